This is an optimization exercise on Yosys and OpenROAD, whose aim is small area and a short achievable clock period, not a production implementation. Function was checked by simulation only, so behaviour that the tests miss may differ from the original. Runs are listed by start time; runs that overlapped did not see each other's results, and the first one shown may already differ from the original design. Some runs may be left out. An edit can pass the tests and still lose a function that they never use. Power is estimated from default activity; no workload was simulated.

==> flow/config.mk <==
export PLATFORM = sky130hd
export DESIGN_NAME = bullet_pool
export DESIGN_NICKNAME = bullet_pool
export VERILOG_FILES = /design/flow/design.v
export SDC_FILE = /design/flow/constraint.sdc
export NUM_CORES = 4
export LEC_CHECK = 0
export CAP_MARGIN = 20
export CORE_MARGIN = 2
export CORE_UTILIZATION = 40
export SLEW_MARGIN = 20
==> flow/constraint.sdc <==
create_clock -name core_clock -period 5.5 [get_ports {clk}]
set_input_delay 1.1000 -clock core_clock [delete_from_list [all_inputs] [get_ports {clk}]]
set_output_delay 1.1000 -clock core_clock [all_outputs]
set_load 0.01 [all_outputs]
==> flow/design.v <==
module bullet_pool #(
   parameter int DATA_WIDTH    = 32,
   parameter int ADDRESS_WIDTH = 6,
   parameter int DEPTH         = 64
) (
   input  logic                     clk,
   input  logic                     reset_n,
   input  logic                     alloc_req,
   input  logic [DATA_WIDTH-1:0]    alloc_data,
   output logic                     alloc_ack,
   output logic                     alloc_fail,
   output logic [ADDRESS_WIDTH-1:0] alloc_addr,
   output logic                     full,
   output logic [ADDRESS_WIDTH:0]   count,
   input  logic                     wEn,
   input  logic [ADDRESS_WIDTH-1:0] wAddr,
   input  logic [DATA_WIDTH-1:0]    dataIn,
   input  logic                     free_req,
   input  logic [ADDRESS_WIDTH-1:0] free_addr,
   input  logic                     readEn,
   input  logic [ADDRESS_WIDTH-1:0] rAddr,
   output logic [DATA_WIDTH-1:0]    dataOut,
   output logic                     rValid,
   input  logic                     scan_start,
   output logic                     scan_busy,
   output logic                     scan_valid,
   output logic [ADDRESS_WIDTH-1:0] scan_addr,
   output logic [DATA_WIDTH-1:0]    scan_data,
   output logic                     scan_done
);
   localparam int CW = ADDRESS_WIDTH + 1;
   typedef enum logic {IDLE, RUN} scan_state_t;
   logic [DATA_WIDTH-1:0]    mem [DEPTH];
   logic [DEPTH-1:0]         valid;
   logic [DEPTH-1:0]         valid_nxt;
   logic [ADDRESS_WIDTH-1:0] cand;
   logic                     do_alloc;
   logic                     do_free;
   logic                     do_upd;
   scan_state_t              state, state_nxt;
   logic [ADDRESS_WIDTH-1:0] idx, idx_nxt;
   logic                     last;
   logic                     report;
   always_comb begin
      cand = '0;
      for (int i = DEPTH - 1; i >= 0; i--)
         if (!valid[i]) cand = ADDRESS_WIDTH'(i);
   end
   assign full     = &valid;
   assign do_alloc = alloc_req & ~full;
   assign do_free  = free_req & valid[free_addr];
   assign do_upd   = wEn & valid[wAddr] & ~(free_req && (free_addr == wAddr));
   always_comb begin
      valid_nxt = valid;
      if (do_alloc) valid_nxt[cand] = 1'b1;
      if (do_free)  valid_nxt[free_addr] = 1'b0;
   end
   always_ff @(posedge clk or negedge reset_n) begin
      if (!reset_n) begin
         valid <= '0;
         count <= '0;
      end else begin
         valid <= valid_nxt;
         count <= count + CW'(do_alloc) - CW'(do_free);
      end
   end
   always_ff @(posedge clk) begin
      if (do_alloc) mem[cand]  <= alloc_data;
      if (do_upd)   mem[wAddr] <= dataIn;
   end
   always_ff @(posedge clk or negedge reset_n) begin
      if (!reset_n) begin
         alloc_ack  <= 1'b0;
         alloc_fail <= 1'b0;
         alloc_addr <= '0;
         dataOut    <= '0;
         rValid     <= 1'b0;
      end else begin
         alloc_ack  <= do_alloc;
         alloc_fail <= alloc_req & full;
         if (do_alloc) alloc_addr <= cand;
         if (readEn) begin
            dataOut <= mem[rAddr];
            rValid  <= valid[rAddr];
         end
      end
   end
   always_ff @(posedge clk or negedge reset_n) begin
      if (!reset_n) begin
         state <= IDLE;
         idx   <= '0;
      end else begin
         state <= state_nxt;
         idx   <= idx_nxt;
      end
   end
   always_comb begin
      state_nxt = state;
      idx_nxt   = idx;
      case (state)
         IDLE: if (scan_start) begin
            state_nxt = RUN;
            idx_nxt   = '0;
         end
         RUN: begin
            idx_nxt = idx + ADDRESS_WIDTH'(1);
            if (last) state_nxt = IDLE;
         end
         default: state_nxt = IDLE;
      endcase
   end
   always_comb begin
      scan_busy = (state == RUN);
      last      = (state == RUN) && (idx == ADDRESS_WIDTH'(DEPTH - 1));
      report    = (state == RUN) && valid[idx];
   end
   always_ff @(posedge clk or negedge reset_n) begin
      if (!reset_n) begin
         scan_valid <= 1'b0;
         scan_done  <= 1'b0;
         scan_addr  <= '0;
         scan_data  <= '0;
      end else begin
         scan_valid <= report;
         scan_done  <= last;
         if (report) begin
            scan_addr <= idx;
            scan_data <= mem[idx];
         end
      end
   end
endmodule
==> flow/run.sh <==
#!/bin/bash
# synth_recipe.tcl (not shown) runs the flow's synth.tcl, then flattens the netlist and writes it again
# the make line also repeats each setting of config.mk as NAME=value (left out here)
make -C /OpenROAD-flow-scripts/flow DESIGN_CONFIG=/design/flow/config.mk WORK_HOME=/design/flow/orfs CLKGATE_MAP_FILE= SYNTH_SCRIPT=/design/flow/synth_recipe.tcl finish
==> results of run 1 <==
==> Yosys cell counts (all sizes together) (6+ instances only) <==
library cell	number	share of area
a211oi	15	0.00086
a21oi	66	0.0025
a22oi	6	0.00035
and2	17	0.00082
and3	10	0.00048
and4	9	0.00060
buf	416	0.016
clkbuf	628	0.018
dfrtp	159	0.031
edfxtp	2048	0.47
ha	16	0.0015
inv	73	0.0021
mux2	2124	0.18
mux2i	25	0.0020
mux4	1403	0.24
nand2	109	0.0033
nand2b	8	0.00038
nand3	51	0.0030
nand4	37	0.0021
nor2	46	0.0014
nor2b	13	0.00062
nor3	10	0.00051
nor4	10	0.00060
o211ai	8	0.00046
o21ai	115	0.0044
o22ai	42	0.0020
o31ai	6	0.00035
xnor2	12	0.00081
xor2	7	0.00047
==> through the flow <==
step | instances | setup WS [ns] | hold WS (ns) | util | area (um^2)
after global routing | 12000 | 0.231 | 0.228 | 0.460 | 149000
after detailed placement | 11600 | 0.266 | 0.490 | 0.435 | 141000
after global placement | 11600 | 0.247 | 0.470 | 0.434 | 141000
after floorplan | 7572 | 0.447 | 0.516 | - | 130000
after CTS | 12000 | 0.425 | 0.173 | 0.460 | 149000
final | 12000 | 0.296 | 0.191 | 0.460 | 149000
==> metal layers <==
metal	wire length (um)	part of all wire
met5	191	0.00038
met3	53800	0.11
met2	232000	0.46
met1	194000	0.39
met4	21700	0.043
==> power by group through the flow <==
stage	Combinational [uW]	Clock, uW	Sequential, uW
6_report	18200	17400	19700
5_1_grt	18700	18200	19700
4_1_cts	18000	17600	19700
3_5_place_dp	17900	0	20000
3_3_place_gp	17900	0	20000
2_1_floorplan	10800	0	19600
==> logic make-up after synthesis <==
family                   after synthesis  share of synthesized area
multiplexers                        3552                      0.428
flip-flops                          2207                      0.503
buffers and inverters               1118                     0.0365
AND/OR/NAND/NOR                      342                     0.0149
AO/OA/AOI/OAI                        317                     0.0151
XOR/XNOR                              19                    0.00128
adder cells (fa/ha/maj)               17                    0.00169
==> layout by cell type (no fill, tap or decap), types with 17 or more instances in the layout <==
cell,Yosys,final
mux2_2,2113,2113
edfxtp_1,2048,2048
mux4_2,1403,1403
buf_4,102,309
clkbuf_16,0,271
buf_12,0,235
dfrtp_1,159,153
clkdlybuf4s50_1,0,104
nand2_1,101,77
inv_1,73,73
a21oi_1,66,66
o21ai_4,0,65
buf_2,135,63
clkbuf_1,624,51
clkinv_2,0,50
clkinv_1,1,48
o21ai_0,110,46
nor2_1,44,43
o22ai_1,42,42
nand4_1,31,31
nand2_4,0,31
nand3_1,25,25
nand3_4,0,24
mux2i_1,23,23
and2_1,17,17
==> state kept, by name (all words and copies together) (netlist names) <==
name,cells
alloc_fail,1
rValid,1
alloc_addr,6
count,7
scan_done,1
scan_valid,1
valid,64
scan_data,32
alloc_ack,1
state,1
dataOut,32
mem,2048
idx,6
scan_addr,6
==> layout make-up <==
cell class                      instances  area share
Antenna cell                            8    0.000134
Clock buffer                          328      0.0473
Clock inverter                        136     0.00801
Inverter                               74     0.00186
Multi-Input combinational cell       4247       0.411
Sequential cell                      2207       0.439
Tap cell                             4325      0.0363
Timing Repair Buffer                  716      0.0567
==> path summary, 6_finish.rpt <==
check                             start  slack (ns)             to
hold reg to reg            scan_addr[5]        0.49   scan_addr[5]
hold / removal                  reset_n        0.19   scan_data[7]
setup reg to reg              valid[55]        0.66    mem[56][22]
setup / recovery               valid[8]        0.30           full
max in group asynchronous       reset_n        4.20  scan_data[22]
min in group core_clock    scan_addr[5]        0.49   scan_addr[5]
==> results.txt, run 1 <==
status no timing/DRC/antenna violations; worst-case clock buffer depth 4; number of synthesized register bits 2207; Yosys cell types 80; CP max FO 11; DR WL/cell 41.7 um; initial antenna violation count 70; Flop pwr share 0.356; pin count of the biggest net entering global routing 99; cells along the critical path nand4_1, nor4_1, nand2_1, nor2_1, clkdlybuf4s50_1; Setup TNS Final 0 ns; Syn Std Cell Area 0.130 mm^2; fraction of registers with async set/reset 0.0720; vias in the first global route 81800; drt pass-1 iters 6; syn_nets 7678; Post-Synthesis Cells 7572; grt ovf 0; post-synthesis sequential area ratio 0.503; H-tree levels 5; PD cells 371 mW/mm^2; Overall Power 55300 uW; chip height 575 um; GPL Wtd Cong 0.948; Final period util 0.946; clock latency on the worst-skew pair 0.92 ns; CTS Sinks 2207; DR vias/cell 6.80; Root Driver clkbuf_16; core area 0.324 mm^2; IO Count 179; GR peak layer met2; M3 GR Usage 0.0643; Clock transition at path regs 0.06 ns; CP startpoint kind flop; final setup vio count 0; fraction of layout cells with a size suffix above 1 0.603; Clk pwr share 0.314; syn avg cell area 17.2 um^2; # DRC 0; floorplan row count 209; Fin. Hold Viols 0; Critical Path Stages 5; RSZ-0062 raised after global routing false; Setup crit end kind output pin; CTS Hold Bufs 0; Layout fillers 27800; Max-slew headroom 0.231; clk_skew 0.0447 ns; LEAKAGE 0.0489 uW; first-pass GRT wire length 689 mm; Worst-Margin Slew 1.15 ns; sw frac 0.331; CP top delay family simple AND/OR/NAND/NOR gates; yosys warns 1; Die Width 575 um; Post-Route WL 502 mm; Worst R2R Path Depth 9; CTS tree built; Starting Density 0.402; Buffers & Inverters on Critical Path 1; IO Port Bufs 178; slowest CP cell dfrtp_1; GRT Util Overall 0.300; via count 81900; CP max stage delay 0.82 ns; P_sw 18300 uW; Primary FF master, synth edfxtp_1; DP Wirelength 333 mm; Peak VDD IR 307 uV; nets 7618; Comb power frac 0.330; EDFF count, synth 2048; Post-CTS Resized 0; Area growth syn-to-layout 14.5%; Hold Crit Class in2async; DR iter-0 viols 12600; post-layout min period 5.20 ns; CP arrival 4.10 ns; antenna-violating nets left 0; setup bufs post-CTS 0; register area 0.0655 mm^2; WP data required 4.40 ns; Pint 37000 uW; met1 usage 0.412; DIE AREA 0.330 mm^2; fmax 0.192 GHz; area of the multi-input gates 0.0613 mm^2; Max Cap Violations 0; Num CTS Buffers 266; GR Layer Usage met2 0.467; Worst Path Class, Setup reg2out; max-slew violations 0
==> run 2: changes to the inputs <==
==> flow/design.v (replaced) <==
module bullet_pool #(
   parameter int DATA_WIDTH    = 32,
   parameter int ADDRESS_WIDTH = 6,
   parameter int DEPTH         = 64
) (
   input  logic                     clk,
   input  logic                     reset_n,
   input  logic                     alloc_req,
   input  logic [DATA_WIDTH-1:0]    alloc_data,
   output logic                     alloc_ack,
   output logic                     alloc_fail,
   output logic [ADDRESS_WIDTH-1:0] alloc_addr,
   output logic                     full,
   output logic [ADDRESS_WIDTH:0]   count,
   input  logic                     wEn,
   input  logic [ADDRESS_WIDTH-1:0] wAddr,
   input  logic [DATA_WIDTH-1:0]    dataIn,
   input  logic                     free_req,
   input  logic [ADDRESS_WIDTH-1:0] free_addr,
   input  logic                     readEn,
   input  logic [ADDRESS_WIDTH-1:0] rAddr,
   output logic [DATA_WIDTH-1:0]    dataOut,
   output logic                     rValid,
   input  logic                     scan_start,
   output logic                     scan_busy,
   output logic                     scan_valid,
   output logic [ADDRESS_WIDTH-1:0] scan_addr,
   output logic [DATA_WIDTH-1:0]    scan_data,
   output logic                     scan_done
);
   localparam int DW = DATA_WIDTH;
   localparam int AW = ADDRESS_WIDTH;
   localparam int CW = ADDRESS_WIDTH + 1;
   logic [DEPTH-1:0][DW-1:0] mem;
   logic [DEPTH-1:0] valid;
   logic           ph;
   logic [DEPTH-1:0] wdec, fdec, rdec, sdec, lfree;
   logic [AW-1:0]    idx;
   logic             busy;
   always_comb begin
      for (int i = 0; i < DEPTH; i++) begin
         wdec[i] = (wAddr == AW'(i));
         fdec[i] = (free_addr == AW'(i));
         rdec[i] = (rAddr == AW'(i));
         sdec[i] = (idx == AW'(i));
      end
   end
   logic [AW-1:0] cand;
   logic [7:0]    gall, gpre, gsel;
   logic [7:0][2:0] genc;
   always_comb begin
      for (int g = 0; g < 8; g++) begin
         gall[g] = &valid[8*g +: 8];
         gpre[g] = 1'b1;
         for (int h = 0; h < g; h++) gpre[g] = gpre[g] & gall[h];
         gsel[g] = gpre[g] & ~gall[g];
         genc[g] = 3'd0;
         for (int j = 7; j >= 0; j--)
            if (!valid[8*g + j]) genc[g] = 3'(j);
      end
      for (int i = 0; i < DEPTH; i++) begin
         logic pin;
         pin = 1'b1;
         for (int j = 8 * (i / 8); j < i; j++) pin = pin & valid[j];
         lfree[i] = ~valid[i] & pin & gpre[i / 8];
      end
      cand = '0;
      for (int g = 0; g < 8; g++)
         cand = cand | ({AW{gsel[g]}} & {3'(g), genc[g]});
   end
   assign full = count[AW];
   logic do_alloc, do_free;
   logic [DEPTH-1:0] wa, wu, hold, valid_nxt;
   assign do_alloc = alloc_req & ~full;
   assign do_free  = free_req & |(fdec & valid);
   always_comb begin
      for (int i = 0; i < DEPTH; i++) begin
         wa[i]        = do_alloc & lfree[i];
         wu[i]        = wEn & wdec[i] & valid[i] & ~(free_req & fdec[i]);
         hold[i]      = ~(wa[i] | wu[i]);
         valid_nxt[i] = (valid[i] & ~(free_req & fdec[i])) | wa[i];
      end
   end
   logic [DW-1:0]    adata_n, udata_n;
   logic [DEPTH-1:0] wa_n, wu_n;
   assign adata_n = ~(alloc_data ^ {DW{ph}});
   assign udata_n = ~(dataIn ^ {DW{ph}});
   assign wa_n    = ~wa;
   assign wu_n    = ~wu;
   for (genvar i = 0; i < DEPTH; i++) begin : g_word
      for (genvar b = 0; b < DW; b++) begin : g_bit
         bp_cell u_cell (
            .clk(clk), .wa_n(wa_n[i]), .a_n(adata_n[b]), .wu_n(wu_n[i]), .u_n(udata_n[b]),
            .h(hold[i]), .q(mem[i][b])
         );
      end
   end
   logic [DEPTH-1:0] rsel_n, ssel_n;
   assign rsel_n = ~rdec;
   assign ssel_n = ~sdec;
   logic [DW-1:0] rmux, smux;
   logic          rv, sv;
   for (genvar b = 0; b < DW; b++) begin : g_rd
      logic [DEPTH-1:0] col;
      always_comb
         for (int i = 0; i < DEPTH; i++) col[i] = mem[i][b];
      bp_mux64 u_rmux (.d(col), .s_n(rsel_n), .y_n(rmux[b]));
      bp_mux64 u_smux (.d(col), .s_n(ssel_n), .y_n(smux[b]));
   end
   always_comb begin
      rv = 1'b0;
      sv = 1'b0;
      for (int i = 0; i < DEPTH; i++) begin
         rv = rv | (rdec[i] & valid[i]);
         sv = sv | (sdec[i] & valid[i]);
      end
   end
   logic [DW-1:0] rval, sval;
   assign rval      = ~(rmux ^ {DW{ph}});
   assign sval      = ~(smux ^ {DW{ph}});
   assign scan_busy = busy;
   logic [CW-1:0] cnt_inc, cnt_dec, cnt_nxt;
   bp_incdec #(.W(CW)) u_incdec (.a(count), .inc(cnt_inc), .dec(cnt_dec));
   always_comb begin
      case ({do_alloc, do_free})
         2'b10:   cnt_nxt = cnt_inc;
         2'b01:   cnt_nxt = cnt_dec;
         default: cnt_nxt = count;
      endcase
   end
   logic last;
   assign last = busy & (idx == AW'(DEPTH - 1));
   always_ff @(posedge clk or negedge reset_n) begin
      if (!reset_n) begin
         valid      <= '0;
         count      <= '0;
         ph         <= 1'b0;
         alloc_ack  <= 1'b0;
         alloc_fail <= 1'b0;
         alloc_addr <= '0;
         dataOut    <= '0;
         rValid     <= 1'b0;
         busy       <= 1'b0;
         idx        <= '0;
         scan_valid <= 1'b0;
         scan_done  <= 1'b0;
         scan_addr  <= '0;
         scan_data  <= '0;
      end else begin
         valid      <= valid_nxt;
         count      <= cnt_nxt;
         ph         <= ~ph;
         alloc_ack  <= do_alloc;
         alloc_fail <= alloc_req & full;
         alloc_addr <= cand;
         if (readEn) begin
            dataOut <= rval;
            rValid <= rv;
         end
         busy       <= busy ? ~last : scan_start;
         idx        <= idx + AW'(busy);
         scan_valid <= busy & sv;
         scan_done  <= last;
         scan_addr  <= idx;
         scan_data  <= sval;
      end
   end
endmodule
module bp_cell (
   input  logic clk,
   input  logic wa_n,
   input  logic a_n,
   input  logic wu_n,
   input  logic u_n,
   input  logic h,
   output logic q
);
   logic x, d;
   bp_oai22 u_x (.a1(wa_n), .a2(a_n), .b1(wu_n), .b2(u_n), .y(x));
   bp_aoi21 u_d (.a1(h), .a2(q), .b1(x), .y(d));
   always_ff @(posedge clk) q <= d;
endmodule
module bp_incdec #(
   parameter int W = 7
) (
   input  logic [W-1:0] a,
   output logic [W-1:0] inc,
   output logic [W-1:0] dec
);
   assign inc = a + W'(1);
   assign dec = a - W'(1);
endmodule
module bp_mux64 (
   input  logic [63:0] d,
   input  logic [63:0] s_n,
   output logic        y_n
);
   logic [31:0] l1;
   logic [15:0] l2;
   logic [3:0]  l3;
   logic [1:0]  l4;
   for (genvar g = 0; g < 32; g++) begin : g_l1
      bp_oai22 u (.a1(d[2*g]), .a2(s_n[2*g]), .b1(d[2*g+1]), .b2(s_n[2*g+1]), .y(l1[g]));
   end
   for (genvar g = 0; g < 16; g++) begin : g_l2
      bp_nor2 u (.a(l1[2*g]), .b(l1[2*g+1]), .y(l2[g]));
   end
   for (genvar g = 0; g < 4; g++) begin : g_l3
      bp_nand4 u (.a(l2[4*g]), .b(l2[4*g+1]), .c(l2[4*g+2]), .d(l2[4*g+3]), .y(l3[g]));
   end
   for (genvar g = 0; g < 2; g++) begin : g_l4
      bp_nor2 u (.a(l3[2*g]), .b(l3[2*g+1]), .y(l4[g]));
   end
   bp_nand2 u_l5 (.a(l4[0]), .b(l4[1]), .y(y_n));
endmodule
module bp_oai22 (
   input  logic a1, a2, b1, b2,
   output logic y
);
   assign y = ~((a1 | a2) & (b1 | b2));
endmodule
module bp_aoi21 (
   input  logic a1, a2, b1,
   output logic y
);
   assign y = ~((a1 & a2) | b1);
endmodule
module bp_nand4 (
   input  logic a, b, c, d,
   output logic y
);
   assign y = ~(a & b & c & d);
endmodule
module bp_nor2 (
   input  logic a, b,
   output logic y
);
   assign y = ~(a | b);
endmodule
module bp_nand2 (
   input  logic a, b,
   output logic y
);
   assign y = ~(a & b);
endmodule
==> flow/flow/run.sh (new file) <==
#!/bin/bash
# Own layout flow: the standard flow, with two changes between synthesis and floorplan:
#  - AOI21 gates that synthesis upsized inside the tiny storage-bit modules are set back to
#    drive strength 1 (the resizer upsizes again wherever timing needs it);
#  - ports are buffered with buf_2 instead of the default delay-buffer cell.
# Each tool's full output goes to its own log file in this folder.
set -euo pipefail
RES=orfs/results/${FLOW_PLATFORM}/bullet_pool/base
bash standard.sh synth > flow_synth.log 2>&1
openroad -no_init -exit flow/downsize.tcl > flow_downsize.log 2>&1
touch ${RES}/1_synth.sdc
BUFFER_PORTS_ARGS="-buffer_cell sky130_fd_sc_hd__buf_2" bash standard.sh > flow_layout.log 2>&1
==> flow/flow/downsize.tcl (new file) <==
# Set AOI21 cells that synthesis sized up back to drive strength 1.
set res orfs/results/$::env(FLOW_PLATFORM)/bullet_pool/base
read_db $res/1_synth.odb
set db [ord::get_db]
set m1 [$db findMaster sky130_fd_sc_hd__a21oi_1]
set n 0
foreach inst [[ord::get_db_block] getInsts] {
  if {[[$inst getMaster] getName] eq "sky130_fd_sc_hd__a21oi_2"} {
    $inst swapMaster $m1
    incr n
  }
}
puts "downsized $n a21oi_2 cells"
write_db $res/1_synth.odb
==> flow/standard.sh (new file) <==
#!/bin/bash
# synth_recipe.tcl (not shown) runs the flow's synth.tcl, then flattens the netlist and writes it again
# the make line also repeats each setting of config.mk as NAME=value (left out here)
make -C /OpenROAD-flow-scripts/flow DESIGN_CONFIG=/design/flow/config.mk WORK_HOME=/design/flow/orfs CLKGATE_MAP_FILE= SYNTH_SCRIPT=/design/flow/synth_recipe.tcl "${@:-finish}"
--- a/flow/config.mk
+++ b/flow/config.mk
@@ -10,2 +10,5 @@
 export CORE_UTILIZATION = 40
+export CTS_CLUSTER_DIAMETER = 60
+export CTS_CLUSTER_SIZE = 20
 export SLEW_MARGIN = 20
+export SYNTH_HIERARCHICAL = 1
removed: flow/run.sh
==> run 2 against run 1 <==
Clock skew up 0.00052 ns; global-route usage up 19 points; setup slack better by 0.14 ns; first-iteration DRC count up 93%; largest power group unchanged; non-clock buffer count up 141; core utilization up 1.3 points; sequential share of layout area down 3.9 points; synthesized cell count up 49%; still clean on timing, DRC and antenna; via count up 48%; critical path type is now reg2reg.
==> results.txt, run 2 <==
Hold Crit Class in2async; most common cell after layout, fill and taps aside o22ai_1; clk_skew 0.0452 ns; Clock transition at path regs 0.08 ns; H-tree levels 4; Post-Route WL 635 mm; Setup TNS Final 0 ns; Die Width 493 um; Area growth syn-to-layout 17.8%; launch point of the worst path idx[3]; RSZ-0062 raised after global routing false; r2r startpoint idx[3]; CP max stage delay 1.04 ns; CP arrival 5.82 ns; final setup vio count 0; Fin. Hold Viols 0; Flop pwr share 0.389; DR vias/cell 7.79; P_sw 21100 uW; GRT Util Overall 0.495; WP data required 6.25 ns; slowest CP cell nor2_1; DP Wirelength 410 mm; Final period util 0.921; PD cells 439 mW/mm^2; sw frac 0.426; CTS Hold Bufs 0; DR iter-0 viols 24300; hold_ws 0.256 ns; syn_nets 11400; drt pass-1 iters 31; syn avg cell area 8.48 um^2; chip height 493 um; vias in the first global route 107000; initial antenna violation count 56; Syn Std Cell Area 0.0956 mm^2; floorplan row count 179; status no timing/DRC/antenna violations; LEAKAGE 0.0430 uW; Top reg by flops g_word.g_bit.u_cell.q; CP max FO 17; Worst Path Class, Setup reg2reg; Num CTS Buffers 177; cells along the critical path buf_4, nor4b_2, buf_4, nand2_1, o22ai_1, nor2_1, nand4_1, nor2_1, nand2_1, xnor2_1; Comb power frac 0.324; pin count of the biggest net entering global routing 73; Post-Synthesis Cells 11300; grt ovf 0; Max-slew headroom 0.0834; Post-CTS Resized 0; GPL Wtd Cong 1.08; antenna-violating nets left 0; Peak VDD IR 288 uV; CTS tree built; core area 0.238 mm^2; Root Driver clkbuf_16; IO Port Bufs 178; Clk pwr share 0.287; yosys warns 8; setup bufs post-CTS 0; # DRC 0; DIE AREA 0.243 mm^2; first-pass GRT wire length 865 mm; Setup crit end kind flop; fmax 0.197 GHz; clock latency on the worst-skew pair 0.91 ns; post-layout min period 5.06 ns; Starting Density 0.402; CP startpoint kind flop; via count 121000; Max Cap Violations 0; Worst-Margin Slew 1.37 ns; max-slew violations 0; fraction of layout cells with a size suffix above 1 0.109; number of flip-flops in the largest register 2048; IO Count 179; top flop regs g_word.g_bit.u_cell.q: 2048 flops, valid: 64 flops; fin util 0.474; DR WL/cell 40.9 um; commonest cells after routing, fill and taps aside o22ai_1 (4101), a21oi_1 (2074), dfxtp_1 (2048), nor2_1 (1211), buf_4 (618); nets 12300; Worst R2R Path Depth 10; Pint 28400 uW; CTS Sinks 2208; worst-case clock buffer depth 3
[run 2: path summary, 6_finish.rpt]
path / to / slack, ns
worst max-delay path: scan_data[24] / 0.44
worst min-delay path: count[6] / 0.26
worst max register to register: scan_data[24] / 0.44
worst min register to register: g_word[27].g_bit[25].u_cell.q / 0.46
max in group asynchronous: valid[7] / 3.78
min in group core_clock: alloc_fail / 0.42
[run 2: power by group through the flow]
| stage | Clock, uW | Combinational (uW) | Sequential, uW |
|---|---|---|---|
| global placement | 0 | 14100 | 19500 |
| detailed placement | 0 | 14100 | 19500 |
| global route | 14700 | 15700 | 19400 |
| floorplan | 0 | 6220 | 19000 |
| CTS | 14100 | 14200 | 19100 |
| finish | 14200 | 16000 | 19200 |
[run 2: final cells by class]
cell class              count  area (um^2)
well taps                3167         3960
clock buffers             194         4640
diodes                     50          125
inverters                  37          139
flip-flops and latches   2208        45000
clock inverters           133         1550
repair buffers            857         6770
fillers                 23200       125000
multi-input cells        8881        50400
[run 2: stage by stage]
stage          instances  area [um^2]  setup slack, ns  total power, uW
6_report           15500       113000            0.436            49500
2_1_floorplan      11300        95600             1.10            25200
3_5_place_dp       15100       106000            0.511            33700
5_1_grt            15500       113000            0.608            49800
4_1_cts            15500       112000             1.13            47500
3_3_place_gp       15100       106000            0.333            33500
[run 2: per-layer routing]
metal / vias up / wire [um] / global-route usage
li1: 47900 / - / -
met1: 58000 / 214000 / 0.591
met2: 11900 / 245000 / 0.680
met3: 3046 / 105000 / 0.214
met4: 32 / 70500 / 0.410
met5: - / 570 / 0.0149
[run 2: worst max-delay path, delay by kind of cell (launching register included)]
kind | cells | cell delay, ns
xor gates and xnor gates | 1 | 0.17
AOI/OAI and AO/OA | 1 | 0.20
DFF | 1 | 0.61
and+or+nand+nor | 6 | 3.37
buffers and inverters | 2 | 0.57
==> run 3: changes to the inputs <==
--- a/flow/config.mk
+++ b/flow/config.mk
@@ -12,2 +12,3 @@
 export CTS_CLUSTER_SIZE = 20
+export SETUP_SLACK_MARGIN = 2.3
 export SLEW_MARGIN = 20
==> run 3 against run 2 <==
Synthesized cell count stayed put; final cell count is 2.5% higher; wire length is 11% higher.
==> results.txt, run 3 <==
core area 0.238 mm^2; worst-case clock buffer depth 3; CP top delay family simple AND/OR/NAND/NOR gates; first-pass GRT wire length 923 mm; pin count of the biggest net entering global routing 68; DR WL met3 108 mm; max-slew violations 0; CP most frequent cell buf_8; clk_skew 0.0862 ns; post-layout min period 3.55 ns; DP Wirelength 428 mm; Root Driver clkbuf_16; DP Worst Slack 0.301 ns; Buffers & Inverters on Critical Path 5; LEAKAGE 0.0475 uW; Final period util 0.646; Top reg by flops g_word.g_bit.u_cell.q; Num CTS Buffers 180; Peak VDD IR 378 uV; Area growth syn-to-layout 27.6%; Syn Std Cell Area 0.0956 mm^2; Post-Synthesis Cells 11300; CTS tree built; Max-slew headroom 0.114; clock latency on the worst-skew pair 0.93 ns; met1 WL 227 mm; IO Count 179; Worst-Margin Slew 1.33 ns; Worst Path Class, Setup in2reg; Hold Crit Class in2async; CTS Sinks 2208; CP arrival 4.34 ns; status no timing/DRC/antenna violations; WP data required 6.28 ns; top routing layer in use met5; CTS Hold Bufs 0; top flop regs g_word.g_bit.u_cell.q: 2048 flops, valid: 64 flops; H-tree levels 4; grt ovf 0; area of the multi-input gates 0.0539 mm^2; Max Cap Violations 0; Clock transition at path regs 0.07 ns; Die Width 493 um; Setup crit end kind flop; floorplan row count 179; RSZ-0062 raised after global routing true; fmax 0.282 GHz; yosys warns 8; GPL Wtd Cong 1.06; Starting Density 0.402; CP startpoint kind primary input; PD cells 429 mW/mm^2; Post-Route WL 702 mm; DR iter-0 viols 24200; register area 0.0450 mm^2; # DRC 0; chip height 493 um; via count 125000; CP max stage delay 0.90 ns; Layout fillers 22300; Setup TNS Final 0 ns; Fin. Hold Viols 0; vias in the first global route 111000; drt pass-1 iters 27; antenna-violating nets left 0; number of flip-flops in the largest register 2048; CP max FO 8; DR WL/cell 44.1 um; IO Port Bufs 178; commonest cells after routing, fill and taps aside o22ai_1 (4100), dfxtp_1 (2048), a21oi_1 (2012), nor2_1 (1067), buf_4 (778); syn_nets 11400; slowest CP cell nand4_1; initial antenna violation count 53; Worst R2R Path Depth 12; Critical Path Stages 14; nets 12700; GRT Util Overall 0.536; DR vias/cell 7.88; cells along the critical path buf_8, buf_8, nor2b_4, clkbuf_16, nand2_8, buf_8, o22ai_1, nor2_1, nand4_1, nor2_2, buf_6, nand2_4, xnor2_1, mux2_4; syn avg cell area 8.48 um^2; fin worst setup slack 1.95 ns; DIE AREA 0.243 mm^2; met2 WL 273 mm; most common cell after layout, fill and taps aside o22ai_1; final setup vio count 0; fraction of layout cells with a size suffix above 1 0.173
## run 3: what timing repair did
item                       in CTS  in global routing
setup buffers                  75                181
pin swaps                      90                124
setup endpoints to repair    1728                644
resized for setup             445                300
gates cloned                   29                 39
## run 3: stage by stage
stage,hold slack (ns),power [uW],std cells,util,instance area (um^2)
CTS,0.290,49600,15700,0.497,118000
detailed placement,0.449,34500,15200,0.457,109000
global route,0.261,52600,15900,0.513,122000
floorplan,0.352,25300,11300,-,97100
global placement,0.439,34400,15200,0.457,109000
finish,0.209,52400,15900,0.513,122000
## run 3: power by group
part / internal (uW) / switching, uW / total [uW]
clock: 7220 / 7430 / 14700
combinational: 5190 / 13400 / 18600
sequential: 17700 / 1440 / 19100
total: 30100 / 22300 / 52400
## run 3: area by class of cell
cell class / count / share of cell area
Antenna cell: 34 / 0.000697
Tap cell: 3167 / 0.0325
Clock inverter: 129 / 0.0137
Multi-Input combinational cell: 8891 / 0.442
Clock buffer: 202 / 0.0387
Timing Repair Buffer: 1240 / 0.102
Sequential cell: 2208 / 0.369
Inverter: 37 / 0.00129
## run 3: final timing paths
path,end,startpoint,slack [ns]
min,valid[3],reset_n,0.21
max reg2reg,scan_data[21],idx[0],1.98
max,dataOut[31],rAddr[4],1.95
min in group core_clock,g_word[8].g_bit[30].u_cell.q,g_word[8].g_bit[30].u_cell.q,0.46
max in group asynchronous,valid[21],reset_n,4.00
min reg2reg,g_word[8].g_bit[30].u_cell.q,g_word[8].g_bit[30].u_cell.q,0.46
## run 3: layer usage
| layer | vias up | track usage |
|---|---|---|
| met5 | - | 0.00235 |
| met4 | 30 | 0.538 |
| met3 | 3869 | 0.212 |
| met2 | 12800 | 0.747 |
| met1 | 59900 | 0.610 |
| li1 | 48700 | - |
==> run 4: changes to the inputs <==
--- a/flow/design.v
+++ b/flow/design.v
@@ -36,3 +36,4 @@
    logic           ph;
-   logic [DEPTH-1:0] wdec, fdec, rdec, sdec, lfree;
+   logic [DEPTH-1:0] wdec, fdec, rdec, sdec, lfree, lfree_nxt, sdec_nxt;
+   logic [AW-1:0]    idx_nxt;
    logic [AW-1:0]    idx;
@@ -43,4 +44,4 @@
          fdec[i] = (free_addr == AW'(i));
-         rdec[i] = (rAddr == AW'(i));
-         sdec[i] = (idx == AW'(i));
+         rdec[i]     = (rAddr == AW'(i));
+         sdec_nxt[i] = (idx_nxt == AW'(i));
       end
@@ -48,13 +49,8 @@
    logic [AW-1:0] cand;
-   logic [7:0]    gall, gpre, gsel;
-   logic [7:0][2:0] genc;
+   logic [7:0]    gall, gpre;
    always_comb begin
       for (int g = 0; g < 8; g++) begin
-         gall[g] = &valid[8*g +: 8];
+         gall[g] = &valid_nxt[8*g +: 8];
          gpre[g] = 1'b1;
          for (int h = 0; h < g; h++) gpre[g] = gpre[g] & gall[h];
-         gsel[g] = gpre[g] & ~gall[g];
-         genc[g] = 3'd0;
-         for (int j = 7; j >= 0; j--)
-            if (!valid[8*g + j]) genc[g] = 3'(j);
       end
@@ -63,8 +59,8 @@
          pin = 1'b1;
-         for (int j = 8 * (i / 8); j < i; j++) pin = pin & valid[j];
-         lfree[i] = ~valid[i] & pin & gpre[i / 8];
+         for (int j = 8 * (i / 8); j < i; j++) pin = pin & valid_nxt[j];
+         lfree_nxt[i] = ~valid_nxt[i] & pin & gpre[i / 8];
       end
       cand = '0;
-      for (int g = 0; g < 8; g++)
-         cand = cand | ({AW{gsel[g]}} & {3'(g), genc[g]});
+      for (int i = 0; i < DEPTH; i++)
+         cand = cand | ({AW{lfree[i]}} & AW'(i));
    end
@@ -121,2 +117,3 @@
    assign scan_busy = busy;
+   assign idx_nxt   = idx + AW'(busy);
    logic [CW-1:0] cnt_inc, cnt_dec, cnt_nxt;
@@ -135,2 +132,4 @@
          valid      <= '0;
+         lfree      <= DEPTH'(1);
+         sdec       <= DEPTH'(1);
          count      <= '0;
@@ -150,2 +149,4 @@
          valid      <= valid_nxt;
+         lfree      <= lfree_nxt;
+         sdec       <= sdec_nxt;
          count      <= cnt_nxt;
@@ -160,3 +161,3 @@
          busy       <= busy ? ~last : scan_start;
-         idx        <= idx + AW'(busy);
+         idx        <= idx_nxt;
          scan_valid <= busy & sv;
--- a/flow/config.mk
+++ b/flow/config.mk
@@ -12,3 +12,3 @@
 export CTS_CLUSTER_SIZE = 20
-export SETUP_SLACK_MARGIN = 2.3
+export SETUP_SLACK_MARGIN = 2.5
 export SLEW_MARGIN = 20
==> run 4 against run 3 <==
Area after synthesis rose by 2.7%; sequential power rose by 5%; design area rose by 2.4%; flip-flop and latch count rose by 128; combinational power rose by 31%; largest power group is now combinational logic; global-route usage fell by 2.3 points; highest routed layer unchanged; worst hold slack got worse by 0.064 ns; wire length fell by 1.3%.
==> results.txt, run 4 <==
first-pass GRT wire length 911 mm; Layout fillers 22500; Clock transition at path regs 0.09 ns; vias in the first global route 113000; register area 0.0482 mm^2; Num CTS Buffers 181; GRT Util Overall 0.513; Max-slew headroom 0.0829; IO Count 179; post-layout min period 3.44 ns; Hold Crit Class in2async; H-tree levels 4; Comb power frac 0.410; worst-case clock buffer depth 3; status no timing/DRC/antenna violations; fin util 0.512; grt ovf 0; Starting Density 0.403; WP data required 6.33 ns; Die Width 500 um; # DRC 0; yosys warns 8; antenna-violating nets left 0; IO Port Bufs 178; CP top delay family simple AND/OR/NAND/NOR gates; GPL Wtd Cong 1.14; Area growth syn-to-layout 27.1%; DR vias/cell 8.09; slowest CP cell nand4_1; number of flip-flops in the largest register 2048; initial antenna violation count 51; Worst-Margin Slew 1.38 ns; r2r startpoint sdec[28]; nets 12600; syn_nets 11400; fraction of layout cells with a size suffix above 1 0.174; final setup vio count 0; sw frac 0.467; CP startpoint kind primary input; Worst Path Class, Setup in2reg; area of the multi-input gates 0.0554 mm^2; placed cells 15000; CP max FO 8; Top reg by flops g_word.g_bit.u_cell.q; RSZ-0062 raised after global routing true; P_sw 27800 uW; CP arrival 4.26 ns; Buffers & Inverters on Critical Path 4; LEAKAGE 0.0484 uW; CTS tree built; CTS Sinks 2336; Post-Synthesis Cells 11300; clk_skew 0.0559 ns; drt pass-1 iters 17; cells along the critical path buf_16, nor4bb_4, buf_4, buf_12, nand2_8, buf_12, o22ai_1, nor2_2, nand4_1, nor2_4, nand2_2, xnor2_2, mux2_4; clock latency on the worst-skew pair 0.96 ns; floorplan row count 181; Root Driver clkbuf_16; Fin. Hold Viols 0; Flop pwr share 0.338; DIE AREA 0.250 mm^2; Peak VDD IR 431 uV; Setup crit end kind flop; core area 0.244 mm^2; chip height 500 um; r2r endpoint scan_data[30]; CP most frequent cell buf_12; syn avg cell area 8.71 um^2; PD cells 477 mW/mm^2; Max Cap Violations 0; Overall Power 59600 uW; Final period util 0.625; Post-Route WL 693 mm; Setup TNS Final 0 ns; DR iter-0 viols 30100; Clk pwr share 0.252; CP max stage delay 0.82 ns; Worst R2R Path Depth 7; fmax 0.291 GHz; Syn Std Cell Area 0.0982 mm^2; Worst R2R Setup Slack 2.17 ns; Pint 31800 uW; hold_ws 0.145 ns; commonest cells after routing, fill and taps aside o22ai_1 (4055), a21oi_1 (2070), dfxtp_1 (2048), nor2_1 (1036), buf_4 (615); DR WL/cell 43.7 um; pin count of the biggest net entering global routing 122; most common cell after layout, fill and taps aside o22ai_1; via count 128000; max-slew violations 0; DP Wirelength 408 mm; fin cells 15900
## run 4: metal layers
layer	wire (um)	track usage
met4	72100	0.380
met1	230000	0.608
met5	2100	0.0318
met3	141000	0.322
met2	249000	0.654
## run 4: per-stage QoR
step	setup WS [ns]	cell area, um^2
finish	2.06	125000
global route	2.29	125000
CTS	2.40	120000
detailed placement	-0.0248	110000
global placement	0.0177	110000
floorplan	2.14	101000
## run 4: power groups by stage
| stage | combinational (uW) | clock, uW | sequential, uW |
|---|---|---|---|
| 2_1_floorplan | 8370 | 0 | 19900 |
| 3_3_place_gp | 19000 | 0 | 20300 |
| 3_5_place_dp | 19100 | 0 | 20300 |
| 4_1_cts | 20100 | 14800 | 20000 |
| 5_1_grt | 23300 | 15500 | 20200 |
| 6_report | 24400 | 15000 | 20100 |
## run 4: worst max-delay path by stage
| stage | startpoint | to | depth (start not counted) |
|---|---|---|---|
| after floorplan | free_addr[3] | count[2] | 13 |
| after global placement | rAddr[2] | dataOut[17] | 12 |
| after detailed placement | rAddr[2] | dataOut[17] | 12 |
| after CTS | count[6] | lfree[42] | 10 |
| after global routing | rAddr[1] | dataOut[24] | 13 |
| final | rAddr[1] | dataOut[24] | 13 |
## run 4: worst register-to-register path, cell delays in order, from the launching register on
cell,delay (ns)
dfrtp_1,0.44
inv_6,0.32
o22ai_1,0.22
nor2_1,0.70
nand4_1,0.80
nor2_4,0.46
nand2_1,0.14
xnor2_1,0.15
## run 4: final cells by class
type                       count  share of cell area
multi-input combinational   8820               0.443
timing repair inverter         7            0.000571
antenna                       33            0.000661
clock buffer                 211              0.0392
clock inverter               124              0.0126
sequential                  2336               0.386
inverter                      80             0.00386
tap                         3202              0.0321
timing repair buffer        1042              0.0816
## run 4: timing repair
action,in CTS,in global routing
setup buffers,178,191
hold buffers,0,0
pin swaps,130,200
cloned,54,34
gates resized for setup,448,415
endpoints found under the setup margin,1654,783
==> run 5: changes to the inputs <==
--- a/flow/config.mk
+++ b/flow/config.mk
@@ -7,9 +7,9 @@
 export LEC_CHECK = 0
-export CAP_MARGIN = 20
+export CAP_MARGIN = 10
 export CORE_MARGIN = 2
 export CORE_UTILIZATION = 40
-export CTS_CLUSTER_DIAMETER = 60
+export CTS_CLUSTER_DIAMETER = 100
 export CTS_CLUSTER_SIZE = 20
 export SETUP_SLACK_MARGIN = 2.5
-export SLEW_MARGIN = 20
+export SLEW_MARGIN = 10
 export SYNTH_HIERARCHICAL = 1
==> run 5 against run 4 <==
Critical path depth is the same; synthesized cell count unchanged; total power shrank 6.4%; die area unchanged; sequential share of layout area is 1.0 points higher; highest routed layer unchanged; via count is 0.77% lower; clock-buffer cell count decreased by 24; largest power group unchanged; first-iteration DRC count fell by 3.7%; wire length shrank 0.82%; final cell count is 0.97% lower; global-route usage about the same; register-to-register slack about the same; largest cell class unchanged.
==> results.txt, run 5 <==
RSZ-0062 raised after global routing true; fin util 0.499; DP Wirelength 408 mm; Worst R2R Path Depth 8; hold_ws 0.158 ns; syn avg cell area 8.71 um^2; yosys warns 8; IO Count 179; CTS Hold Bufs 0; Worst R2R Setup Slack 2.18 ns; DR WL/cell 43.8 um; chip height 500 um; Area growth syn-to-layout 23.9%; Max-slew headroom 0.0369; CP arrival 4.40 ns; grt ovf 0; Layout fillers 22800; antenna-violating nets left 0; IO Port Bufs 178; GPL Wtd Cong 1.14; fin worst setup slack 1.91 ns; core area 0.244 mm^2; via count 127000; DP Worst Slack 0.00876 ns; PD cells 458 mW/mm^2; pin count of the biggest net entering global routing 122; max-slew violations 0; register area 0.0482 mm^2; Top reg by flops g_word.g_bit.u_cell.q; clk_skew 0.0518 ns; drt pass-1 iters 15; Post-Route WL 688 mm; final setup vio count 0; fmax 0.278 GHz; Worst-Margin Slew 1.44 ns; Post-Synthesis Cells 11300; LEAKAGE 0.0470 uW; Die Width 500 um; Peak VDD IR 389 uV; Worst Path Class, Setup in2reg; GRT Util Overall 0.513; CP max stage delay 0.70 ns; cells along the critical path buf_16, nor4bb_4, buf_4, buf_12, nand2_8, buf_12, o22ai_1, nor2_2, nand4_1, nor2_4, nand2_2, xnor2_1, mux2_4; H-tree levels 4; most common cell after layout, fill and taps aside o22ai_1; Fin. Hold Viols 0; CP Capture Point dataOut[17]; syn_nets 11400; worst-case clock buffer depth 3; DR vias/cell 8.11; Setup TNS Final 0 ns; slowest CP cell nand4_1; first-pass GRT wire length 912 mm; commonest cells after routing, fill and taps aside o22ai_1 (4053), a21oi_1 (2070), dfxtp_1 (2048), nor2_1 (1034), buf_4 (615); Design Area, Final 0.122 mm^2; CP max FO 7; clock latency on the worst-skew pair 0.93 ns; CTS Sinks 2336; dpl cell area 0.110 mm^2; DIE AREA 0.250 mm^2; Num CTS Buffers 138; status no timing/DRC/antenna violations; number of flip-flops in the largest register 2048; Max Cap Violations 0; floorplan row count 181; Root Driver clkbuf_16; Hold Crit Class in2async; nets 12500; WP data required 6.31 ns; Starting Density 0.403; CP startpoint kind primary input; launch point of the worst path rAddr[1]; r2r endpoint scan_data[6]; r2r startpoint sdec[24]; post-layout min period 3.59 ns; area of the multi-input gates 0.0552 mm^2; Final period util 0.653; CP most frequent cell buf_12; initial antenna violation count 63; Syn Std Cell Area 0.0982 mm^2; CTS tree built; Clock transition at path regs 0.09 ns; vias in the first global route 113000; # DRC 0; Setup crit end kind flop; DR iter-0 viols 29000; fraction of layout cells with a size suffix above 1 0.162
-- run 5: critical path, delay by kind of cell --
| kind | cells | cell delay [ns] |
|---|---|---|
| mux | 1 | 0.31 |
| buf+inv | 4 | 0.63 |
| simple gates | 6 | 1.97 |
| compound gates | 1 | 0.13 |
| xor+xnor | 1 | 0.19 |
-- run 5: area by class of cell --
type | count | area share
repair inverters | 6 | 0.000514
clock inverters | 17 | 0.00169
flip-flops and latches | 2336 | 0.396
inverters | 80 | 0.00382
repair buffers | 1012 | 0.0791
well taps | 3202 | 0.0329
diodes | 39 | 0.000802
clock buffers | 187 | 0.0313
multi-input cells | 8822 | 0.454
-- run 5: what timing repair did --
action | in CTS | in global routing
pin swaps | 174 | 226
setup endpoints to repair | 1664 | 795
setup buffers | 203 | 143
resized for setup | 505 | 311
cloned | 65 | 18
-- run 5: through the flow --
| stage | total power (uW) | instances |
|---|---|---|
| 2_1_floorplan | 28200 | 11300 |
| 3_3_place_gp | 39300 | 15000 |
| 3_5_place_dp | 39400 | 15000 |
| 4_1_cts | 51300 | 15500 |
| 5_1_grt | 55100 | 15700 |
| 6_report | 55800 | 15700 |
-- run 5: report_power, final --
| group | leakage [uW] | switching, uW | internal, uW |
|---|---|---|---|
| combinational | 0.0228 | 18500 | 5760 |
| sequential | 0.0222 | 1560 | 18600 |
| clock | 0.00195 | 6460 | 4950 |
| total | 0.0470 | 26500 | 29300 |
-- run 5: per-layer routing --
metal,GRT usage,part of all wire
met5,0.0764,0.0051
met1,0.603,0.33
met4,0.378,0.10
met3,0.321,0.20
met2,0.656,0.36
-- run 5: worst min path at each step --
stage          slack [ns]      endpoint  depth (start not counted)
3_5_place_dp         0.39  scan_addr[0]                          0
3_3_place_gp         0.40  scan_addr[0]                          0
5_1_grt              0.20     scan_done                          1
6_report             0.16     scan_done                          1
4_1_cts              0.21          busy                          1
2_1_floorplan        0.37  scan_addr[0]                          0
==> run 6: changes to the inputs <==
--- a/flow/design.v
+++ b/flow/design.v
@@ -74,3 +74,3 @@
          wa[i]        = do_alloc & lfree[i];
-         wu[i]        = wEn & wdec[i] & valid[i] & ~(free_req & fdec[i]);
+         wu[i]        = wEn & wdec[i] & valid[i];
          hold[i]      = ~(wa[i] | wu[i]);
--- a/flow/config.mk
+++ b/flow/config.mk
@@ -7,3 +7,3 @@
 export LEC_CHECK = 0
-export CAP_MARGIN = 10
+export CAP_MARGIN = 20
 export CORE_MARGIN = 2
@@ -13,3 +13,3 @@
 export SETUP_SLACK_MARGIN = 2.5
-export SLEW_MARGIN = 10
+export SLEW_MARGIN = 20
 export SYNTH_HIERARCHICAL = 1
==> run 6 against run 5 <==
Still clean on timing, DRC and antenna; total power shrank 0.18%; register-to-register slack lost 0.07 ns; sequential power is essentially flat; setup slack gained 0.21 ns; global-route usage grew 1.5 points; clock-buffer cell count shrank 4; critical path type is now reg2reg.
==> results.txt, run 6 <==
status no timing/DRC/antenna violations; Worst R2R Setup Slack 2.11 ns; Max-slew headroom 0.0952; first-pass GRT wire length 931 mm; CP max FO 11; Worst Path Class, Setup reg2reg; syn_nets 11400; commonest cells after routing, fill and taps aside o22ai_1 (4073), a21oi_1 (2062), dfxtp_1 (2048), nor2_1 (1110), buf_4 (723); CP arrival 4.09 ns; Area growth syn-to-layout 24.0%; IO Port Bufs 178; Hold Crit Class in2async; via count 127000; CTS tree built; Starting Density 0.403; syn avg cell area 8.71 um^2; clock latency on the worst-skew pair 0.88 ns; cells along the critical path clkinvlp_4, o22ai_1, nor2_1, nand4_1, nor2_4, nand2_1, xnor2_1; initial antenna violation count 38; CP max stage delay 0.60 ns; Num CTS Buffers 137; pin count of the biggest net entering global routing 112; DR iter-0 viols 26600; PD cells 458 mW/mm^2; CTS Sinks 2336; antenna-violating nets left 0; RSZ-0062 raised after global routing true; vias in the first global route 111000; Max Cap Violations 0; DR WL/cell 45.4 um; fmax 0.295 GHz; WP data required 6.20 ns; met1 WL 229 mm; DP Wirelength 430 mm; yosys warns 8; Post-Route WL 717 mm; Post-Synthesis Cells 11300; DR vias/cell 8.04; core area 0.243 mm^2; IO Count 179; Peak VDD IR 456 uV; post-layout min period 3.39 ns; GRT Util Overall 0.528; CTS Hold Bufs 0; Setup crit end kind flop; number of flip-flops in the largest register 2048; Overall Power 55700 uW; Final period util 0.616; chip height 499 um; most common cell after layout, fill and taps aside o22ai_1; worst-case clock buffer depth 3; # DRC 0; final setup vio count 0; top routing layer in use met5; Setup TNS Final 0 ns; Root Driver clkbuf_16; Die Width 499 um; Syn Std Cell Area 0.0981 mm^2; Top reg by flops g_word.g_bit.u_cell.q; DIE AREA 0.249 mm^2; Fin. Hold Viols 0; GPL Wtd Cong 1.04; H-tree levels 4; CP startpoint kind flop; hold_ws 0.181 ns; DR WL met3 120 mm; LEAKAGE 0.0472 uW; nets 12600; grt ovf 0; fraction of layout cells with a size suffix above 1 0.157; Clock transition at path regs 0.09 ns; floorplan row count 181; drt pass-1 iters 15; max-slew violations 0; Worst-Margin Slew 1.36 ns; clk_skew 0.0395 ns; met2 WL 273 mm; slowest CP cell nor2_4
==> run 6: critical path: cells and delay by family (launching register included) <==
kind | cells | cell delay, ns
flops | 1 | 0.54
simple gates | 4 | 2.04
compound gates | 1 | 0.12
buf+inv | 1 | 0.31
xor+xnor | 1 | 0.21
==> run 6: what timing repair did <==
action                     in CTS  in global routing
pin swaps                      79                193
setup buffers                  66                324
setup endpoints to repair    1506                406
cloned                         36                 46
resized for setup             382                342
==> run 6: final cells by class <==
class / count / area [um^2]
Antenna cell: 20 / 50.0
Clock buffer: 183 / 3670
Clock inverter: 19 / 233
Fill cell: 22900 / 122000
Inverter: 77 / 437
Multi-Input combinational cell: 8804 / 54000
Sequential cell: 2336 / 48200
Tap cell: 3202 / 4010
Timing Repair Buffer: 1142 / 11000
Timing Repair inverter: 6 / 47.5
==> run 6: metrics by stage <==
step | worst slack (ns) | cells | utilization | area [um^2]
after floorplan | 2.22 | 11300 | - | 100000
after global placement | 0.427 | 15100 | 0.450 | 110000
after detailed placement | 0.497 | 15100 | 0.450 | 110000
after CTS | 2.39 | 15400 | 0.478 | 116000
after global routing | 2.26 | 15800 | 0.499 | 122000
final | 2.11 | 15800 | 0.500 | 122000
==> run 6: power breakdown <==
part           internal (uW)  switching (uW)
sequential             18600            1680
combinational           5760           18400
clock                   4840            6450
total                  29200           26500
==> run 6: per-layer routing <==
metal  GRT usage  vias up
li1            -    48500
met1       0.595    60700
met2       0.732    13500
met3       0.248     4142
met4       0.486       50
met5      0.0301        -
==> run 6: worst paths after layout <==
path / start / end / cells past startpoint
hold / removal: reset_n / scan_data[1] / 1
min in group core_clock: idx[0] / scan_addr[0] / 0
setup reg to reg: sdec[23] / scan_data[23] / 7
setup / recovery: sdec[23] / scan_data[23] / 7
max in group asynchronous: reset_n / lfree[45] / 2
hold reg to reg: idx[0] / scan_addr[0] / 0
==> run 7: changes to the inputs <==
--- a/flow/flow/run.sh
+++ b/flow/flow/run.sh
@@ -2,4 +2,5 @@
 # Own layout flow: the standard flow, with two changes between synthesis and floorplan:
-#  - AOI21 gates that synthesis upsized inside the tiny storage-bit modules are set back to
-#    drive strength 1 (the resizer upsizes again wherever timing needs it);
+#  - drive strengths only (flow/downsize.tcl): AOI21 gates that synthesis upsized inside the
+#    tiny storage-bit modules are set back to size 1, and the read-mux stages that drive the
+#    long column wires start at size 2 (the resizer still resizes wherever timing needs it);
 #  - ports are buffered with buf_2 instead of the default delay-buffer cell.
==> flow/flow/downsize.tcl (replaced) <==
# Drive-strength changes between synthesis and floorplan (no logic change):
#  - AOI21 gates that synthesis sized up inside the storage-bit modules go back to size 1;
#  - in the read multiplexer trees, the NAND4 stage fed by NOR2s and the NOR2 stage fed by
#    those NAND4s drive the long column wires, so they start at size 2.
set res orfs/results/$::env(FLOW_PLATFORM)/bullet_pool/base
read_db $res/1_synth.odb
set db [ord::get_db]
proc driver_master {net} {
  foreach it [$net getITerms] {
    if {[$it isOutputSignal]} { return [[[$it getInst] getMaster] getName] }
  }
  return ""
}
proc all_inputs_from {inst pat} {
  set n 0
  foreach it [$inst getITerms] {
    if {![$it isInputSignal]} continue
    set net [$it getNet]
    if {$net eq "NULL" || $net eq ""} { return 0 }
    if {![string match $pat [driver_master $net]]} { return 0 }
    incr n
  }
  return [expr {$n > 0}]
}
set a21 [$db findMaster sky130_fd_sc_hd__a21oi_1]
set nd4 [$db findMaster sky130_fd_sc_hd__nand4_2]
set nr2 [$db findMaster sky130_fd_sc_hd__nor2_2]
set na 0; set nn 0
set l3 {}
foreach inst [[ord::get_db_block] getInsts] {
  set m [[$inst getMaster] getName]
  if {$m eq "sky130_fd_sc_hd__a21oi_2"} {
    $inst swapMaster $a21
    incr na
  } elseif {$m eq "sky130_fd_sc_hd__nand4_1" && [all_inputs_from $inst "sky130_fd_sc_hd__nor2_*"]} {
    lappend l3 $inst
  }
}
foreach inst $l3 { $inst swapMaster $nd4 }
set n4 0
foreach inst [[ord::get_db_block] getInsts] {
  if {[[$inst getMaster] getName] eq "sky130_fd_sc_hd__nor2_1" && [all_inputs_from $inst "sky130_fd_sc_hd__nand4_2"]} {
    $inst swapMaster $nr2
    incr n4
  }
}
puts "downsized $na a21oi_2 cells; upsized [llength $l3] nand4 and $n4 nor2 cells"
write_db $res/1_synth.odb
==> run 7 against run 6 <==
Global-route usage decreased by 3.5 points; total power about the same; setup slack improved by 0.017 ns; die area increased by 1.9%; synthesized cell count unchanged; critical endpoint is now dataOut[26]; highest routed layer unchanged; core utilization decreased by 2.3 points; clock-buffer cell count increased by 9; via count decreased by 4.2%.
==> results.txt, run 7 <==
Hold Crit Class in2async; Final period util 0.613; Max Cap Violations 0; Design Area, Final 0.119 mm^2; Setup crit end kind flop; fin cells 15500; Starting Density 0.402; Peak VDD IR 361 uV; first-pass GRT wire length 897 mm; Worst-Margin Slew 1.30 ns; worst-case clock buffer depth 3; Syn Std Cell Area 0.100 mm^2; clock latency on the worst-skew pair 0.88 ns; Post-Route WL 670 mm; number of flip-flops in the largest register 2048; DP Wirelength 419 mm; Post-Synthesis Cells 11300; PD cells 470 mW/mm^2; max-slew violations 0; Root Driver clkbuf_16; final setup vio count 0; Area growth syn-to-layout 18.5%; Setup TNS Final 0 ns; syn avg cell area 8.88 um^2; CTS tree built; Clock transition at path regs 0.09 ns; Num CTS Buffers 138; initial antenna violation count 41; fmax 0.297 GHz; via count 122000; DR WL/cell 43.2 um; IO Count 179; CP arrival 4.14 ns; drt pass-1 iters 14; # DRC 0; core area 0.249 mm^2; GPL Wtd Cong 1.06; Top reg by flops g_word.g_bit.u_cell.q; Worst Path Class, Setup in2reg; commonest cells after routing, fill and taps aside o22ai_1 (4094), a21oi_1 (2062), dfxtp_1 (2048), nor2_1 (1042), buf_4 (482); RSZ-0062 raised after global routing true; pin count of the biggest net entering global routing 102; GRT Util Overall 0.494; antenna-violating nets left 0; vias in the first global route 109000; CP max FO 16; WP data required 6.27 ns; DR iter-0 viols 24200; status no timing/DRC/antenna violations; Fin. Hold Viols 0; CTS Sinks 2336; yosys warns 8; fraction of layout cells with a size suffix above 1 0.151; Die Width 504 um; chip height 504 um; dpl cell area 0.111 mm^2; post-layout min period 3.37 ns; DR vias/cell 7.85; floorplan row count 183; clk_skew 0.0339 ns; Max-slew headroom 0.132; DIE AREA 0.254 mm^2; placed cells 15200; syn_nets 11400; CP startpoint kind primary input; grt ovf 0; most common cell after layout, fill and taps aside o22ai_1; nets 12200; LEAKAGE 0.0450 uW; Overall Power 55700 uW; IO Port Bufs 178; CTS Hold Bufs 0; H-tree levels 4; hold_ws 0.216 ns
==> run 7: cell count changes in the layout (fill, tap and decap cells not counted), sizes merged <==
cell      previous run  this run
clkinv              10        23
bufinv               2         0
nand4b              10         9
nand2              347       314
clkinvlp            27        14
and2                70        69
bufbuf              11         1
xnor2              140       142
nor2b                7         6
inv                 63        56
clkbuf             207       199
buf               1107       751
==> run 7: layout make-up <==
cell class | count | area, um^2
tap | 3330 | 4170
clock buffer | 192 | 3850
multi-input combinational | 8770 | 55300
clock inverter | 16 | 165
timing repair buffer | 759 | 6420
fill | 23800 | 130000
antenna | 20 | 50.0
sequential | 2336 | 48200
inverter | 77 | 383
==> run 7: metrics by stage <==
step                       util  worst slack [ns]
after global placement    0.447             0.633
after floorplan               -              2.22
after CTS                 0.471              2.24
after detailed placement  0.447             0.663
after global routing      0.477              2.24
final                     0.477              2.13
==> run 7: path summary, 6_finish.rpt <==
check | start | end | slack, ns | cells after the start
max | rAddr[1] | dataOut[26] | 2.13 | 12
min in group core_clock | idx[0] | scan_addr[0] | 0.43 | 0
min | reset_n | sdec[58] | 0.22 | 1
max in group asynchronous | reset_n | scan_data[23] | 3.92 | 2
min reg2reg | idx[0] | scan_addr[0] | 0.43 | 0
max reg2reg | sdec[53] | scan_data[27] | 2.27 | 8
==> run 7: critical path, stage by stage <==
cell     delay (ns)
buf_12         0.15
and4b_2        0.33
buf_6          0.21
nand2_8        0.25
buf_6          0.28
o22ai_1        0.14
nor2_2         0.22
nand4_2        0.17
nor2_4         0.60
nand2_1        0.16
xnor2_1        0.17
mux2_4         0.27
==> run 7: power breakdown <==
part           internal (uW)  switching (uW)  leakage (uW)  total, uW
sequential             18600            1500        0.0222      20100
combinational           6090           18200        0.0208      24200
clock                   4940            6430       0.00195      11400
==> run 7: metal layers <==
metal	GRT usage	wire [um]
met5	0.0263	1260
met1	0.611	238000
met3	0.269	121000
met4	0.321	58000
met2	0.650	251000
==> run 7: timing repair <==
action	in CTS	in global routing
cloned	4	13
pin swaps	45	39
gates resized for setup	320	176
setup buffers	40	39
setup endpoints to repair	1703	690
==> run 8: changes to the inputs <==
--- a/flow/flow/run.sh
+++ b/flow/flow/run.sh
@@ -2,5 +2,4 @@
 # Own layout flow: the standard flow, with two changes between synthesis and floorplan:
-#  - drive strengths only (flow/downsize.tcl): AOI21 gates that synthesis upsized inside the
-#    tiny storage-bit modules are set back to size 1, and the read-mux stages that drive the
-#    long column wires start at size 2 (the resizer still resizes wherever timing needs it);
+#  - AOI21 gates that synthesis upsized inside the tiny storage-bit modules are set back to
+#    drive strength 1 (the resizer upsizes again wherever timing needs it);
 #  - ports are buffered with buf_2 instead of the default delay-buffer cell.
==> flow/flow/downsize.tcl (replaced) <==
# Set AOI21 cells that synthesis sized up back to drive strength 1.
set res orfs/results/$::env(FLOW_PLATFORM)/bullet_pool/base
read_db $res/1_synth.odb
set db [ord::get_db]
set m1 [$db findMaster sky130_fd_sc_hd__a21oi_1]
set n 0
foreach inst [[ord::get_db_block] getInsts] {
  if {[[$inst getMaster] getName] eq "sky130_fd_sc_hd__a21oi_2"} {
    $inst swapMaster $m1
    incr n
  }
}
puts "downsized $n a21oi_2 cells"
write_db $res/1_synth.odb
--- a/flow/config.mk
+++ b/flow/config.mk
@@ -12,3 +12,3 @@
 export CTS_CLUSTER_SIZE = 20
-export SETUP_SLACK_MARGIN = 2.5
+export SETUP_SLACK_MARGIN = 2.7
 export SLEW_MARGIN = 20
==> run 8 against run 7 <==
Via count increased by 6.1%; design area up 5.5%; total power grew 0.47%; non-clock buffer count rose by 492; final cell count grew 2.7%; worst hold slack got worse by 0.068 ns; die area fell by 1.9%; combinational power hardly changed; wire length up 6.8%; clock-buffer cell count decreased by 9; setup slack worse by 0.20 ns; flip-flop and latch count did not move.
==> results.txt, run 8 <==
clk_skew 0.0661 ns; fin worst setup slack 1.93 ns; GPL Wtd Cong 1.05; Max Cap Violations 0; grt ovf 0; CTS tree built; fraction of layout cells with a size suffix above 1 0.181; fmax 0.280 GHz; IO Port Bufs 178; Peak VDD IR 414 uV; Post-Route WL 716 mm; DP Wirelength 418 mm; Hold Crit Class in2async; status no timing/DRC/antenna violations; Die Width 499 um; Worst Path Class, Setup in2reg; P_sw 26600 uW; Clock transition at path regs 0.10 ns; Setup TNS Final 0 ns; DR WL/cell 45.0 um; Starting Density 0.403; Setup crit end kind flop; first-pass GRT wire length 947 mm; Top reg by flops g_word.g_bit.u_cell.q; Num CTS Buffers 137; Final period util 0.650; hold_ws 0.148 ns; via count 129000; DIE AREA 0.249 mm^2; cells along the critical path buf_16, nor4b_4, buf_4, nand2_4, buf_12, o22ai_1, nor2_2, nand4_1, nor2_4, buf_6, nand2_2, xnor2_1, mux2_4; CTS Sinks 2336; vias in the first global route 113000; final setup vio count 0; IO Count 179; commonest cells after routing, fill and taps aside o22ai_1 (4038), a21oi_1 (2062), dfxtp_1 (2048), nor2_1 (1044), buf_4 (700); Area growth syn-to-layout 27.5%; Worst-Margin Slew 1.31 ns; Root Driver clkbuf_16; DR vias/cell 8.10; DR iter-0 viols 28000; DP Worst Slack 0.215 ns; post-layout min period 3.57 ns; antenna-violating nets left 0; clock latency on the worst-skew pair 0.90 ns; Post-Synthesis Cells 11300; CP max stage delay 0.95 ns; # DRC 0; core area 0.243 mm^2; CP max FO 16; Syn Std Cell Area 0.0981 mm^2; dpl cell area 0.110 mm^2; syn avg cell area 8.71 um^2; CTS Hold Bufs 0; Layout fillers 22500; PD cells 447 mW/mm^2; CP startpoint kind primary input; drt pass-1 iters 22; chip height 499 um; floorplan row count 181; Max-slew headroom 0.127; CP arrival 4.37 ns; H-tree levels 4; Flop pwr share 0.365; max-slew violations 0; CP top delay family simple AND/OR/NAND/NOR gates; Buffers & Inverters on Critical Path 4; most common cell after layout, fill and taps aside o22ai_1; yosys warns 8; slowest CP cell nand4_1; syn_nets 11400; GRT Util Overall 0.535; nets 12700; RSZ-0062 raised after global routing true; sw frac 0.475; Clk pwr share 0.202; Pint 29400 uW; Fin. Hold Viols 0; Design Area, Final 0.125 mm^2; worst-case clock buffer depth 3; number of flip-flops in the largest register 2048; Comb power frac 0.434; WP data required 6.30 ns; pin count of the biggest net entering global routing 136; initial antenna violation count 37; LEAKAGE 0.0483 uW
[run 8: through the flow]
stage	utilization	power [uW]	std cells
4_1_cts	0.498	51600	15700
6_report	0.514	55900	15900
3_3_place_gp	0.451	39300	15100
3_5_place_dp	0.451	39500	15100
2_1_floorplan	-	28300	11300
5_1_grt	0.513	55300	15900
[run 8: final timing paths]
| path | startpoint | endpoint | slack, ns | depth (start not counted) |
|---|---|---|---|---|
| setup / recovery | rAddr[1] | dataOut[15] | 1.93 | 13 |
| hold / removal | reset_n | scan_done | 0.15 | 1 |
| setup reg to reg | sdec[24] | scan_data[11] | 2.15 | 8 |
| hold reg to reg | g_word[29].g_bit[10].u_cell.q | g_word[29].g_bit[10].u_cell.q | 0.46 | 1 |
| max in group asynchronous | reset_n | rValid | 3.97 | 2 |
| min in group core_clock | scan_start | busy | 0.45 | 3 |
[run 8: routing by layer]
metal / vias to the layer above / wire, um / global-route usage / share of wire
li1: 48800 / - / - / -
met1: 61500 / 226000 / 0.603 / 0.32
met2: 14100 / 267000 / 0.722 / 0.37
met3: 4586 / 126000 / 0.274 / 0.18
met4: 44 / 94700 / 0.491 / 0.13
met5: - / 1500 / 0.0473 / 0.0021
[run 8: cell type report]
cell class,instances,area [um^2],area share
Tap cell,3202,4010,0.0320
Antenna cell,36,90.1,0.000720
Multi-Input combinational cell,8807,55400,0.443
Timing Repair Buffer,1251,12700,0.102
Clock buffer,183,3710,0.0296
Sequential cell,2336,48300,0.386
Inverter,77,587,0.00469
Timing Repair inverter,10,86.3,0.000690
Clock inverter,15,171,0.00137
[run 8: power by group through the flow]
stage               registers [uW]  logic (uW)  clock network (uW)
global placement             20500       18800                   0
CTS                          20200       20400               11100
floorplan                    19900        8380                   0
detailed placement           20500       18900                   0
finish                       20400       24300               11300
global route                 20500       23200               11600
[run 8: what timing repair did]
| item | CTS | global route |
|---|---|---|
| setup buffers | 329 | 207 |
| setup endpoints to repair | 2108 | 865 |
| cloned | 71 | 24 |
| gates resized for setup | 786 | 420 |
| pin swaps | 261 | 254 |
==> run 9: changes to the inputs <==
--- a/flow/flow/run.sh
+++ b/flow/flow/run.sh
@@ -2,4 +2,5 @@
 # Own layout flow: the standard flow, with two changes between synthesis and floorplan:
-#  - AOI21 gates that synthesis upsized inside the tiny storage-bit modules are set back to
-#    drive strength 1 (the resizer upsizes again wherever timing needs it);
+#  - drive strengths only (flow/downsize.tcl): AOI21 gates that synthesis upsized inside the
+#    tiny storage-bit modules are set back to size 1, and the read-mux stages that drive the
+#    long column wires start at size 2 (the resizer still resizes wherever timing needs it);
 #  - ports are buffered with buf_2 instead of the default delay-buffer cell.
==> flow/flow/downsize.tcl (replaced) <==
# Drive-strength changes between synthesis and floorplan (no logic change):
#  - AOI21 gates that synthesis sized up inside the storage-bit modules go back to size 1;
#  - in the read multiplexer trees, the NAND4 stage fed by NOR2s and the NOR2 stage fed by
#    those NAND4s drive the long column wires, so they start at size 2.
set res orfs/results/$::env(FLOW_PLATFORM)/bullet_pool/base
read_db $res/1_synth.odb
set db [ord::get_db]
proc driver_master {net} {
  foreach it [$net getITerms] {
    if {[$it isOutputSignal]} { return [[[$it getInst] getMaster] getName] }
  }
  return ""
}
proc all_inputs_from {inst pat} {
  set n 0
  foreach it [$inst getITerms] {
    if {![$it isInputSignal]} continue
    set net [$it getNet]
    if {$net eq "NULL" || $net eq ""} { return 0 }
    if {![string match $pat [driver_master $net]]} { return 0 }
    incr n
  }
  return [expr {$n > 0}]
}
set a21 [$db findMaster sky130_fd_sc_hd__a21oi_1]
set nd4 [$db findMaster sky130_fd_sc_hd__nand4_2]
set nr2 [$db findMaster sky130_fd_sc_hd__nor2_2]
set na 0; set nn 0
set l3 {}
foreach inst [[ord::get_db_block] getInsts] {
  set m [[$inst getMaster] getName]
  if {$m eq "sky130_fd_sc_hd__a21oi_2"} {
    $inst swapMaster $a21
    incr na
  } elseif {$m eq "sky130_fd_sc_hd__nand4_1" && [all_inputs_from $inst "sky130_fd_sc_hd__nor2_*"]} {
    lappend l3 $inst
  }
}
foreach inst $l3 { $inst swapMaster $nd4 }
set n4 0
foreach inst [[ord::get_db_block] getInsts] {
  if {[[$inst getMaster] getName] eq "sky130_fd_sc_hd__nor2_1" && [all_inputs_from $inst "sky130_fd_sc_hd__nand4_2"]} {
    $inst swapMaster $nr2
    incr n4
  }
}
puts "downsized $na a21oi_2 cells; upsized [llength $l3] nand4 and $n4 nor2 cells"
write_db $res/1_synth.odb
==> run 9 against run 8 <==
Critical path type is now reg2reg; die area up 1.9%; final cell count down 1.3%; clock-buffer cell count unchanged; core utilization down 1.7 points; maximum frequency up 15%; combinational power up 4%; still clean; register-to-register slack better by 0.23 ns; area after synthesis up 2.0%.
==> results.txt, run 9 <==
fraction of layout cells with a size suffix above 1 0.180; Worst-Margin Slew 1.37 ns; Max Cap Violations 0; vias in the first global route 110000; Num CTS Buffers 139; Area growth syn-to-layout 23.4%; LEAKAGE 0.0469 uW; M3 GR Usage 0.307; IO Port Bufs 178; worst-case clock buffer depth 3; CTS tree built; Max-slew headroom 0.0851; post-layout min period 3.12 ns; H-tree levels 4; DIE AREA 0.254 mm^2; Fin. Hold Viols 0; Top reg by flops g_word.g_bit.u_cell.q; core area 0.249 mm^2; DP Wirelength 407 mm; Setup TNS Final 0 ns; pin count of the biggest net entering global routing 92; drt pass-1 iters 17; clock latency on the worst-skew pair 0.89 ns; DR vias/cell 8.01; Peak VDD IR 366 uV; GR peak layer met2; CP max stage delay 0.49 ns; antenna-violating nets left 0; grt ovf 0; Worst Path Class, Setup reg2reg; GRT Util Overall 0.490; fmax 0.321 GHz; DP Worst Slack 0.508 ns; # DRC 0; Buffers & Inverters on Critical Path 2; commonest cells after routing, fill and taps aside o22ai_1 (4082), a21oi_1 (2062), dfxtp_1 (2048), nor2_1 (960), buf_4 (531); slowest CP cell nor2_2; GPL Wtd Cong 1.15; Root Driver clkbuf_16; Syn Std Cell Area 0.100 mm^2; Setup crit end kind flop; Final period util 0.567; CP top delay family simple AND/OR/NAND/NOR gates; final setup vio count 0; syn_nets 11400; CP max FO 32; chip height 504 um; number of flip-flops in the largest register 2048; CP startpoint kind flop; Post-Synthesis Cells 11300; CP arrival 3.88 ns; Hold Crit Class in2async; first-pass GRT wire length 896 mm; syn avg cell area 8.88 um^2; CTS Sinks 2336; GR Layer Usage met2 0.630; clk_skew 0.0525 ns; RSZ-0062 raised after global routing true; fin worst setup slack 2.38 ns; Clock transition at path regs 0.09 ns; WP data required 6.26 ns; Starting Density 0.402; cells along the critical path inv_1, buf_4, o22ai_1, nor2_1, nand4_2, nor2_2, nand2_1, xnor2_1; most common cell after layout, fill and taps aside o22ai_1; max-slew violations 0; nets 12400; initial antenna violation count 42; DR WL/cell 43.3 um; Die Width 504 um; Post-Route WL 681 mm; DR iter-0 viols 28200; status no timing/DRC/antenna violations; PD cells 462 mW/mm^2; floorplan row count 183; Layout fillers 23100; yosys warns 8; via count 126000; IO Count 179; met1 usage 0.598
## run 9: report_power, final
group          internal, uW  switching (uW)  leakage [uW]
Clock                  4900            6560       0.00194
Combinational          6530           18700        0.0227
Sequential            18600            1780        0.0222
Total                 30000           27000        0.0469
## run 9: per-stage QoR
stage           util  power [uW]  area (um^2)  cells  hold WS (ns)
2_1_floorplan      -       29900       103000  11300         0.371
3_3_place_gp   0.447       40800       111000  15100         0.409
3_5_place_dp   0.447       41000       111000  15100         0.389
4_1_cts        0.479       52600       119000  15500         0.231
5_1_grt        0.496       56500       123000  15700         0.263
6_report       0.497       57100       123000  15700         0.224
## run 9: worst paths after layout
check | startpoint | to | slack (ns) | depth (start not counted)
max in group asynchronous | reset_n | ph | 3.73 | 2
worst max-delay path | sdec[6] | scan_data[9] | 2.38 | 8
min in group core_clock | idx[0] | scan_addr[0] | 0.43 | 0
worst max register to register | sdec[6] | scan_data[9] | 2.38 | 8
worst min-delay path | reset_n | count[5] | 0.22 | 1
worst min register to register | idx[0] | scan_addr[0] | 0.43 | 0
## run 9: worst reg2reg max path: cells and delay by family (launching register included)
family / cells / cell delay (ns)
xor+xnor: 1 / 0.19
buf+inv: 2 / 0.49
simple gates: 4 / 1.66
flops: 1 / 0.48
compound gates: 1 / 0.20
## run 9: metal layers
metal / routed length (um) / up-vias
li1: - / 48100
met1: 231000 / 60700
met2: 246000 / 13500
met3: 139000 / 3535
met4: 63100 / 78
met5: 2430 / -
## run 9: area by class of cell
type	count	area (um^2)	share of cell area
Clock inverter	18	200	0.00162
Inverter	77	399	0.00323
Tap cell	3330	4170	0.0337
Timing Repair inverter	5	31.3	0.000253
Clock buffer	183	3790	0.0307
Sequential cell	2336	48300	0.391
Antenna cell	30	75.1	0.000608
Multi-Input combinational cell	8804	57500	0.466
Timing Repair Buffer	933	9060	0.0734
## run 9: repair_timing
item | in CTS | in global routing
gates resized for setup | 504 | 375
endpoints found under the hold margin | 0 | 0
setup buffers | 114 | 185
gates cloned | 33 | 45
pin swaps | 102 | 154
setup endpoints to repair | 2133 | 1087
hold buffers | 0 | 0

## static timing again, ports no longer ideal
In the flow no input, the clock included, has a driving cell. The finished layouts below were timed again as built, in two steps. Step 1, drivers: a clkbuf_16 drives clk and a buf_2 each remaining input, both assumed. Step 2 moves the port delays by t, midway between the first and last clock arrival at a register: inputs arrive t later, outputs are due t later. That takes back most of the time a late clock gives input paths. a / b / c = ideal ports / drivers / drivers and shift; a / b = the first two.
run	t (ns)	slack for setup (ns)	worst setup path after step 2	slew at the worst register clock pin (ns)	pins driven straight from the clock port
run 1	0.998	0.296 / 0.186 / 0.192	input to register	0.06 / 0.06	1
run 2	0.989	0.436 / 0.436 / -0.455	input to register	0.09 / 0.09	1
run 3	0.997	1.949 / 1.866 / 0.869	input to register	0.10 / 0.10	1
run 4	1.036	2.062 / 1.943 / 0.906	input to register	0.09 / 0.09	1
run 5	0.993	1.908 / 1.742 / 0.749	input to register	0.10 / 0.10	1
run 6	0.964	2.114 / 2.062 / 1.098	input to register	0.10 / 0.10	1
run 7	0.964	2.130 / 2.050 / 1.086	input to register	0.10 / 0.10	1
run 8	0.980	1.927 / 1.838 / 0.858	input to register	0.10 / 0.10	1
run 9	0.951	2.382 / 2.222 / 1.271	input to register	0.10 / 0.10	1
With both steps, setup timing fails in run 2, where it was met with ideal ports. The setup slack of run 5, which loses most, moves by -0.166 ns with the drivers and by -1.159 ns with both steps.
